Context: an optimization exercise on an open-source flow, tuned for small area. The choices shown serve that exercise and are no tape-out recipe. Function was checked by simulation only, so behaviour that the tests miss may differ from the original. Runs are listed by start time; runs that overlapped did not see each other's results, and the first one shown may already differ from the original design. Some runs may be left out. An edit can pass the tests and still lose a function that they never use. The clock port is modelled as an ideal driver; clocking choices that lean on that would not hold on a real chip. No activity file was given, so power comes from the tool's default toggle rates.

File: flow/design.v
package iida_pkg;
  localparam int CAPACITY   = 16;
  localparam int DATA_WIDTH = 32;
  localparam int CMD_W   = 3;
  localparam int POS_W   = 5;
  localparam int ELEM_W  = 32;
  localparam int RWORD_W = 32;
  localparam int STAT_W  = 2;
  localparam int COUNT_W = 5;
  localparam int CNT_W = $clog2(CAPACITY + 1);
  localparam int IDX_W = $clog2(CAPACITY);
  localparam int EXT_W = (CNT_W > POS_W) ? CNT_W : POS_W;
  localparam logic [CMD_W-1:0] CMD_APPEND  = 3'd0;
  localparam logic [CMD_W-1:0] CMD_INSERT  = 3'd1;
  localparam logic [CMD_W-1:0] CMD_READ    = 3'd2;
  localparam logic [CMD_W-1:0] CMD_REMOVE  = 3'd3;
  localparam logic [CMD_W-1:0] CMD_REPLACE = 3'd4;
  localparam logic [STAT_W-1:0] STAT_OK        = 2'd0;
  localparam logic [STAT_W-1:0] STAT_BAD_INDEX = 2'd1;
  localparam logic [STAT_W-1:0] STAT_FULL      = 2'd2;
  typedef enum logic [1:0] {
    OP_NONE,
    OP_INSERT,
    OP_REMOVE,
    OP_WRITE
  } op_e;
  typedef struct packed {
    logic              load;
    op_e               op;
    logic [EXT_W-1:0]  idx;
    logic [STAT_W-1:0] status;
    logic              hit;
  } dp_cmd_t;
  typedef struct packed {
    logic [CNT_W-1:0] used;
  } dp_sts_t;
endpackage
module iida_ctrl (
  input  logic                         clk_i,
  input  logic                         rst_ni,
  input  logic                         in_valid_i,
  output logic                         in_stall_o,
  input  logic [iida_pkg::CMD_W-1:0]   command_i,
  input  logic [iida_pkg::POS_W-1:0]   position_i,
  output logic                         out_valid_o,
  input  logic                         out_stall_i,
  input  iida_pkg::dp_sts_t            sts_i,
  output iida_pkg::dp_cmd_t            cmd_o
);
  localparam logic S_IDLE = 1'b0;
  localparam logic S_HOLD = 1'b1;
  logic state_q, state_d;
  logic accept;
  logic full;
  logic [iida_pkg::EXT_W-1:0] pos_ext, used_ext;
  assign in_stall_o  = (state_q == S_HOLD) && out_stall_i;
  assign out_valid_o = (state_q == S_HOLD);
  assign accept      = in_valid_i && !in_stall_o;
  always_comb begin
    state_d = state_q;
    if (accept) begin
      state_d = S_HOLD;
    end else if ((state_q == S_HOLD) && !out_stall_i) begin
      state_d = S_IDLE;
    end
  end
  always_ff @(posedge clk_i or negedge rst_ni) begin
    if (!rst_ni) begin
      state_q <= S_IDLE;
    end else begin
      state_q <= state_d;
    end
  end
  assign pos_ext  = iida_pkg::EXT_W'(position_i);
  assign used_ext = iida_pkg::EXT_W'(sts_i.used);
  assign full     = (used_ext == iida_pkg::EXT_W'(iida_pkg::CAPACITY));
  always_comb begin
    cmd_o        = '0;
    cmd_o.load   = accept;
    cmd_o.op     = iida_pkg::OP_NONE;
    cmd_o.idx    = pos_ext;
    cmd_o.status = iida_pkg::STAT_OK;
    cmd_o.hit    = 1'b0;
    unique case (command_i)
      iida_pkg::CMD_APPEND: begin
        if (full) begin
          cmd_o.status = iida_pkg::STAT_FULL;
        end else begin
          cmd_o.op  = iida_pkg::OP_INSERT;
          cmd_o.idx = used_ext;
        end
      end
      iida_pkg::CMD_INSERT: begin
        if (pos_ext > used_ext) begin
          cmd_o.status = iida_pkg::STAT_BAD_INDEX;
        end else if (full) begin
          cmd_o.status = iida_pkg::STAT_FULL;
        end else begin
          cmd_o.op = iida_pkg::OP_INSERT;
        end
      end
      iida_pkg::CMD_READ: begin
        if (pos_ext >= used_ext) begin
          cmd_o.status = iida_pkg::STAT_BAD_INDEX;
        end else begin
          cmd_o.hit = 1'b1;
        end
      end
      iida_pkg::CMD_REMOVE: begin
        if (pos_ext >= used_ext) begin
          cmd_o.status = iida_pkg::STAT_BAD_INDEX;
        end else begin
          cmd_o.op = iida_pkg::OP_REMOVE;
        end
      end
      iida_pkg::CMD_REPLACE: begin
        if (pos_ext >= used_ext) begin
          cmd_o.status = iida_pkg::STAT_BAD_INDEX;
        end else begin
          cmd_o.op = iida_pkg::OP_WRITE;
        end
      end
      default: begin
        cmd_o.op = iida_pkg::OP_NONE;
      end
    endcase
  end
endmodule
module iida_dp (
  input  logic                           clk_i,
  input  logic                           rst_ni,
  input  iida_pkg::dp_cmd_t              cmd_i,
  input  logic [iida_pkg::ELEM_W-1:0]    element_i,
  output iida_pkg::dp_sts_t              sts_o,
  output logic [iida_pkg::RWORD_W-1:0]   read_word_o,
  output logic                           found_o,
  output logic [iida_pkg::STAT_W-1:0]    status_o,
  output logic [iida_pkg::COUNT_W-1:0]   count_o
);
  logic [iida_pkg::DATA_WIDTH-1:0] entries_q [iida_pkg::CAPACITY];
  logic [iida_pkg::DATA_WIDTH-1:0] word;
  logic [iida_pkg::CNT_W-1:0]      used_q, used_d;
  logic [iida_pkg::EXT_W-1:0]      used_ext;
  logic [iida_pkg::DATA_WIDTH-1:0] rd_q, rd_d;
  logic                            found_q;
  logic [iida_pkg::STAT_W-1:0]     status_q;
  assign word     = iida_pkg::DATA_WIDTH'(element_i);
  assign used_ext = iida_pkg::EXT_W'(used_q);
  for (genvar i = 0; i < iida_pkg::CAPACITY; i++) begin : g_cell
    localparam logic [iida_pkg::EXT_W-1:0] CellIdx  = iida_pkg::EXT_W'(i);
    localparam logic [iida_pkg::EXT_W-1:0] CellNext = iida_pkg::EXT_W'(i + 1);
    logic [iida_pkg::DATA_WIDTH-1:0] up_w, dn_w;
    if (i > 0) begin : g_up
      assign up_w = entries_q[i-1];
    end else begin : g_up0
      assign up_w = word;
    end
    if (i < iida_pkg::CAPACITY - 1) begin : g_dn
      assign dn_w = entries_q[i+1];
    end else begin : g_dnl
      assign dn_w = entries_q[i];
    end
    always_ff @(posedge clk_i) begin
      if (cmd_i.load) begin
        unique case (cmd_i.op)
          iida_pkg::OP_INSERT: begin
            if (CellIdx == cmd_i.idx) begin
              entries_q[i] <= word;
            end else if ((CellIdx > cmd_i.idx) && (CellIdx <= used_ext)) begin
              entries_q[i] <= up_w;
            end
          end
          iida_pkg::OP_REMOVE: begin
            if ((CellIdx >= cmd_i.idx) && (CellNext < used_ext)) begin
              entries_q[i] <= dn_w;
            end
          end
          iida_pkg::OP_WRITE: begin
            if (CellIdx == cmd_i.idx) begin
              entries_q[i] <= word;
            end
          end
          default: begin
          end
        endcase
      end
    end
  end
  always_comb begin
    used_d = used_q;
    if (cmd_i.load) begin
      unique case (cmd_i.op)
        iida_pkg::OP_INSERT: used_d = used_q + 1'b1;
        iida_pkg::OP_REMOVE: used_d = used_q - 1'b1;
        default:             used_d = used_q;
      endcase
    end
  end
  assign rd_d = cmd_i.hit ? entries_q[cmd_i.idx[iida_pkg::IDX_W-1:0]]
                          : '0;
  always_ff @(posedge clk_i or negedge rst_ni) begin
    if (!rst_ni) begin
      used_q <= '0;
    end else begin
      used_q <= used_d;
    end
  end
  always_ff @(posedge clk_i) begin
    if (cmd_i.load) begin
      rd_q     <= rd_d;
      found_q  <= cmd_i.hit;
      status_q <= cmd_i.status;
    end
  end
  assign sts_o.used  = used_q;
  assign read_word_o = iida_pkg::RWORD_W'(rd_q);
  assign found_o     = found_q;
  assign status_o    = status_q;
  assign count_o     = used_ext[iida_pkg::COUNT_W-1:0];
endmodule
module indexed_insert_delete_array (
  input  logic                           clk_i,
  input  logic                           rst_ni,
  input  logic                           in_valid_i,
  output logic                           in_stall_o,
  input  logic [iida_pkg::CMD_W-1:0]     command_i,
  input  logic [iida_pkg::POS_W-1:0]     position_i,
  input  logic [iida_pkg::ELEM_W-1:0]    element_i,
  output logic                           out_valid_o,
  input  logic                           out_stall_i,
  output logic [iida_pkg::RWORD_W-1:0]   read_word_o,
  output logic                           found_o,
  output logic [iida_pkg::STAT_W-1:0]    status_o,
  output logic [iida_pkg::COUNT_W-1:0]   count_o
);
  iida_pkg::dp_cmd_t cmd;
  iida_pkg::dp_sts_t sts;
  iida_ctrl u_ctrl (
    .clk_i       (clk_i),
    .rst_ni      (rst_ni),
    .in_valid_i  (in_valid_i),
    .in_stall_o  (in_stall_o),
    .command_i   (command_i),
    .position_i  (position_i),
    .out_valid_o (out_valid_o),
    .out_stall_i (out_stall_i),
    .sts_i       (sts),
    .cmd_o       (cmd)
  );
  iida_dp u_dp (
    .clk_i       (clk_i),
    .rst_ni      (rst_ni),
    .cmd_i       (cmd),
    .element_i   (element_i),
    .sts_o       (sts),
    .read_word_o (read_word_o),
    .found_o     (found_o),
    .status_o    (status_o),
    .count_o     (count_o)
  );
endmodule
File: flow/run.sh
#!/bin/bash
# synth_recipe.tcl (not shown) runs the flow's synth.tcl, then flattens the netlist and writes it again
# the make line also repeats each setting of config.mk as NAME=value (left out here)
make -C /OpenROAD-flow-scripts/flow DESIGN_CONFIG=/design/flow/config.mk WORK_HOME=/design/flow/orfs CLKGATE_MAP_FILE= SYNTH_SCRIPT=/design/flow/synth_recipe.tcl finish
File: flow/config.mk
export PLATFORM = sky130hd
export DESIGN_NAME = indexed_insert_delete_array
export DESIGN_NICKNAME = indexed_insert_delete_array
export VERILOG_FILES = /design/flow/design.v
export SDC_FILE = /design/flow/constraint.sdc
export NUM_CORES = 4
export LEC_CHECK = 0
export CAP_MARGIN = 20
export CORE_MARGIN = 2
export CORE_UTILIZATION = 30
export SLEW_MARGIN = 20
File: flow/constraint.sdc
create_clock -name core_clock -period 5.0 [get_ports {clk_i}]
set_input_delay 1.0000 -clock core_clock [delete_from_list [all_inputs] [get_ports {clk_i}]]
set_output_delay 1.0000 -clock core_clock [all_outputs]
set_load 0.01 [all_outputs]
==> results of run 1 <==
[logic make-up after synthesis]
logic type                 after synthesis  synth area share
muxes                                  126            0.0392
DFF                                    553             0.479
xor gates and xnor gates                 5           0.00126
adders and majority gates               14           0.00506
and+or+nand+nor                        390            0.0613
AOI/OAI and AO/OA                     1969             0.358
buffers and inverters                  466            0.0566
[through the flow]
step	worst slack (ps)	power (W)	instances	area [µm²]	hold WS (ps)
floorplan	22.2	0.00936	3523	34800	540
global placement	316	0.0118	4913	38200	523
detailed placement	301	0.0119	4914	38200	536
CTS	953	0.0169	5034	40400	551
global route	626	0.0176	5035	40400	600
finish	789	0.0173	5038	40400	534
[Yosys cell counts, drive strengths merged (7+ instances only)]
cell type,n,area share
a22oi,612,0.13
edfxtp,547,0.47
o21ai,546,0.079
a21oi,526,0.076
clkbuf,323,0.035
buf,116,0.019
nand2,110,0.012
mux2,77,0.025
nor2,56,0.0073
mux2i,49,0.014
and2,42,0.0076
nand3,34,0.0049
nor2b,34,0.0061
o221ai,34,0.0088
o22ai,33,0.0060
a31oi,28,0.0051
inv,27,0.0029
a211oi,26,0.0056
nand4,25,0.0045
a221oi,24,0.0061
nor3,21,0.0038
a22o,20,0.0051
nor3b,19,0.0047
and3,17,0.0031
o211ai,17,0.0047
o221a,17,0.0055
a21o,15,0.0033
a222oi,15,0.0043
ha,14,0.0051
o31ai,9,0.0021
nor4,8,0.0014
a32oi,7,0.0018
o211a,7,0.0020
[power groups by stage]
stage               sequential (W)  combinational [W]  clock (W)
finish                     0.00636            0.00579    0.00514
detailed placement         0.00641            0.00544          0
floorplan                  0.00625            0.00310          0
global placement           0.00641            0.00536          0
global route               0.00638            0.00594    0.00530
CTS                        0.00632            0.00546    0.00514
[worst max-delay path, stage by stage]
cell and delay, ps:
clkdlybuf4s50_1 440, ha_1 300, and3_1 180, o21ai_0 130, nand2_1 160, a211oi_1 90
o21bai_1 190, inv_1 110, ha_4 240, buf_12 180, nor2_4 910, buf_4 350
a22oi_1 80, o21ai_0 260
[per-layer routing]
metal | share of wire | routed length [µm] | track usage | up-vias
met5 | 0.00053 | 96 | 0.000801 | -
met4 | 0.073 | 13400 | 0.179 | 14
met3 | 0.16 | 30000 | 0.120 | 795
met2 | 0.40 | 73200 | 0.415 | 3349
met1 | 0.36 | 66100 | 0.386 | 17000
li1 | - | - | - | 14000
[flip-flops by register name (all words and copies together), names as in the netlist]
register        flops
u_dp.entries_q    512
u_ctrl.state_q      1
u_dp.status_q       2
u_dp.used_q         5
u_dp.rd_q          32
u_dp.found_q        1
[worst min path at each step]
stage | start | end | cells past startpoint
final | u_ctrl.state_q | u_ctrl.state_q | 2
after floorplan | u_dp.entries_q[15][0] | u_dp.entries_q[14][0] | 2
after detailed placement | u_ctrl.state_q | u_ctrl.state_q | 2
after CTS | u_ctrl.state_q | u_ctrl.state_q | 2
after global placement | u_ctrl.state_q | u_ctrl.state_q | 2
after global routing | u_ctrl.state_q | u_ctrl.state_q | 2
[area by class of cell]
cell class	count	area, µm²
diodes	4	10.0
well taps	1512	1890
multi-input cells	2504	16500
flip-flops and latches	553	16600
clock inverters	35	394
clock buffers	85	1820
inverters	27	101
repair buffers	318	3140
fillers	11400	73900
==> flow_summary.toml, run 1 <==
[run_status]
status = "finished clean"

[hold_path]
holdCritPathClass = "register to register"

[drt]
drc = 0
antenna_left = 0
wl_per_cell_um = 36.3
dr.pass1.iters = 10
drt_iter0_markers = 7401
vias = 35200
viasPerCell = 6.98
drt_wl_total_um = 183000

[clock_tree]
cts.htree.levels = 3
worstSkewPairLatency_ps = 650
clock-sinks = 553
cts_buffers = 66
clockBufferDepth = 3
clk_pin_slew_ps = 60
cts_tree = "built"
post_cts_resized = 0
post_cts_buffers = 0
root_buffer = "clkbuf_16"
holdBufCountCts = 0

[global_routing]
antenna_found_initial = 11
grt_max_degree = 199
grt_pass1_wl_um = 251000
grt_pass1_vias = 32200
grt_usage = 0.298
overflow = 0

[logic_synthesis]
synth_edf_count = 547
ys_warn_count = 3
dominantRegCellSynth = "edfxtp_1"
synth_seq_cells = 553
syn_inst = 3523
netlist_area_um2 = 34600
async_flop_share = 0.0108
syn_area_per_cell_um2 = 9.83
synth_seq_area_share = 0.479
ys_types = 83

[timing]
maxSlewViolCount = 0
finalCritPeriodShare = 0.842
timing.fmax_ghz = 0.237
relSlewSlack = 0.143
fin_setup_tns_ps = 0
finClkSkew_ps = 33.2
setup_viol = 0
final_hold_viol_count = 0
grt_setup_unrepaired = "false"
tightest_slew_ps = 1280
finalCriticalPeriod_ps = 4210

[power_and_ir_drop]
p_leak_nw = 13.3
p_sw_frac = 0.387
seqPwrFrac = 0.368
internal_power_w = 0.0106
clkPwrFrac = 0.297
powerDensity_nw_per_um2 = 428
power_frac_comb = 0.335
max-vdd-ir-drop_uv = 260
p_switching_w = 0.00669

[die]
die_x_um = 344
core.rowCount = 124
die_h_um = 344
start_util = 0.303
ios = 86
dieArea_um2 = 118000
core-area_um2 = 114000

[finish]
fin_util = 0.353
final_common_cell = "a22oi_1"
drive_above_1_share = 0.147
final_nets = 3528
syn_to_final_growth_pct = 16.7
mostFrequentLayoutCells = "a22oi_1, edfxtp_1, a21oi_1"

[placed_design]
hpwl_um = 109000
gp_congestion = 0.980
port_buffers = 85

[worst_setup_path]
startpoint_type = "input port"
reg2reg_from = "u_dp.used_q[3]"
cp-end-kind = "register"
crit_type = "input port to register"
r2r_slack_ps = 870
worstPathArrival_ps = 4670
r2r_end = "u_dp.entries_q[4][8]"
endpoint = "u_dp.entries_q[4][19]"
path_max_fanout = 21
cp.required_ps = 5460
r2r_cells = 8
startpoint = "position_i[4]"

[flow_run]
cap_violations = 0
==> run 2, diff against run 1 <==
==> flow/design.v (replaced) <==
module indexed_insert_delete_array (
  input  logic        clk_i,
  input  logic        rst_ni,
  input  logic        in_valid_i,
  output logic        in_stall_o,
  input  logic [2:0]  command_i,
  input  logic [4:0]  position_i,
  input  logic [31:0] element_i,
  output logic        out_valid_o,
  input  logic        out_stall_i,
  output logic [31:0] read_word_o,
  output logic        found_o,
  output logic [1:0]  status_o,
  output logic [4:0]  count_o
);
  localparam logic [2:0] CMD_APPEND  = 3'd0;
  localparam logic [2:0] CMD_INSERT  = 3'd1;
  localparam logic [2:0] CMD_READ    = 3'd2;
  localparam logic [2:0] CMD_REMOVE  = 3'd3;
  localparam logic [2:0] CMD_REPLACE = 3'd4;
  logic        hold_q;
  logic        accept;
  logic [4:0]  used_q;
  logic [3:0]  slot_q [16];
  logic [31:0] word_q [16];
  logic [3:0]  rd_slot_q;
  logic        found_q;
  logic [1:0]  status_q;
  assign out_valid_o = hold_q;
  assign in_stall_o  = hold_q & out_stall_i;
  assign accept      = in_valid_i & ~in_stall_o;
  always_ff @(posedge clk_i or negedge rst_ni) begin
    if (!rst_ni) begin
      hold_q <= 1'b0;
    end else begin
      hold_q <= accept | (hold_q & out_stall_i);
    end
  end
  logic       full, pos_gt, pos_ge;
  logic       do_ins, do_rem, do_repl, hit;
  logic [1:0] status_d;
  logic [3:0] ins_pos;
  logic [3:0] pos_slot;
  assign full   = used_q[4];
  assign pos_gt = position_i > used_q;
  assign pos_ge = position_i >= used_q;
  always_comb begin
    do_ins   = 1'b0;
    do_rem   = 1'b0;
    do_repl  = 1'b0;
    hit      = 1'b0;
    status_d = 2'd0;
    ins_pos  = position_i[3:0];
    case (command_i)
      CMD_APPEND: begin
        ins_pos = used_q[3:0];
        if (full) status_d = 2'd2;
        else      do_ins   = 1'b1;
      end
      CMD_INSERT: begin
        if (pos_gt)    status_d = 2'd1;
        else if (full) status_d = 2'd2;
        else           do_ins   = 1'b1;
      end
      CMD_READ: begin
        if (pos_ge) status_d = 2'd1;
        else        hit      = 1'b1;
      end
      CMD_REMOVE: begin
        if (pos_ge) status_d = 2'd1;
        else        do_rem   = 1'b1;
      end
      CMD_REPLACE: begin
        if (pos_ge) status_d = 2'd1;
        else        do_repl  = 1'b1;
      end
      default: ;
    endcase
  end
  assign pos_slot = slot_q[position_i[3:0]];
  always_ff @(posedge clk_i or negedge rst_ni) begin
    if (!rst_ni) begin
      used_q <= 5'd0;
    end else if (accept & do_ins) begin
      used_q <= used_q + 5'd1;
    end else if (accept & do_rem) begin
      used_q <= used_q - 5'd1;
    end
  end
  for (genvar i = 0; i < 16; i++) begin : g_map
    logic [3:0] next;
    always_comb begin
      next = slot_q[i];
      if (do_ins) begin
        if (ins_pos == 4'(i)) begin
          next = slot_q[15];
        end else if (ins_pos < 4'(i)) begin
          next = slot_q[(i + 15) % 16];
        end
      end else if (do_rem) begin
        if (i == 15) begin
          next = pos_slot;
        end else if (position_i[3:0] <= 4'(i)) begin
          next = slot_q[(i + 1) % 16];
        end
      end
    end
    always_ff @(posedge clk_i or negedge rst_ni) begin
      if (!rst_ni) begin
        slot_q[i] <= 4'(i);
      end else if (accept) begin
        slot_q[i] <= next;
      end
    end
  end
  logic [3:0] wr_slot;
  logic       wr_en;
  assign wr_slot = do_ins ? slot_q[15] : pos_slot;
  assign wr_en   = accept & (do_ins | do_repl);
  for (genvar s = 0; s < 16; s++) begin : g_word
    always_ff @(posedge clk_i) begin
      if (wr_en && (wr_slot == 4'(s))) begin
        word_q[s] <= element_i;
      end
    end
  end
  always_ff @(posedge clk_i) begin
    if (accept) begin
      rd_slot_q <= pos_slot;
      found_q   <= hit;
      status_q  <= status_d;
    end
  end
  assign read_word_o = found_q ? word_q[rd_slot_q] : 32'd0;
  assign found_o     = found_q;
  assign status_o    = status_q;
  assign count_o     = used_q;
endmodule
==> run 2 against run 1 <==
Register-to-register slack better by 150 ps. Via count down 53%. Sequential power down 7.9%.
==> flow_summary.toml, run 2 <==
[run_status]
status = "finished clean"

[timing]
finalCriticalPeriod_ps = 4790
tightest_slew_ps = 912
timing.fmax_ghz = 0.209
grt_setup_unrepaired = "false"
whs_ps = 492
setup_viol = 0
relSlewSlack = 0.392
final_hold_viol_count = 0
fin_ws_ps = 214
finClkSkew_ps = 37.4
fin_setup_tns_ps = 0
maxSlewViolCount = 0
finalCritPeriodShare = 0.957

[drt]
drt_wl_total_um = 79100
vias = 16500
drc = 0
viasPerCell = 5.55
antenna_left = 0
drt_iter0_markers = 1806
wl_per_cell_um = 26.6
dr.pass1.iters = 6

[logic_synthesis]
synth_seq_cells = 589
async_flop_share = 0.119
ys_warn_count = 3
syn_inst = 1709
syn_area_per_cell_um2 = 14.6
synth_top_area_cell = "edfxtp_1"
dominantRegCellSynth = "edfxtp_1"
synth_common_cells = "edfxtp_1, nand2_1, nor2_1, a22oi_1, mux2i_1"
netlist_area_um2 = 25000
synth.most_common_cell = "edfxtp_1"
synth.area.top_cells = "edfxtp_1, dfrtp_1, dfstp_2"
synth_top_area_frac = 0.623
synth_seq_area_share = 0.694
ys_types = 95
synth_edf_count = 519

[worst_setup_path]
cp_cell_sequence = "nand2_1 > nor2_2 > buf_4 > a22oi_1 > nand3_1 > a21oi_1 > a21boi_0 > clkdlybuf4s50_1"
worstPathArrival_ps = 3790
r2r_slack_ps = 1020
cp_num_buf_inv = 2
path_max_fanout = 9
cp_top_family = "buffers and inverters"
slowest_stage = "clkdlybuf4s50_1"
cp-end-kind = "output port"
startpoint = "rd_slot_q[1]"
cp.required_ps = 4000
slowest_delay_ps = 690
crit_type = "register to output port"
startpoint_type = "register"
reg2reg_from = "used_q[2]"

[clock_tree]
worstSkewPairLatency_ps = 650
cts_buffers = 58
clock-sinks = 589
holdBufCountCts = 0
clockBufferDepth = 3
cts.htree.levels = 2
clk_pin_slew_ps = 60
root_buffer = "clkbuf_16"
cts_tree = "built"

[die]
core-area_um2 = 82400
dieArea_um2 = 85700
die_h_um = 293
core.rowCount = 105
ios = 86
start_util = 0.304
die_x_um = 293

[global_routing]
grt_pass1_vias = 16300
overflow = 0
grt_pass1_wl_um = 114000
antenna_found_initial = 4
grt_usage = 0.181
grt_max_degree = 60

[power_and_ir_drop]
power.total_w = 0.0121
max-vdd-ir-drop_uv = 269
powerDensity_nw_per_um2 = 407
p_leak_nw = 9.91

[placed_design]
hpwl_um = 50200
port_buffers = 85
placed_area_um2 = 27700
gp_congestion = 0.888
pre_cts_slack_ps = 382

[finish]
final_common_cell = "edfxtp_1"
mostFrequentLayoutCells = "edfxtp_1, nand2_1, a22oi_1"
final_nets = 1903
largest_reg_flops = 512
multi_input_area_um2 = 7250
n_fill_cell = 7730
top_regs = "word_q: 512 flops, slot_q: 64 flops, used_q: 5 flops"
syn_to_final_growth_pct = 19.1
regMostFlops = "word_q"
final_area_um2 = 29800
drive_above_1_share = 0.191
diodes = 0
regArea_um2 = 17400

[hold_path]
holdCritPathClass = "input port to asynchronous set/reset pin"

[flow_run]
cap_violations = 0
[run 2: cell count changes in the layout (fill, tap and decap cells not counted), sizes merged, moves of 24 or more]
cell | previous run | this run
a21oi | 526 | 65
a22oi | 612 | 103
and2 | 42 | 6
buf | 237 | 104
dfrtp | 6 | 38
dfstp | 0 | 32
edfxtp | 547 | 519
mux2 | 77 | 53
mux2i | 49 | 82
nor2 | 56 | 106
nor2b | 34 | 7
o21ai | 546 | 87
o221ai | 34 | 3
o22ai | 33 | 4
[run 2: cell families (layout without fill, tap and decap cells)]
| family | after synthesis | in the layout | synth area share |
|---|---|---|---|
| XOR/XNOR | 3 | 3 | 0.00105 |
| AO/OA/AOI/OAI | 492 | 492 | 0.150 |
| multiplexers | 135 | 135 | 0.0573 |
| AND/OR/NAND/NOR | 356 | 356 | 0.0690 |
| buffers and inverters | 125 | 315 | 0.0234 |
| adder cells (fa/ha/maj) | 9 | 9 | 0.00480 |
| flip-flops | 589 | 589 | 0.694 |
[run 2: layout make-up]
type	count	area share
tap	1070	0.0449
sequential	589	0.583
inverter	19	0.00239
clock buffer	71	0.0517
clock inverter	38	0.0170
multi-input combinational	995	0.243
timing repair buffer	187	0.0581
[run 2: final timing paths]
kind,depth (start not counted),endpoint
worst max-delay path,8,read_word_o[25]
worst min-delay path,1,slot_q[9][2]
worst max register to register,10,word_q[13][29]
worst min register to register,2,slot_q[14][1]
max in group asynchronous,2,slot_q[2][1]
min in group core_clock,2,slot_q[14][1]
[run 2: what timing repair did]
action	CTS	global route
setup buffers	0	2
gates resized for setup	0	1
endpoints found under the setup margin	0	2
[run 2: metrics by stage]
stage	utilization	std cells
after floorplan	-	1709
after global placement	0.337	2858
after detailed placement	0.337	2858
after CTS	0.362	2967
after global routing	0.362	2969
final	0.362	2969
[run 2: power by group]
| group | switching [W] | total [W] | internal, W |
|---|---|---|---|
| clock network | 0.00192 | 0.00469 | 0.00277 |
| logic | 0.000983 | 0.00158 | 0.000601 |
| registers | 0.000317 | 0.00586 | 0.00554 |
[run 2: routing by layer]
layer / up-vias / track usage / part of all wire
met5: - / 0 / 0.00030
li1: 7124 / - / -
met2: 737 / 0.307 / 0.49
met4: 6 / 0.0509 / 0.026
met3: 121 / 0.0341 / 0.078
met1: 8497 / 0.236 / 0.41
==> run 3, diff against run 2 <==
--- a/flow/design.v
+++ b/flow/design.v
@@ -1,2 +1,43 @@
+module iida_aoi222 (
+  input  logic a0, a1, b0, b1, c0, c1,
+  output logic y
+);
+  assign y = ~((a0 & a1) | (b0 & b1) | (c0 & c1));
+endmodule
+module iida_nand2 (
+  input  logic a, b,
+  output logic y
+);
+  assign y = ~(a & b);
+endmodule
+module iida_nand6 (
+  input  logic [5:0] n,
+  output logic       y
+);
+  assign y = ~(&n);
+endmodule
+module iida_sel16 (
+  input  logic [15:0] d,
+  input  logic [15:0] sel,
+  output logic        y
+);
+  logic [5:0] n;
+  iida_aoi222 u_0 (d[0],  sel[0],  d[1],  sel[1],  d[2],  sel[2],  n[0]);
+  iida_aoi222 u_1 (d[3],  sel[3],  d[4],  sel[4],  d[5],  sel[5],  n[1]);
+  iida_aoi222 u_2 (d[6],  sel[6],  d[7],  sel[7],  d[8],  sel[8],  n[2]);
+  iida_aoi222 u_3 (d[9],  sel[9],  d[10], sel[10], d[11], sel[11], n[3]);
+  iida_aoi222 u_4 (d[12], sel[12], d[13], sel[13], d[14], sel[14], n[4]);
+  iida_nand2  u_5 (d[15], sel[15], n[5]);
+  iida_nand6  u_o (n, y);
+endmodule
+module iida_sel4 (
+  input  logic up, su, dn, sd, nw, sn, q, h,
+  output logic y
+);
+  logic n0, n1;
+  iida_aoi222 u_0 (up, su, dn, sd, nw, sn, n0);
+  iida_nand2  u_1 (q, h, n1);
+  iida_nand2  u_o (n0, n1, y);
+endmodule
 module indexed_insert_delete_array (
   input  logic        clk_i,
@@ -41,5 +82,4 @@
   logic [1:0] status_d;
   logic [3:0] ins_pos;
-  logic [3:0] pos_slot;
   assign full   = used_q[4];
   assign pos_gt = position_i > used_q;
@@ -78,5 +118,16 @@
     endcase
   end
-  assign pos_slot = slot_q[position_i[3:0]];
+  logic [15:0] pos_oh;
+  logic [3:0]  pos_slot;
+  always_comb begin
+    for (int i = 0; i < 16; i++) pos_oh[i] = position_i[3:0] == 4'(i);
+  end
+  for (genvar b = 0; b < 4; b++) begin : g_pos_slot
+    logic [15:0] col;
+    for (genvar i = 0; i < 16; i++) begin : g_col
+      assign col[i] = slot_q[i][b];
+    end
+    iida_sel16 u_sel (.d(col), .sel(pos_oh), .y(pos_slot[b]));
+  end
   always_ff @(posedge clk_i or negedge rst_ni) begin
     if (!rst_ni) begin
@@ -88,26 +139,38 @@
     end
   end
+  logic ins, rem;
+  assign ins = accept & do_ins;
+  assign rem = accept & do_rem;
   for (genvar i = 0; i < 16; i++) begin : g_map
-    logic [3:0] next;
-    always_comb begin
-      next = slot_q[i];
-      if (do_ins) begin
-        if (ins_pos == 4'(i)) begin
-          next = slot_q[15];
-        end else if (ins_pos < 4'(i)) begin
-          next = slot_q[(i + 15) % 16];
-        end
-      end else if (do_rem) begin
-        if (i == 15) begin
-          next = pos_slot;
-        end else if (position_i[3:0] <= 4'(i)) begin
-          next = slot_q[(i + 1) % 16];
-        end
-      end
+    logic       su, sd, sn, h;
+    logic [3:0] up, dn, nw, next;
+    assign su = ins & (ins_pos < 4'(i));
+    if (i < 15) begin : g_mid
+      assign sd = rem & (position_i[3:0] <= 4'(i));
+      assign sn = ins & (ins_pos == 4'(i));
+      assign dn = slot_q[i+1];
+      assign nw = slot_q[15];
+    end else begin : g_last
+      assign sd = 1'b0;
+      assign sn = rem;
+      assign dn = 4'd0;
+      assign nw = pos_slot;
+    end
+    if (i > 0) begin : g_up
+      assign up = slot_q[i-1];
+    end else begin : g_up0
+      assign up = 4'd0;
+    end
+    assign h = ~(su | sd | sn);
+    for (genvar b = 0; b < 4; b++) begin : g_bit
+      iida_sel4 u_sel (
+        .up(up[b]), .su(su), .dn(dn[b]), .sd(sd), .nw(nw[b]), .sn(sn),
+        .q(slot_q[i][b]), .h(h), .y(next[b])
+      );
     end
     always_ff @(posedge clk_i or negedge rst_ni) begin
       if (!rst_ni) begin
         slot_q[i] <= 4'(i);
-      end else if (accept) begin
+      end else begin
         slot_q[i] <= next;
       end
@@ -132,7 +195,17 @@
     end
   end
-  assign read_word_o = found_q ? word_q[rd_slot_q] : 32'd0;
-  assign found_o     = found_q;
-  assign status_o    = status_q;
-  assign count_o     = used_q;
-endmodule
+  logic [15:0] rd_oh;
+  always_comb begin
+    for (int s = 0; s < 16; s++) rd_oh[s] = found_q & (rd_slot_q == 4'(s));
+  end
+  for (genvar b = 0; b < 32; b++) begin : g_rd
+    logic [15:0] col;
+    for (genvar s = 0; s < 16; s++) begin : g_col
+      assign col[s] = word_q[s][b];
+    end
+    iida_sel16 u_sel (.d(col), .sel(rd_oh), .y(read_word_o[b]));
+  end
+  assign found_o  = found_q;
+  assign status_o = status_q;
+  assign count_o  = used_q;
+endmodule
--- a/flow/config.mk
+++ b/flow/config.mk
@@ -10,2 +10,4 @@
 export CORE_UTILIZATION = 30
 export SLEW_MARGIN = 20
+export SYNTH_HIERARCHICAL = 1
+export SYNTH_MINIMUM_KEEP_SIZE = 0
==> run 3 against run 2 <==
Routed wire length shrank 21%. Utilization grew 0.38 points. Setup slack gained 92 ps. Flip-flop and latch count is the same. Worst hold slack gained 7.7 ps. Area after synthesis shrank 10%. Non-clock buffer count shrank 46. Sequential share of layout area grew 5.8 points. Still clean on timing, DRC and antenna. First-iteration DRC count grew 55%. Via count shrank 13%. Final area shrank 9.0%. Total power shrank 7.9%.
==> flow_summary.toml, run 3 <==
[clock_tree]
holdBufCountCts = 0
worstSkewPairLatency_ps = 630
clk_pin_slew_ps = 60
cts_tree = "built"
cts.htree.levels = 2
post_cts_resized = 0
clock-sinks = 589
cts_buffers = 58
clockBufferDepth = 3
root_buffer = "clkbuf_16"
post_cts_buffers = 0

[timing]
final_hold_viol_count = 0
grt_setup_unrepaired = "false"
fin_ws_ps = 306
maxSlewViolCount = 0
whs_ps = 500
timing.fmax_ghz = 0.213
finClkSkew_ps = 17.6
fin_setup_tns_ps = 0
finalCritPeriodShare = 0.939
tightest_slew_ps = 1050
finalCriticalPeriod_ps = 4690
setup_viol = 0
relSlewSlack = 0.299

[placed_design]
port_buffers = 85
gp_congestion = 0.911
place_inst = 2440
pre_cts_slack_ps = 215
hpwl_um = 40800

[logic_synthesis]
synth_edf_count = 519
synth_seq_area_share = 0.775
syn_area_per_cell_um2 = 16.9
dominantRegCellSynth = "edfxtp_1"
synth_top_area_cell = "edfxtp_1"
synth.most_common_cell = "edfxtp_1"
async_flop_share = 0.119
synth_common_cells = "edfxtp_1, a222oi_1, nand2_1, nor2_1, nand3_1"
ys_types = 52
synth.area.top_cells = "edfxtp_1, a222oi_1, dfrtp_1"
ys_warn_count = 11
synth_top_area_frac = 0.695
netlist_area_um2 = 22400
synth_seq_cells = 589
syn_inst = 1330

[finish]
final_nets = 1587
largest_reg_flops = 512
diodes = 0
mostFrequentLayoutCells = "edfxtp_1, a222oi_1, nand2_1"
final_common_cell = "edfxtp_1"
regMostFlops = "word_q"
stdcell_count = 2546
drive_above_1_share = 0.133
top_regs = "word_q: 512 flops, slot_q: 64 flops, used_q: 5 flops"
syn_to_final_growth_pct = 21.1
n_fill_cell = 6905

[die]
die_x_um = 277
core.rowCount = 100
core-area_um2 = 74200
dieArea_um2 = 76900
start_util = 0.302
die_h_um = 277
ios = 86

[global_routing]
antenna_found_initial = 4
grt_max_degree = 71
grt_pass1_vias = 14200
grt_pass1_wl_um = 92700
overflow = 0
grt_usage = 0.158

[hold_path]
holdCritPathClass = "register to register"

[drt]
wl_per_cell_um = 24.4
antenna_left = 0
drc = 0
drt_wl_total_um = 62100
viasPerCell = 5.66
drt_iter0_markers = 2804
dr.pass1.iters = 13
vias = 14400

[worst_setup_path]
cp-end-kind = "output port"
startpoint_type = "register"
cp.required_ps = 4000
path_max_fanout = 25
crit_type = "register to output port"
worstPathArrival_ps = 3690

[power_and_ir_drop]
powerDensity_nw_per_um2 = 412
p_leak_nw = 8.82
max-vdd-ir-drop_uv = 275

[run_status]
status = "finished clean"

[flow_run]
cap_violations = 0
==> run 3: worst max-delay path, stage by stage (launching register included) <==
cell,delay (ps)
edfxtp_1,530
nand2b_1,410
nor2_4,650
a222oi_1,270
and4_1,280
nand3_1,300
clkdlybuf4s50_1,620
==> run 3: final cells by class <==
type	instances	area [µm²]	share of cell area
Sequential cell	589	17400	0.640
Multi-Input combinational cell	728	5180	0.191
Clock inverter	26	278	0.0102
Clock buffer	78	1550	0.0570
Timing Repair Buffer	141	1470	0.0541
Tap cell	969	1210	0.0447
Inverter	15	66.3	0.00244
==> run 3: path summary, 6_finish.rpt <==
check | startpoint | end | slack (ps) | cells past startpoint
min | slot_q[5][2] | slot_q[5][2] | 500 | 2
min reg2reg | slot_q[5][2] | slot_q[5][2] | 500 | 2
max | rd_slot_q[0] | read_word_o[24] | 310 | 6
min in group asynchronous | rst_ni | slot_q[4][1] | 580 | 2
max in group asynchronous | rst_ni | slot_q[12][0] | 3860 | 2
max reg2reg | used_q[1] | word_q[7][7] | 1410 | 8
==> run 3: cell families (layout without fill, tap and decap cells) <==
logic type / after synthesis / after routing / share of synthesized area
flip-flops: 589 / 589 / 0.775
multiplexers: 11 / 11 / 0.00508
AND/OR/NAND/NOR: 398 / 398 / 0.0844
other: 1 / 16 / 0.000167
XOR/XNOR: 3 / 3 / 0.00117
AO/OA/AOI/OAI: 290 / 290 / 0.122
buffers and inverters: 28 / 260 / 0.00609
adder cells (fa/ha/maj): 10 / 10 / 0.00592
==> run 3: layer usage <==
layer / wire length [µm] / track usage
met4: 807 / 0.0343
met3: 6140 / 0.0286
met1: 25400 / 0.221
met2: 29800 / 0.257
met5: 35 / 0
==> run 3: through the flow <==
step,total power (W),util,cell area (µm²)
after floorplan,0.00635,-,22500
after global placement,0.00704,0.340,25200
after detailed placement,0.00706,0.340,25300
after CTS,0.0113,0.365,27100
after global routing,0.0116,0.366,27100
final,0.0112,0.366,27100
==> run 3: where the power goes <==
group / total (W) / internal, W / leakage (nW) / switching [W]
Clock: 0.00420 / 0.00238 / 0.880 / 0.00182
Sequential: 0.00589 / 0.00559 / 5.49 / 0.000302
Combinational: 0.00108 / 0.000425 / 2.46 / 0.000654
==> run 3: modules after synthesis (local to each module, per instance), excerpt <==
module,times used,flip-flops and latches
indexed_insert_delete_array,1,589
iida_nand2,164,0
iida_nand6,36,0
iida_aoi222,244,0
==> run 4, diff against run 3 <==
--- a/flow/design.v
+++ b/flow/design.v
@@ -39,4 +39,12 @@
   iida_nand2  u_1 (q, h, n1);
   iida_nand2  u_o (n0, n1, y);
+endmodule
+module iida_sel3 (
+  input  logic a, sa, b, sb, q, h,
+  output logic y
+);
+  logic n0;
+  iida_aoi222 u_0 (a, sa, b, sb, q, h, n0);
+  assign y = ~n0;
 endmodule
 module indexed_insert_delete_array (
@@ -144,28 +152,36 @@
   for (genvar i = 0; i < 16; i++) begin : g_map
     logic       su, sd, sn, h;
-    logic [3:0] up, dn, nw, next;
-    assign su = ins & (ins_pos < 4'(i));
-    if (i < 15) begin : g_mid
+    logic [3:0] next;
+    if (i == 0) begin : g_first
+      assign sd = rem & (position_i[3:0] == 4'd0);
+      assign sn = ins & (ins_pos == 4'd0);
+      assign h  = ~(sd | sn);
+      for (genvar b = 0; b < 4; b++) begin : g_bit
+        iida_sel3 u_sel (
+          .a(slot_q[1][b]), .sa(sd), .b(slot_q[15][b]), .sb(sn),
+          .q(slot_q[0][b]), .h(h), .y(next[b])
+        );
+      end
+    end else if (i == 15) begin : g_last
+      assign su = ins & (ins_pos != 4'd15);
+      assign sn = rem;
+      assign h  = ~(su | sn);
+      for (genvar b = 0; b < 4; b++) begin : g_bit
+        iida_sel3 u_sel (
+          .a(slot_q[14][b]), .sa(su), .b(pos_slot[b]), .sb(sn),
+          .q(slot_q[15][b]), .h(h), .y(next[b])
+        );
+      end
+    end else begin : g_mid
+      assign su = ins & (ins_pos < 4'(i));
       assign sd = rem & (position_i[3:0] <= 4'(i));
       assign sn = ins & (ins_pos == 4'(i));
-      assign dn = slot_q[i+1];
-      assign nw = slot_q[15];
-    end else begin : g_last
-      assign sd = 1'b0;
-      assign sn = rem;
-      assign dn = 4'd0;
-      assign nw = pos_slot;
-    end
-    if (i > 0) begin : g_up
-      assign up = slot_q[i-1];
-    end else begin : g_up0
-      assign up = 4'd0;
-    end
-    assign h = ~(su | sd | sn);
-    for (genvar b = 0; b < 4; b++) begin : g_bit
-      iida_sel4 u_sel (
-        .up(up[b]), .su(su), .dn(dn[b]), .sd(sd), .nw(nw[b]), .sn(sn),
-        .q(slot_q[i][b]), .h(h), .y(next[b])
-      );
+      assign h  = ~(su | sd | sn);
+      for (genvar b = 0; b < 4; b++) begin : g_bit
+        iida_sel4 u_sel (
+          .up(slot_q[i-1][b]), .su(su), .dn(slot_q[i+1][b]), .sd(sd),
+          .nw(slot_q[15][b]), .sn(sn), .q(slot_q[i][b]), .h(h), .y(next[b])
+        );
+      end
     end
     always_ff @(posedge clk_i or negedge rst_ni) begin
--- a/flow/config.mk
+++ b/flow/config.mk
@@ -8,5 +8,8 @@
 export CAP_MARGIN = 20
 export CORE_MARGIN = 2
-export CORE_UTILIZATION = 30
+export CORE_UTILIZATION = 60
+export CTS_BUF_LIST = sky130_fd_sc_hd__clkbuf_8
+export CTS_CLUSTER_DIAMETER = 60
+export CTS_CLUSTER_SIZE = 16
 export SLEW_MARGIN = 20
 export SYNTH_HIERARCHICAL = 1
==> run 4 against run 3 <==
Maximum frequency shrank 0.67%. Critical endpoint is now read_word_o[8]. Utilization grew 32 points. Die area shrank 49%.
==> flow_summary.toml, run 4 <==
[logic_synthesis]
syn_area_per_cell_um2 = 17.2
ys_warn_count = 11
async_flop_share = 0.119
netlist_area_um2 = 22400
synth.area.mux_share = 0.00733
dominantRegCellSynth = "edfxtp_1"
synth-compound-area-share = 0.121
syn_inst = 1304
synth_top_area_cell = "edfxtp_1"
ys_types = 56
synth_top_area_frac = 0.697
synth_fa_ha_area_frac = 0.00537
synth-xor-area-share = 0.00117
synth.most_common_cell = "edfxtp_1"
synth_comb_area_leader = "compound AO/OA/AOI/OAI gates"
synth_seq_area_share = 0.777
synth_common_cells = "edfxtp_1, a222oi_1, nand2_1, nor2_1, nand3_1"
synth_edf_count = 519
synth.area.top_cells = "edfxtp_1, a222oi_1, dfrtp_1"
synth_seq_cells = 589
synth_simple_gate_area_share = 0.0821

[clock_tree]
cts.htree.levels = 2
post_cts_resized = 0
clk_pin_slew_ps = 100
cts_buffers = 44
clock-sinks = 589
clockBufferDepth = 3
worstSkewPairLatency_ps = 650
holdBufCountCts = 0
post_cts_buffers = 0
root_buffer = "clkbuf_8"
cts_tree = "built"

[finish]
final_nets = 1538
mostFrequentLayoutCells = "edfxtp_1, a222oi_1, nand2_1"
top_regs = "word_q: 512 flops, slot_q: 64 flops, used_q: 5 flops"
final_common_cell = "edfxtp_1"
regMostFlops = "word_q"
drive_above_1_share = 0.138
syn_to_final_growth_pct = 13.2
diodes = 0
largest_reg_flops = 512
n_fill_cell = 2421

[placed_design]
port_buffers = 85
gp_congestion = 0.964
hpwl_um = 36400

[worst_setup_path]
cp-end-kind = "output port"
slowest_delay_ps = 590
cp_top_family = "simple AND/OR/NAND/NOR gates"
endpoint = "read_word_o[8]"
path_max_fanout = 32
path_depth = 7
crit_type = "register to output port"
cp_num_buf_inv = 2
r2r_cells = 11
slowest_stage = "clkdlybuf4s50_1"
r2r_end = "slot_q[8][1]"
startpoint_type = "register"
worstPathArrival_ps = 3730
cp.required_ps = 4000
cp_cell_sequence = "nand2b_1 > nor2_4 > buf_4 > a222oi_1 > and4_1 > nand3_1 > clkdlybuf4s50_1"
r2r_slack_ps = 1530
startpoint = "rd_slot_q[1]"
reg2reg_from = "used_q[2]"

[drt]
drt_iter0_markers = 2483
antenna_left = 0
drt_wl_total_um = 57000
dr.pass1.iters = 11
viasPerCell = 7.04
drc = 0
wl_per_cell_um = 28.8
vias = 13900

[die]
dieArea_um2 = 38800
die_x_um = 197
ios = 86
die_h_um = 197
start_util = 0.610
core-area_um2 = 36700
core.rowCount = 70

[flow_run]
cap_violations = 0

[global_routing]
grt_pass1_vias = 13500
grt_max_degree = 71
grt_pass1_wl_um = 86000
antenna_found_initial = 0
overflow = 0
grt_usage = 0.301

[timing]
whs_ps = 500
final_hold_viol_count = 0
maxSlewViolCount = 0
setup_viol = 0
finalCriticalPeriod_ps = 4730
tightest_slew_ps = 910
relSlewSlack = 0.381
finClkSkew_ps = 23.2
timing.fmax_ghz = 0.212
grt_setup_unrepaired = "false"
finalCritPeriodShare = 0.945

[power_and_ir_drop]
max-vdd-ir-drop_uv = 281
p_leak_nw = 8.36
power.total_w = 0.00848
powerDensity_nw_per_um2 = 335

[run_status]
status = "finished clean"

[hold_path]
holdCritPathClass = "register to register"
==> run 4: Yosys stat by module (local to each module, per instance), a selection <==
module | times used | cells | area (µm²)
iida_aoi222 | 244 | 1 | 10.0
iida_nand2 | 148 | 1 | 3.75
iida_nand6 | 36 | 2 | 13.8
iida_sel3 | 8 | 1 | 3.75
indexed_insert_delete_array | 1 | 832 | 18800
==> run 4: cell type report <==
class / instances / area [µm²] / area share
clock buffers: 45 / 619 / 0.0245
clock inverters: 28 / 159 / 0.00628
inverters: 20 / 75.1 / 0.00296
multi-input cells: 683 / 5100 / 0.202
flip-flops and latches: 589 / 17400 / 0.686
well taps: 468 / 586 / 0.0231
repair buffers: 147 / 1400 / 0.0554
==> run 4: worst reg2reg max path: cells and delay by family (launching register included) <==
| family | cells | cell delay [ps] |
|---|---|---|
| AND/OR/NAND/NOR | 5 | 1420 |
| AO/OA/AOI/OAI | 3 | 560 |
| buffers and inverters | 2 | 460 |
| adder cells (fa/ha/maj) | 1 | 340 |
| flip-flops | 1 | 570 |
==> run 4: logic make-up (layout without fill, tap and decap cells) <==
logic type	after synthesis	in the layout
compound gates	282	282
simple gates	374	374
fa+ha+maj	9	9
mux	15	15
xor+xnor	3	3
flops	589	589
buf+inv	32	240
==> run 4: per-stage QoR <==
step / cell area (µm²) / instances / setup WS, ps / utilization / setup TNS (ps)
3_3_place_gp: 24500 / 1906 / 428 / 0.668 / 0
3_5_place_dp: 24500 / 1906 / 354 / 0.668 / 0
6_report: 25300 / 1980 / 275 / 0.690 / 0
4_1_cts: 25300 / 1979 / 286 / 0.690 / 0
5_1_grt: 25300 / 1980 / 186 / 0.690 / 0
2_1_floorplan: 22400 / 1304 / -393 / - / -97130
==> run 4: worst min-delay path by stage <==
| stage | endpoint | depth (start not counted) | from |
|---|---|---|---|
| floorplan | slot_q[7][0] | 2 | slot_q[7][0] |
| global placement | slot_q[10][1] | 2 | slot_q[10][1] |
| detailed placement | slot_q[11][1] | 2 | slot_q[11][1] |
| CTS | slot_q[1][0] | 2 | slot_q[1][0] |
| global route | slot_q[1][0] | 2 | slot_q[1][0] |
| finish | slot_q[1][0] | 2 | slot_q[1][0] |
==> run 4: where the power goes <==
| part | internal [W] | leakage [nW] | switching, W | total [W] |
|---|---|---|---|---|
| clock network | 0.000903 | 0.474 | 0.00148 | 0.00238 |
| registers | 0.00539 | 5.51 | 0.0000608 | 0.00545 |
| logic | 0.000253 | 2.37 | 0.000393 | 0.000647 |
==> run 4: layer usage <==
metal  up-vias  global-route usage  wire length (µm)
met3        94              0.0483              5120
met2       761               0.476             26900
met1      7043               0.438             23200
met4         0              0.0925              1760
li1       6046                   -                 -
met5         -                   0                 0
==> run 5, diff against run 4 <==
==> flow/flow/run.sh (new file) <==
#!/bin/bash
set -euo pipefail
export BUFFER_PORTS_ARGS="-buffer_cell sky130_fd_sc_hd__buf_1"
export RECOVER_POWER=100
bash standard.sh > standard.log 2>&1
==> flow/standard.sh (new file) <==
#!/bin/bash
# synth_recipe.tcl (not shown) runs the flow's synth.tcl, then flattens the netlist and writes it again
# the make line also repeats each setting of config.mk as NAME=value (left out here)
make -C /OpenROAD-flow-scripts/flow DESIGN_CONFIG=/design/flow/config.mk WORK_HOME=/design/flow/orfs CLKGATE_MAP_FILE= SYNTH_SCRIPT=/design/flow/synth_recipe.tcl "${@:-finish}"
removed: flow/run.sh
==> run 5 against run 4 <==
Clock skew grew 22 ps. Largest cell class unchanged. Flip-flop and latch count is the same. Area after synthesis is the same. First-iteration DRC count shrank 0.20%. Clock power is essentially flat. The layout now fails its checks (max-capacitance violations, max-slew violations). Largest power group unchanged. Register-to-register slack lost 370 ps. Final area shrank 3.3%. Worst hold slack gained 4.0 ps. Global-route usage shrank 0.82 points. Synthesized cell count is the same.
==> flow_summary.toml, run 5 <==
[placed_design]
hpwl_um = 32800
port_buffers = 85
placed_area_um2 = 23900
gp_congestion = 0.944

[hold_path]
holdCritPathClass = "register to register"
hold_start = "slot_q[8][3]"
min_path_cells = 2

[worst_setup_path]
cp_cell_sequence = "nand2b_1 > nor2_4 > clkbuf_1 > a222oi_1 > and4_1 > nand3_1 > buf_1"
path_max_fanout = 26
crit_type = "register to output port"
reg2reg_from = "used_q[2]"
startpoint_type = "register"
slowest_delay_ps = 820
worstPathArrival_ps = 3540
path_depth = 7
cp_top_family = "simple AND/OR/NAND/NOR gates"
startpoint = "rd_slot_q[0]"
cp-end-kind = "output port"
cp_num_buf_inv = 2
slowest_stage = "nor2_4"
r2r_cells = 9
cp.required_ps = 4000

[die]
dieArea_um2 = 38800
core.rowCount = 70
die_h_um = 197
core-area_um2 = 36700
ios = 86
die_x_um = 197
start_util = 0.610

[power_and_ir_drop]
power.total_w = 0.00834
powerDensity_nw_per_um2 = 341
p_leak_nw = 7.95
max-vdd-ir-drop_uv = 275

[logic_synthesis]
synth_common_cells = "edfxtp_1, a222oi_1, nand2_1, nor2_1, nand3_1"
dominantRegCellSynth = "edfxtp_1"
synth.area.top_cells = "edfxtp_1, a222oi_1, dfrtp_1"
ys_types = 56
netlist_area_um2 = 22400
ys_warn_count = 11
synth_seq_cells = 589
synth_seq_area_share = 0.777
synth_edf_count = 519
synth.most_common_cell = "edfxtp_1"
synth_top_area_cell = "edfxtp_1"
syn_inst = 1304
syn_area_per_cell_um2 = 17.2
async_flop_share = 0.119
synth_top_area_frac = 0.697

[finish]
drive_above_1_share = 0.106
regArea_um2 = 17400
diodes = 0
top_regs = "word_q: 512 flops, slot_q: 64 flops, used_q: 5 flops"
final_nets = 1515
mostFrequentLayoutCells = "edfxtp_1, a222oi_1, nand2_1"
final_area_um2 = 24500
final_common_cell = "edfxtp_1"
syn_to_final_growth_pct = 9.42
regMostFlops = "word_q"
largest_reg_flops = 512
n_fill_cell = 2560
multi_input_area_um2 = 5030

[clock_tree]
cts_tree = "built"
cts.htree.levels = 2
clk_pin_slew_ps = 100
clock-sinks = 589
holdBufCountCts = 0
worstSkewPairLatency_ps = 650
post_cts_resized = 0
cts_buffers = 43
post_cts_buffers = 0
clockBufferDepth = 3
root_buffer = "clkbuf_8"

[drt]
dr_wl_met3_um = 5580
wl_met1_um = 21800
vias = 13800
antenna_left = 0
drc = 0
drt_wl_total_um = 56300
dr.pass1.iters = 13
top_layer = "met4"
drt_iter0_markers = 2478
wl_met2_um = 27300
wl_per_cell_um = 28.8
viasPerCell = 7.07

[timing]
finalCritPeriodShare = 0.908
timing.fmax_ghz = 0.220
grt_setup_unrepaired = "false"
relSlewSlack = -0.275
maxSlewViolCount = 73
final_hold_viol_count = 0
finalCriticalPeriod_ps = 4540
setup_viol = 0
finClkSkew_ps = 45.0
tightest_slew_ps = 1910

[flow_run]
cap_violations = 2

[run_status]
status = "complete, but fails checks"
violations = "max-capacitance violations, max-slew violations"

[global_routing]
grt_pass1_wl_um = 82900
overflow = 0
grt_max_degree = 38
grt_usage = 0.292
antenna_found_initial = 0
grt_pass1_vias = 13200
[run 5: through the flow]
step	setup TNS [ps]	hold slack (ps)	worst slack (ps)	std cells	utilization
6_report	0	504	458	1954	0.667
2_1_floorplan	-97130	456	-393	1304	-
5_1_grt	0	519	247	1954	0.667
4_1_cts	0	413	553	1953	0.671
3_5_place_dp	0	486	470	1884	0.651
3_3_place_gp	0	484	567	1884	0.651
[run 5: worst register-to-register path: cells and delay by family (launching register included)]
kind / cells / cell delay, ps
adder cells (fa/ha/maj): 1 / 330
AND/OR/NAND/NOR: 3 / 550
buffers and inverters: 2 / 1000
multiplexers: 1 / 430
AO/OA/AOI/OAI: 2 / 580
flip-flops: 1 / 530
[run 5: final timing paths]
path                                         to  slack (ps)
worst max-delay path            read_word_o[24]         460
worst min-delay path               slot_q[8][3]         500
worst max register to register   word_q[15][29]        1160
worst min register to register     slot_q[8][3]         500
max in group asynchronous                hold_q        1640
min in group asynchronous         slot_q[10][2]         870
[run 5: modules after synthesis (local to each module, per instance), excerpt]
module / flops+latches / copies in the design
indexed_insert_delete_array: 589 / 1
iida_nand6: 0 / 36
iida_nand2: 0 / 148
iida_aoi222: 0 / 244
iida_sel3: 0 / 8
[run 5: power breakdown]
group | total (W) | internal (W) | leakage (nW) | switching [W]
Sequential | 0.00545 | 0.00539 | 5.51 | 0.0000631
Combinational | 0.000532 | 0.000168 | 1.98 | 0.000364
Clock | 0.00236 | 0.000922 | 0.453 | 0.00144
Total | 0.00834 | 0.00648 | 7.95 | 0.00186
[run 5: area by class of cell]
type,instances,area share
clock buffers,44,0.0247
clock inverters,25,0.00629
repair buffers,125,0.0267
flip-flops and latches,589,0.710
multi-input cells,683,0.205
well taps,468,0.0239
inverters,20,0.00307
[run 5: per-layer routing]
metal  track usage  up-vias
met4         0.103        0
met2         0.475      764
met3        0.0546      104
met1         0.403     6960
li1              -     5996
met5             0        -
[run 5: cell families after synthesis]
group                      share of synthesized area
xor gates and xnor gates                     0.00117
and+or+nand+nor                               0.0821
buffers and inverters                        0.00604
muxes                                        0.00733
adders and majority gates                    0.00537
DFF                                            0.777
AOI/OAI and AO/OA                              0.121
==> run 6, diff against run 5 <==
==> flow/flow/run.sh (replaced) <==
#!/bin/bash
set -euo pipefail
export BUFFER_PORTS_ARGS="-buffer_cell sky130_fd_sc_hd__buf_1"
bash standard.sh > standard.log 2>&1
==> run 6 against run 5 <==
Now clean on timing, DRC and antenna. Sequential share of layout area is 0.57 points lower. Critical path depth fell by 1. Clock-buffer cell count unchanged. Non-clock buffer count did not move. First-iteration DRC count rose by 0.69%. Sequential power barely moved. Combinational power increased by 3%. Critical endpoint is now read_word_o[2].
==> flow_summary.toml, run 6 <==
[run_status]
status = "finished clean"

[global_routing]
grt_pass1_wl_um = 82900
grt_pass1_vias = 13200
grt_usage = 0.292
grt_max_degree = 38
overflow = 0
antenna_found_initial = 0

[clock_tree]
cts.htree.levels = 2
root_buffer = "clkbuf_8"
cts_tree = "built"
clockBufferDepth = 3
holdBufCountCts = 0
clk_pin_slew_ps = 100
clock-sinks = 589
post_cts_resized = 0
worstSkewPairLatency_ps = 650
cts_buffers = 43
post_cts_buffers = 0

[logic_synthesis]
synth_edf_count = 519
async_flop_share = 0.119
syn_inst = 1304
synth_common_cells = "edfxtp_1, a222oi_1, nand2_1, nor2_1, nand3_1"
synth_seq_cells = 589
synth.most_common_cell = "edfxtp_1"
syn_area_per_cell_um2 = 17.2
ys_warn_count = 11
synth.area.top_cells = "edfxtp_1, a222oi_1, dfrtp_1"
synth_top_area_frac = 0.697
dominantRegCellSynth = "edfxtp_1"
ys_types = 56
synth_top_area_cell = "edfxtp_1"
synth_seq_area_share = 0.777
netlist_area_um2 = 22400

[timing]
final_hold_viol_count = 0
fin_setup_tns_ps = 0
relSlewSlack = 0.258
fin_ws_ps = 624
grt_setup_unrepaired = "false"
finalCriticalPeriod_ps = 4380
timing.fmax_ghz = 0.229
finClkSkew_ps = 43.9
finalCritPeriodShare = 0.875
maxSlewViolCount = 0
setup_viol = 0
whs_ps = 427
tightest_slew_ps = 1110

[placed_design]
gp_congestion = 0.944
pre_cts_slack_ps = 470
hpwl_um = 32800
port_buffers = 85

[die]
dieArea_um2 = 38800
start_util = 0.610
die_x_um = 197
die_h_um = 197
core.rowCount = 70
core-area_um2 = 36700
ios = 86

[power_and_ir_drop]
powerDensity_nw_per_um2 = 339
p_leak_nw = 8.02
max-vdd-ir-drop_uv = 275
power.total_w = 0.00837

[worst_setup_path]
r2r_slack_ps = 1400
startpoint_type = "register"
crit_type = "register to output port"
cp-end-kind = "output port"
worstPathArrival_ps = 3380
cp.required_ps = 4000
path_max_fanout = 32

[finish]
largest_reg_flops = 512
diodes = 0
regMostFlops = "word_q"
mostFrequentLayoutCells = "edfxtp_1, a222oi_1, nand2_1"
top_regs = "word_q: 512 flops, slot_q: 64 flops, used_q: 5 flops"
drive_above_1_share = 0.122
final_nets = 1515
final_common_cell = "edfxtp_1"
fin_util = 0.672
syn_to_final_growth_pct = 10.3

[drt]
vias = 13800
drt_wl_total_um = 56300
drc = 0
viasPerCell = 7.05
drt_iter0_markers = 2495
wl_per_cell_um = 28.8
antenna_left = 0
dr.pass1.iters = 11

[hold_path]
holdCritPathClass = "input port to asynchronous set/reset pin"

[flow_run]
cap_violations = 0
run 6: kinds of logic after synthesis:
family / Yosys count / synth area share
flip-flops: 589 / 0.777
adder cells (fa/ha/maj): 9 / 0.00537
XOR/XNOR: 3 / 0.00117
AND/OR/NAND/NOR: 374 / 0.0821
AO/OA/AOI/OAI: 282 / 0.121
multiplexers: 15 / 0.00733
buffers and inverters: 32 / 0.00604
run 6: per-layer routing:
| metal | global-route usage | share of wire | up-vias |
|---|---|---|---|
| met5 | 0 | 0 | - |
| met4 | 0.103 | 0.027 | 0 |
| met3 | 0.0546 | 0.10 | 102 |
| met2 | 0.475 | 0.48 | 749 |
| met1 | 0.403 | 0.39 | 6920 |
| li1 | - | - | 6001 |
run 6: stage by stage:
stage / instance area, µm² / instances
6_report: 24700 / 1954
5_1_grt: 24700 / 1954
4_1_cts: 24600 / 1953
3_5_place_dp: 23900 / 1884
3_3_place_gp: 23900 / 1884
2_1_floorplan: 22400 / 1304
run 6: worst paths after layout:
check	from	to	cells after the start
worst max register to register	used_q[2]	slot_q[8][1]	11
min in group core_clock	slot_q[8][3]	slot_q[8][3]	2
max in group asynchronous	rst_ni	slot_q[13][0]	2
worst min-delay path	rst_ni	slot_q[10][2]	1
worst max-delay path	rd_slot_q[1]	read_word_o[2]	6
worst min register to register	slot_q[8][3]	slot_q[8][3]	2
run 6: power breakdown:
part	switching (W)	internal [W]
logic	0.000374	0.000175
registers	0.0000634	0.00539
clock network	0.00144	0.000922
run 6: critical path, stage by stage (launching register included):
cell and delay (ps):
edfxtp_1 530, nand2b_1 380, nor2_4 840, a222oi_1 370, and4_1 300, nand3_1 80, buf_1 210
run 6: cell type report:
type,instances,area (µm²)
Multi-Input combinational cell,683,5110
Inverter,20,75.1
Fill cell,2532,12000
Timing Repair Buffer,125,766
Sequential cell,589,17400
Clock inverter,25,154
Clock buffer,44,606
Tap cell,468,586
run 6: Yosys stat by module (local to each module, per instance), excerpt:
module	flops+latches	cell area (µm²)	cells inside
indexed_insert_delete_array	589	18800	832
iida_nand2	0	3.75	1
iida_nand6	0	13.8	2
iida_sel3	0	3.75	1
iida_aoi222	0	10.0	1
==> run 7, diff against run 6 <==
--- a/flow/design.v
+++ b/flow/design.v
@@ -11,9 +11,15 @@
   assign y = ~(a & b);
 endmodule
-module iida_nand6 (
-  input  logic [5:0] n,
-  output logic       y
-);
-  assign y = ~(&n);
+module iida_and3 (
+  input  logic a, b, c,
+  output logic y
+);
+  assign y = a & b & c;
+endmodule
+module iida_nand4 (
+  input  logic a, b, c, d,
+  output logic y
+);
+  assign y = ~(a & b & c & d);
 endmodule
 module iida_sel16 (
@@ -29,5 +35,7 @@
   iida_aoi222 u_4 (d[12], sel[12], d[13], sel[13], d[14], sel[14], n[4]);
   iida_nand2  u_5 (d[15], sel[15], n[5]);
-  iida_nand6  u_o (n, y);
+  logic       a;
+  iida_and3   u_a (n[0], n[1], n[2], a);
+  iida_nand4  u_o (a, n[3], n[4], n[5], y);
 endmodule
 module iida_sel4 (
==> flow/flow/run.sh (replaced) <==
#!/bin/bash
set -euo pipefail
export BUFFER_PORTS_ARGS="-buffer_cell sky130_fd_sc_hd__buf_1"
export RECOVER_POWER=100
export POST_GLOBAL_ROUTE_TCL="$PWD/flow/post_grt.tcl"
bash standard.sh > standard.log 2>&1
==> flow/flow/post_grt.tcl (new file) <==
# After ORFS's global-route step (which ends with power recovery, i.e.
# sizing down cells on paths with slack), fix any max slew/capacitance
# violation that the sizing left, then legalize and reroute the changed nets.
global_route -start_incremental
repair_design -slew_margin $::env(SLEW_MARGIN) -cap_margin $::env(CAP_MARGIN)
detailed_placement
global_route -end_incremental
estimate_parasitics -global_routing
puts "post_grt: slew violations [sta::max_slew_violation_count], cap violations [sta::max_capacitance_violation_count]"
report_worst_slack -max
report_worst_slack -min
--- a/flow/config.mk
+++ b/flow/config.mk
@@ -8,8 +8,9 @@
 export CAP_MARGIN = 20
 export CORE_MARGIN = 2
-export CORE_UTILIZATION = 60
+export CORE_UTILIZATION = 75
 export CTS_BUF_LIST = sky130_fd_sc_hd__clkbuf_8
 export CTS_CLUSTER_DIAMETER = 60
 export CTS_CLUSTER_SIZE = 16
+export PLACE_DENSITY = 0.85
 export SLEW_MARGIN = 20
 export SYNTH_HIERARCHICAL = 1
==> run 7 against run 6 <==
Still clean on timing, DRC and antenna. First-iteration DRC count up 50%. Die area shrank 20%. Via count is 5.6% higher. Area after synthesis down 0.43%. Maximum frequency decreased by 7.2%. Critical path type unchanged. Largest cell class unchanged.
==> flow_summary.toml, run 7 <==
[placed_design]
hpwl_um = 34100
gp_congestion = 1.02
port_buffers = 85
pre_cts_slack_ps = 226
placed_area_um2 = 23600

[clock_tree]
clock-sinks = 589
cts.htree.levels = 2
cts_buffers = 43
post_cts_resized = 0
cts_tree = "built"
post_cts_buffers = 0
holdBufCountCts = 0
clk_pin_slew_ps = 100
root_buffer = "clkbuf_8"
clockBufferDepth = 3
worstSkewPairLatency_ps = 600

[drt]
dr.pass1.iters = 15
viasPerCell = 7.67
drc = 0
antenna_left = 0
drt_iter0_markers = 3738
vias = 14500
wl_per_cell_um = 29.7
drt_wl_total_um = 56200

[die]
core-area_um2 = 29400
core.rowCount = 63
die_h_um = 176
die_x_um = 176
start_util = 0.758
ios = 86
dieArea_um2 = 31100

[global_routing]
grt_max_degree = 38
grt_pass1_wl_um = 83800
grt_pass1_vias = 14300
antenna_found_initial = 1
grt_usage = 0.365
overflow = 0

[power_and_ir_drop]
powerDensity_nw_per_um2 = 338
p_sw_frac = 0.225
p_switching_w = 0.00186
power_frac_comb = 0.061
p_leak_nw = 8.08
internal_power_w = 0.00638
max-vdd-ir-drop_uv = 245
clkPwrFrac = 0.280
seqPwrFrac = 0.659

[worst_setup_path]
worstPathArrival_ps = 3720
r2r_cells = 10
cp_num_buf_inv = 2
r2r_slack_ps = 790
cp-end-kind = "output port"
path_max_fanout = 17
crit_type = "register to output port"
cp.required_ps = 4000
r2r_end = "word_q[4][27]"
slowest_delay_ps = 720
cp_top_family = "simple AND/OR/NAND/NOR gates"
cp_cell_sequence = "or3b_2 > nor2_2 > clkbuf_2 > a222oi_1 > and3_1 > nand4_1 > buf_1"
reg2reg_from = "used_q[1]"
slowest_stage = "nor2_2"
startpoint_type = "register"

[finish]
largest_reg_flops = 512
final_area_um2 = 24300
final_nets = 1524
drive_above_1_share = 0.104
syn_to_final_growth_pct = 9.27
n_fill_cell = 1401
regArea_um2 = 17400
diodes = 0
multi_input_area_um2 = 4950
fin_util = 0.828
mostFrequentLayoutCells = "edfxtp_1, a222oi_1, nand2_1"
top_regs = "word_q: 512 flops, slot_q: 64 flops, used_q: 5 flops"
final_common_cell = "edfxtp_1"
regMostFlops = "word_q"

[logic_synthesis]
ys_warn_count = 11
async_flop_share = 0.119
synth.area.top_cells = "edfxtp_1, a222oi_1, dfrtp_1"
synth_seq_area_share = 0.780
synth.most_common_cell = "edfxtp_1"
syn_inst = 1304
dominantRegCellSynth = "edfxtp_1"
synth_common_cells = "edfxtp_1, a222oi_1, nand2_1, nor2_1, and3_1"
syn_area_per_cell_um2 = 17.1
synth_top_area_cell = "edfxtp_1"
synth_seq_cells = 589
ys_types = 51
synth_top_area_frac = 0.700
synth_edf_count = 519
netlist_area_um2 = 22300

[timing]
finClkSkew_ps = 20.3
maxSlewViolCount = 0
fin_ws_ps = 283
tightest_slew_ps = 1130
whs_ps = 220
timing.fmax_ghz = 0.212
final_hold_viol_count = 0
setup_viol = 0
relSlewSlack = 0.246
fin_setup_tns_ps = 0
finalCriticalPeriod_ps = 4720
finalCritPeriodShare = 0.943

[flow_run]
cap_violations = 0

[hold_path]
holdCritPathClass = "input port to asynchronous set/reset pin"

[run_status]
status = "finished clean"
[run 7: worst max path at each step]
| stage | cells after the start | end | startpoint |
|---|---|---|---|
| after detailed placement | 10 | word_q[11][22] | position_i[1] |
| after global placement | 9 | word_q[11][28] | position_i[2] |
| after CTS | 7 | read_word_o[2] | rd_slot_q[3] |
| after floorplan | 8 | word_q[12][0] | position_i[2] |
| final | 7 | read_word_o[2] | rd_slot_q[3] |
[run 7: cell type report]
cell class	instances	share of cell area
Clock buffer	44	0.0249
Tap cell	390	0.0200
Multi-Input combinational cell	687	0.203
Sequential cell	589	0.714
Timing Repair Buffer	129	0.0281
Inverter	21	0.00324
Clock inverter	35	0.00637
[run 7: stage by stage]
step,power [W],instances
4_1_cts,0.00822,1889
3_5_place_dp,0.00603,1810
2_1_floorplan,0.00581,1304
3_3_place_gp,0.00601,1810
6_report,0.00824,1895
[run 7: power groups by stage]
stage	Clock, W	Combinational, W	Sequential, W
after floorplan	0	0.000275	0.00553
after global placement	0	0.000480	0.00553
after detailed placement	0	0.000498	0.00554
after CTS	0.00229	0.000499	0.00543
final	0.00231	0.000501	0.00543
[run 7: routing by layer]
layer	vias to the layer above	track usage	routed length [µm]
li1	6016	-	-
met1	6939	0.500	19300
met2	1379	0.579	27100
met3	207	0.0706	7410
met4	2	0.172	2360
met5	-	0	13
[run 7: cells by family (layout without fill, tap and decap cells)]
family / Yosys count / in the layout / synth area share
flip-flops: 589 / 589 / 0.780
multiplexers: 16 / 16 / 0.00775
AO/OA/AOI/OAI: 278 / 278 / 0.119
buffers and inverters: 28 / 229 / 0.00494
adder cells (fa/ha/maj): 9 / 9 / 0.00539
AND/OR/NAND/NOR: 381 / 381 / 0.0812
XOR/XNOR: 3 / 3 / 0.00118
[run 7: Yosys stat by module, one instance, submodules excluded, a selection]
module	flip-flops and latches	cells inside
iida_and3	0	1
iida_aoi222	0	1
iida_nand2	0	1
iida_nand4	0	1
iida_sel3	0	1
indexed_insert_delete_array	589	832
==> run 8, diff against run 7 <==
--- a/flow/flow/run.sh
+++ b/flow/flow/run.sh
@@ -4,3 +4,4 @@
 export RECOVER_POWER=100
 export POST_GLOBAL_ROUTE_TCL="$PWD/flow/post_grt.tcl"
+export CTS_ARGS="-sink_clustering_enable -repair_clock_nets -sink_clustering_size 16 -sink_clustering_max_diameter 60 -buf_list sky130_fd_sc_hd__clkbuf_8 -dont_use_dummy_load"
 bash standard.sh > standard.log 2>&1
==> run 8 against run 7 <==
Combinational power about the same. Sequential share of layout area increased by 0.53 points. Setup slack improved by 35 ps. Die area unchanged. Final area decreased by 0.74%. Still clean on timing, DRC and antenna. Final cell count decreased by 2.0%. Maximum frequency increased by 0.76%. Clock-buffer cell count decreased by 1. Flip-flop and latch count unchanged. Critical path type unchanged.
==> flow_summary.toml, run 8 <==
[run_status]
status = "finished clean"

[logic_synthesis]
synth.most_common_cell = "edfxtp_1"
synth.area.top_cells = "edfxtp_1, a222oi_1, dfrtp_1"
async_flop_share = 0.119
netlist_area_um2 = 22300
dominantRegCellSynth = "edfxtp_1"
synth_top_area_frac = 0.700
synth_top_area_cell = "edfxtp_1"
syn_area_per_cell_um2 = 17.1
synth_edf_count = 519
synth_common_cells = "edfxtp_1, a222oi_1, nand2_1, nor2_1, and3_1"
syn_inst = 1304
synth_seq_cells = 589
ys_warn_count = 11
synth_seq_area_share = 0.780
ys_types = 51

[timing]
whs_ps = 261
timing.fmax_ghz = 0.214
finalCritPeriodShare = 0.936
final_hold_viol_count = 0
finClkSkew_ps = 60.6
tightest_slew_ps = 1130
finalCriticalPeriod_ps = 4680
maxSlewViolCount = 0
setup_viol = 0
relSlewSlack = 0.248

[drt]
dr_wl_met3_um = 7560
wl_met2_um = 27200
wl_met1_um = 19400
drt_iter0_markers = 3726
top_layer = "met4"
drt_wl_total_um = 56700
wl_per_cell_um = 30.5
vias = 14600
dr.pass1.iters = 14
drc = 0
viasPerCell = 7.84
antenna_left = 0

[die]
dieArea_um2 = 31100
ios = 86
die_x_um = 176
start_util = 0.758
die_h_um = 176
core-area_um2 = 29400
core.rowCount = 63

[hold_path]
holdCritPathClass = "input port to asynchronous set/reset pin"

[power_and_ir_drop]
p_leak_nw = 7.88
max-vdd-ir-drop_uv = 239
powerDensity_nw_per_um2 = 334

[clock_tree]
clk_pin_slew_ps = 100
cts_buffers = 43
post_cts_resized = 0
holdBufCountCts = 0
worstSkewPairLatency_ps = 590
cts.htree.levels = 2
root_buffer = "clkbuf_8"
cts_tree = "built"
clockBufferDepth = 3
clock-sinks = 589
post_cts_buffers = 0

[finish]
diodes = 0
drive_above_1_share = 0.104
regMostFlops = "word_q"
top_regs = "word_q: 512 flops, slot_q: 64 flops, used_q: 5 flops"
fin_util = 0.822
syn_to_final_growth_pct = 8.46
mostFrequentLayoutCells = "edfxtp_1, a222oi_1, nand2_1"
n_fill_cell = 1436
stdcell_count = 1857
largest_reg_flops = 512
final_nets = 1522
final_common_cell = "edfxtp_1"

[global_routing]
grt_max_degree = 38
grt_pass1_wl_um = 84100
grt_pass1_vias = 14400
grt_usage = 0.366
overflow = 0
antenna_found_initial = 0

[worst_setup_path]
path_max_fanout = 17
cp.required_ps = 4000
crit_type = "register to output port"
startpoint = "rd_slot_q[3]"
startpoint_type = "register"
worstPathArrival_ps = 3680
cp-end-kind = "output port"
reg2reg_from = "used_q[1]"

[placed_design]
port_buffers = 85
place_inst = 1810
hpwl_um = 34100
gp_congestion = 1.02

[flow_run]
cap_violations = 0
[run 8: cell count changes in the layout (fill, tap and decap cells not counted), sizes merged]
cell      previous run  this run
buf                 72        71
clkbuf             101        99
clkinvlp             1         0
inv                 55        21
[run 8: worst paths after layout]
check,slack [ps],depth (start not counted),endpoint
min in group core_clock,500,2,slot_q[5][2]
worst min register to register,500,2,slot_q[5][2]
worst max register to register,860,10,word_q[4][6]
max in group asynchronous,3930,3,slot_q[5][0]
worst min-delay path,260,1,slot_q[10][0]
worst max-delay path,320,7,read_word_o[2]
[run 8: cells by family (layout without fill, tap and decap cells)]
kind of cell               count (synthesis)  after routing  share of synthesized area
AOI/OAI and AO/OA                        278            278                      0.119
buffers and inverters                     28            191                    0.00494
xor gates and xnor gates                   3              3                    0.00118
adders and majority gates                  9              9                    0.00539
and+or+nand+nor                          381            381                     0.0812
DFF                                      589            589                      0.780
muxes                                     16             16                    0.00775
[run 8: worst max-delay path, cell delays in order, from the launching register on]
cell      delay (ps)
edfxtp_1         440
or3b_2           590
nor2_2           740
clkbuf_2         520
a222oi_1         260
and3_1           220
nand4_1          160
buf_1            180
[run 8: cell type report]
cell class                 instances  area, µm²  share of cell area
inverter                          21       78.8             0.00326
clock buffer                      43        592              0.0245
sequential                       589      17400               0.719
timing repair buffer             127        658              0.0272
tap                              390        488              0.0202
multi-input combinational        687       4960               0.206
[run 8: report_power, final]
group	switching [W]	internal, W	leakage, nW
registers	0.0000417	0.00539	5.51
logic	0.000351	0.000152	2.06
clock network	0.00136	0.000773	0.309
[run 8: through the flow]
step                setup TNS, ps  area [µm²]  setup WS, ps  power, W
finish                          0       24200           319   0.00807
global placement                0       23600           464   0.00601
floorplan                  -91800       22300          -478   0.00581
CTS                             0       24200           548   0.00806
detailed placement              0       23600           226   0.00603
[run 8: per-layer routing]
metal / up-vias / GRT usage
met5: - / 0
met4: 0 / 0.174
met3: 208 / 0.0657
met2: 1355 / 0.589
met1: 7026 / 0.497
li1: 5969 / -
[run 8: per-module statistics from Yosys, one instance, submodules excluded, a selection]
module	cells inside	flops+latches
indexed_insert_delete_array	832	589
iida_aoi222	1	0
iida_and3	1	0
iida_nand4	1	0
iida_nand2	1	0
iida_sel3	1	0
==> run 9, diff against run 8 <==
--- a/flow/flow/run.sh
+++ b/flow/flow/run.sh
@@ -4,4 +4,5 @@
 export RECOVER_POWER=100
 export POST_GLOBAL_ROUTE_TCL="$PWD/flow/post_grt.tcl"
+export POST_CTS_TCL="$PWD/flow/post_cts.tcl"
 export CTS_ARGS="-sink_clustering_enable -repair_clock_nets -sink_clustering_size 16 -sink_clustering_max_diameter 60 -buf_list sky130_fd_sc_hd__clkbuf_8 -dont_use_dummy_load"
 bash standard.sh > standard.log 2>&1
==> flow/flow/post_cts.tcl (new file) <==
# After ORFS's clock tree step: size down cells on paths with slack (power
# recovery, as ORFS does after global routing), fix any max slew/capacitance
# violation that leaves, and legalize.
estimate_parasitics -placement
repair_timing -recover_power 100 -verbose
repair_design -slew_margin $::env(SLEW_MARGIN) -cap_margin $::env(CAP_MARGIN)
detailed_placement
check_placement -verbose
estimate_parasitics -placement
puts "post_cts: slew violations [sta::max_slew_violation_count], cap violations [sta::max_capacitance_violation_count]"
==> run 9 against run 8 <==
Sequential share of layout area increased by 0.19 points. Final cell count grew 0.16%. Non-clock buffer count rose by 3. Die area unchanged. Synthesized cell count did not move. Register-to-register slack worse by 180 ps. Setup slack got worse by 85 ps. Still clean on timing, DRC and antenna. Clock-buffer cell count stayed put. Routed wire length is 0.13% lower. Final area shrank 0.26%. Clock skew fell by 8.0 ps.
==> flow_summary.toml, run 9 <==
[global_routing]
overflow = 0
grt_max_degree = 33
grt_pass1_vias = 14400
grt_usage = 0.368
grt_pass1_wl_um = 84600
antenna_found_initial = 0

[drt]
wl_met1_um = 19100
antenna_left = 0
viasPerCell = 7.79
wl_per_cell_um = 30.4
drt_wl_total_um = 56600
dr_wl_met3_um = 7680
wl_met2_um = 27000
vias = 14500
drc = 0
drt_iter0_markers = 3461
top_layer = "met4"
dr.pass1.iters = 11

[finish]
final_common_cell = "edfxtp_1"
top_regs = "word_q: 512 flops, slot_q: 64 flops, used_q: 5 flops"
n_fill_cell = 1450
drive_above_1_share = 0.100
diodes = 0
multi_input_area_um2 = 4910
largest_reg_flops = 512
regMostFlops = "word_q"
final_nets = 1525
mostFrequentLayoutCells = "edfxtp_1, a222oi_1, nand2_1"
regArea_um2 = 17400
syn_to_final_growth_pct = 8.17

[die]
die_h_um = 176
ios = 86
dieArea_um2 = 31100
die_x_um = 176
start_util = 0.758
core-area_um2 = 29400
core.rowCount = 63

[clock_tree]
worstSkewPairLatency_ps = 590
clock-sinks = 589
cts_tree = "built"
clk_pin_slew_ps = 100

[power_and_ir_drop]
p_leak_nw = 7.83
powerDensity_nw_per_um2 = 334
max-vdd-ir-drop_uv = 239
power.total_w = 0.00805

[worst_setup_path]
worstPathArrival_ps = 4980
startpoint = "position_i[1]"
r2r_slack_ps = 680
crit_type = "input port to register"
startpoint_type = "input port"
path_max_fanout = 25
r2r_end = "word_q[6][30]"
cp.required_ps = 5210
r2r_cells = 10
reg2reg_from = "used_q[1]"
cp-end-kind = "register"

[logic_synthesis]
synth_seq_area_share = 0.780
async_flop_share = 0.119
synth_common_cells = "edfxtp_1, a222oi_1, nand2_1, nor2_1, and3_1"
dominantRegCellSynth = "edfxtp_1"
ys_types = 51
netlist_area_um2 = 22300
synth_edf_count = 519
synth.most_common_cell = "edfxtp_1"
synth_top_area_frac = 0.700
synth_top_area_cell = "edfxtp_1"
syn_area_per_cell_um2 = 17.1
syn_inst = 1304
synth.area.top_cells = "edfxtp_1, a222oi_1, dfrtp_1"
synth_seq_cells = 589
ys_warn_count = 11

[flow_run]
cap_violations = 0

[hold_path]
holdCritPathClass = "input port to asynchronous set/reset pin"

[timing]
fin_ws_ps = 234
whs_ps = 310
finalCriticalPeriod_ps = 4770
relSlewSlack = 0.237
timing.fmax_ghz = 0.210
tightest_slew_ps = 1140
finClkSkew_ps = 52.6
final_hold_viol_count = 0
setup_viol = 0
maxSlewViolCount = 0
finalCritPeriodShare = 0.953

[placed_design]
pre_cts_slack_ps = 226
hpwl_um = 34100
port_buffers = 85
gp_congestion = 1.02

[run_status]
status = "finished clean"
[run 9: cell counts after synthesis]
Identical to the previous run, type by type.
[run 9: layer usage]
metal  vias up  GRT usage
met2      1356      0.586
met1      6946      0.499
li1       5987          -
met5         -          0
met4         0      0.189
met3       208     0.0672
[run 9: worst max-delay path, cell delays in order]
cell      delay, ps
clkbuf_1        440
or2_0           510
nor2_1          180
a222oi_1        370
and3_1          260
nand4_1         230
o32a_1          600
nor3_2          760
clkbuf_4        620
[run 9: through the flow]
stage / std cells / setup TNS [ps] / instance area (µm²) / utilization
after detailed placement: 1810 / 0 / 23600 / 0.804
after floorplan: 1304 / -91800 / 22300 / -
final: 1860 / 0 / 24100 / 0.819
after global placement: 1810 / 0 / 23600 / 0.804
[run 9: how the worst max path moves through the flow]
| stage | endpoint | slack, ps | depth (start not counted) |
|---|---|---|---|
| after floorplan | word_q[12][0] | -480 | 8 |
| after global placement | word_q[11][28] | 460 | 9 |
| final | word_q[6][30] | 230 | 9 |
| after detailed placement | word_q[11][22] | 230 | 10 |
[run 9: logic make-up after synthesis]
| group | after synthesis | synth area share |
|---|---|---|
| flops | 589 | 0.780 |
| simple gates | 381 | 0.0812 |
| compound gates | 278 | 0.119 |
| buf+inv | 28 | 0.00494 |
| mux | 16 | 0.00775 |
| fa+ha+maj | 9 | 0.00539 |
| xor+xnor | 3 | 0.00118 |
[run 9: Yosys stat by module, one instance, submodules excluded, a selection]
| module | times used | area [µm²] |
|---|---|---|
| iida_aoi222 | 244 | 10.0 |
| iida_nand2 | 148 | 3.75 |
| iida_nand4 | 36 | 6.26 |
| indexed_insert_delete_array | 1 | 18800 |
| iida_and3 | 36 | 6.26 |
| iida_sel3 | 8 | 3.75 |
[run 9: area by class of cell]
type                    instances  area share
inverters                      21     0.00327
well taps                     390      0.0203
repair buffers                130      0.0267
clock buffers                  43      0.0246
flip-flops and latches        589       0.721
multi-input cells             687       0.204
[run 9: power breakdown]
group          leakage (nW)  switching, W  internal (W)  total, W
clock network         0.309       0.00135      0.000773   0.00212
registers              5.51     0.0000412       0.00539   0.00543
logic                  2.01      0.000350      0.000150  0.000500

## separate check: timing with driven ports
Ports are ideal in the flow. The routed layouts listed here were re-timed in OpenROAD. Step 1: set_driving_cell puts a clkbuf_16 on clk_i and a buf_2 on each other input, an assumption about the parent block. Step 2 also shifts input and output timing later by t, the mid clock arrival at the registers, as if the neighbouring blocks saw the same clock. Slacks: ideal / step 1 / step 2; pairs: ideal / step 1.
run	shift t [ns]	setup WS [ns]	worst hold slack (ns)	latest minus earliest clock arrival (ns)
run 1	0.711	0.789 / 0.836 / 0.125	0.534 / 0.534 / 0.534	0.041 / 0.042
run 2	0.689	0.214 / 0.152 / 0.256	0.492 / 0.464 / 0.508	0.037 / 0.038
run 3	0.674	0.306 / 0.250 / 0.278	0.500 / 0.500 / 0.500	0.018 / 0.018
run 4	0.688	0.275 / 0.224 / 0.376	0.500 / 0.500 / 0.500	0.028 / 0.028
run 5	0.679	0.458 / 0.409 / -0.116	0.504 / 0.504 / 0.504	0.046 / 0.046
run 6	0.680	0.624 / 0.575 / 0.480	0.427 / 0.404 / 0.502	0.047 / 0.046
run 7	0.643	0.283 / 0.234 / -0.256	0.220 / 0.193 / 0.504	0.020 / 0.020
run 8	0.613	0.319 / 0.270 / -0.160	0.261 / 0.234 / 0.501	0.061 / 0.060
run 9	0.613	0.234 / 0.195 / -0.354	0.310 / 0.283 / 0.500	0.053 / 0.053
For run 1, which loses most, drivers alone change the setup slack by +0.047 ns; drivers and shift together by -0.664 ns.
